Context: an optimization exercise on an open-source flow, tuned for small area. The choices shown serve that exercise and are no tape-out recipe. RTL that was checked went through simulation tests only; none was proved equivalent to the original. The runs stand in the order in which they began. Some may have run side by side, so a run need not build on the results above it, and the first need not be the original design. The series may have gaps, and a smaller design here may also do less where the tests do not look. No functional check of the RTL was part of runs 2 and 3. Power and IR drop assume default switching activity.

<file path="flow/config.mk">
export PLATFORM = sky130hd
export DESIGN_NAME = regfile_sb
export DESIGN_NICKNAME = regfile_sb
export VERILOG_FILES = /design/flow/design.v
export SDC_FILE = /design/flow/constraint.sdc
export NUM_CORES = 4
export LEC_CHECK = 0
export ABC_AREA = 1
export CAP_MARGIN = 20
export CORE_MARGIN = 2
export CORE_UTILIZATION = 40
export SETUP_SLACK_MARGIN = 0.2
export SLEW_MARGIN = 20
</file>
<file path="flow/constraint.sdc">
create_clock -name core_clock -period 7.0 [get_ports {clk}]
set_input_delay 1.4000 -clock core_clock [delete_from_list [all_inputs] [get_ports {clk}]]
set_output_delay 1.4000 -clock core_clock [all_outputs]
set_load 0.01 [all_outputs]
</file>
<file path="flow/design.v">
package regfile_pkg;
    localparam int XLEN       = 32;
    localparam int DEF_DATA_W = XLEN;
    localparam int DEF_ADDR_W = 5;
    localparam int ZERO_IDX   = 0;
endpackage
module regfile_scoreboard
#(
    parameter int ADDR_W   = regfile_pkg::DEF_ADDR_W,
    parameter bit ZERO_REG = 1'b1
) (
    input  logic              clk,
    input  logic              rst_n,
    input  logic [ADDR_W-1:0] rs1_addr,
    input  logic [ADDR_W-1:0] rs2_addr,
    input  logic              iss_valid,
    input  logic [ADDR_W-1:0] iss_rd,
    input  logic              wb_en,
    input  logic [ADDR_W-1:0] wb_addr,
    output logic              rs1_busy,
    output logic              rs2_busy,
    output logic [ADDR_W:0]   pend_cnt
);
    localparam int DEPTH = 1 << ADDR_W;
    localparam logic [ADDR_W:0] CNT_ONE = (ADDR_W+1)'(1);
    logic [DEPTH-1:0] pend_q, pend_d;
    logic [ADDR_W:0]  cnt_q, cnt_d;
    logic             setEn;
    logic             clrEn;
    assign setEn = iss_valid && !(ZERO_REG && iss_rd == ADDR_W'(regfile_pkg::ZERO_IDX));
    assign clrEn = wb_en;
    always_comb begin
        pend_d = pend_q;
        cnt_d  = cnt_q;
        if (clrEn) begin
            pend_d[wb_addr] = 1'b0;
        end
        if (setEn) begin
            pend_d[iss_rd] = 1'b1;
        end
        if (setEn && !pend_q[iss_rd]) begin
            cnt_d = cnt_d + CNT_ONE;
        end
        if (clrEn && pend_q[wb_addr] && !(setEn && iss_rd == wb_addr)) begin
            cnt_d = cnt_d - CNT_ONE;
        end
    end
    always_ff @(posedge clk or negedge rst_n) begin
        if (!rst_n) begin
            pend_q <= '0;
            cnt_q  <= '0;
        end else begin
            pend_q <= pend_d;
            cnt_q  <= cnt_d;
        end
    end
    always_comb begin
        rs1_busy = pend_q[rs1_addr] && !(wb_en && wb_addr == rs1_addr);
        rs2_busy = pend_q[rs2_addr] && !(wb_en && wb_addr == rs2_addr);
    end
    assign pend_cnt = cnt_q;
endmodule
module regfile_sb
#(
    parameter int DATA_W   = regfile_pkg::DEF_DATA_W,
    parameter int ADDR_W   = regfile_pkg::DEF_ADDR_W,
    parameter bit ZERO_REG = 1'b1
) (
    input  logic              clk,
    input  logic              rst_n,
    input  logic [ADDR_W-1:0] rs1_addr,
    input  logic [ADDR_W-1:0] rs2_addr,
    output logic [DATA_W-1:0] rs1_data,
    output logic [DATA_W-1:0] rs2_data,
    output logic              rs1_busy,
    output logic              rs2_busy,
    input  logic              iss_valid,
    input  logic [ADDR_W-1:0] iss_rd,
    input  logic              wb_en,
    input  logic [ADDR_W-1:0] wb_addr,
    input  logic [DATA_W-1:0] wb_data,
    output logic [ADDR_W:0]   pend_cnt
);
    localparam int DEPTH = 1 << ADDR_W;
    logic [DATA_W-1:0] mem_q [DEPTH];
    logic              wrEn;
    assign wrEn = wb_en && !(ZERO_REG && wb_addr == ADDR_W'(regfile_pkg::ZERO_IDX));
    always_ff @(posedge clk or negedge rst_n) begin
        if (!rst_n) begin
            for (int i = 0; i < DEPTH; i++) begin
                mem_q[i] <= '0;
            end
        end else if (wrEn) begin
            mem_q[wb_addr] <= wb_data;
        end
    end
    always_comb begin
        rs1_data = mem_q[rs1_addr];
        if (ZERO_REG && rs1_addr == ADDR_W'(regfile_pkg::ZERO_IDX)) begin
            rs1_data = '0;
        end else if (rst_n && wrEn && wb_addr == rs1_addr) begin
            rs1_data = wb_data;
        end
    end
    always_comb begin
        rs2_data = mem_q[rs2_addr];
        if (ZERO_REG && rs2_addr == ADDR_W'(regfile_pkg::ZERO_IDX)) begin
            rs2_data = '0;
        end else if (rst_n && wrEn && wb_addr == rs2_addr) begin
            rs2_data = wb_data;
        end
    end
    regfile_scoreboard #(
        .ADDR_W   (ADDR_W),
        .ZERO_REG (ZERO_REG)
    ) u_scoreboard (
        .clk       (clk),
        .rst_n     (rst_n),
        .rs1_addr  (rs1_addr),
        .rs2_addr  (rs2_addr),
        .iss_valid (iss_valid),
        .iss_rd    (iss_rd),
        .wb_en     (wb_en),
        .wb_addr   (wb_addr),
        .rs1_busy  (rs1_busy),
        .rs2_busy  (rs2_busy),
        .pend_cnt  (pend_cnt)
    );
endmodule
</file>
<file path="flow/run.sh">
#!/bin/bash
# synth_recipe.tcl (not shown) runs the flow's synth.tcl, then flattens the netlist and writes it again
# the make line also repeats each setting of config.mk as NAME=value (left out here)
make -C /OpenROAD-flow-scripts/flow DESIGN_CONFIG=/design/flow/config.mk WORK_HOME=/design/flow/orfs CLKGATE_MAP_FILE= SYNTH_SCRIPT=/design/flow/synth_recipe.tcl finish
</file>
==> flow_summary_export.csv, run 1 <==
group,metric,value,unit
clock_network,cts-root-buf,"clkbuf_16",
sta,setup_ws,0.251,ns
cells_and_area,finish.utilization,46.6,%
clock_network,htreeDepth,3,
sta,worst_pin_slew,1.24,ns
power,swShare,33.0,%
floorplanning,die_w,371,um
place,routabilityCongestion,1.04,
synth,syn_area,53900,um2
clock_network,cts.sinks,1030,
sta,max_slew_margin,17.6,%
place,pre_cts_ws,0.463,ns
floorplanning,io_pins,128,
sta,fin_skew,0.00366,ns
setup_path,endpoint_kind,"primary output",
global_route,track_usage,45.4,%
synth,yosysWarnings,3,
floorplanning,start_util,40.3,%
setup_path,critical_path.max_fanout,14,
synth,syn_avg_cell_area,7.47,um2
detailed_routing,drc,0,
floorplanning,coreArea,134000,um2
cells_and_area,area_growth,15.6,%
cells_and_area,fin_nets,7338,
floorplanning,dieArea,138000,um2
global_route,grt_pass1_vias,53161,
synth,synth_edf_count,0,
hold_path,hold_path_class,"flip-flop to flip-flop",
synth,synth_cell_types,45,
sta,finalHoldViolCount,0,
clock_network,clkTransAtPathRegs,0.06,ns
synth,synth-seq-cells,1030,
power,power_switching,5.96,mW
detailed_routing,drt_iter0_drc,9683,
power,power.leakage,28.6,nW
global_route,grt_overflow,0,
setup_path,cp.arrival,5.35,ns
power,p_int,12.1,mW
place,place_hpwl,202,mm
sta,max_freq,148,MHz
place,io_buffer_count,127,
setup_path,cp-start-kind,"input pin",
power,powerDensity,290,nW/um2
cells_and_area,seq_area,25800,um2
detailed_routing,drtAntennaViolNets,0,
setup_path,worst_ep_required_time,5.60,ns
clock_network,tritoncts,"done",
synth,synth-main-ff-cell,"dfrtp_1",
clock_network,cts_setup_buffers,0,
setup_path,ff2ff_setup_slack,4.56,ns
clock_network,cts_resized,0,
detailed_routing,wl_per_cell,34.5,um
power,seqPwrFrac,44.4,%
clock_network,ctsHoldBuffers,0,
cells_and_area,final_common_cell,"nand2_1",
sta,fin_crit_sh,96.4,%
synth,yosysSeqAreaShare,47.8,%
setup_path,reg2reg_from,"u_scoreboard.pend_q[29]$_DFF_PN0_",
clock_network,numCtsBuffers,115,
sta,drv_slew,0,
detailed_routing,wl,316,mm
power,clockPowerShare,37.0,%
sta,rsz0062_at_grt,"no",
clock_network,cts_max_path_buffers,3,
global_route,grt_start_max_net_pins,153,
synth,netlist_instances,7216,
setup_path,crit_type,"input pin to primary output",
sta,fin_tns_setup,0,ns
detailed_routing,vias_per_cell,6.35,
floorplanning,fp.dieH,371,um
cells_and_area,fill_cells,13530,
floorplanning,num_rows,134,
sta,period_needed,6.75,ns
detailed_routing,first_pass_iters,7,
power,ir_drop,0.194,mV
power,p_comb_share,18.7,%
outcome,outcome,"no timing/DRC/antenna violations",
cells_and_area,layout_common_cells,"1819 x nand2_1, 1280 x o21ai_0, 1030 x dfrtp_1, 927 x inv_1, 545 x o22ai_1",
global_route,antenna_found_initial,36,
synth,async_reset_ff_share,100,%
cells_and_area,multi_input_area,22900,um2
setup_path,r2r_cells,16,
detailed_routing,num_vias,58132,
setup_path,crit_end,"rs2_data[10]",
power,power,18.1,mW
setup_path,timing.rr.end,"u_scoreboard.cnt_q[4]$_DFF_PN0_",
sta,setup-violations-final,0,
job,max_cap_violations,0,
clock_network,clk-insertion-delay-late,0.76,ns
cells_and_area,drive_gt1_share,7.66,%
global_route,grt_pass1_wl,433,mm
setup_path,cp-startpoint,"rs2_addr[1]",
## power groups by stage
stage	Clock [mW]	Combinational [mW]	Sequential (mW)
6_report	6.67	3.38	8.01
5_1_grt	6.94	3.70	8.13
4_1_cts	6.67	3.28	7.96
3_5_place_dp	0	3.27	8.05
3_3_place_gp	0	3.23	8.03
2_1_floorplan	0	1.93	7.76
## cell usage after synthesis (all sizes together) (13+ instances only)
cell type	instances	share of area, %
a211oi	66	0.92
a21oi	144	1.3
a221oi	18	0.29
a22oi	48	0.67
buf	145	1.4
clkbuf	320	2.2
dfrtp	1030	48
inv	942	6.6
nand2	1857	13
nand3	105	1.0
nand4	75	0.87
nor2	488	3.4
nor3	13	0.16
nor4	15	0.17
o2111ai	53	0.86
o21ai	1285	12
o22ai	545	6.3
## critical path, cell delays in order
cell and delay, ns:
clkdlybuf4s50_1 0.63, nor2_2 0.63, nand3_2 0.62, inv_1 0.21, buf_4 0.40, nand2_1 0.11, nand2_1 0.08, nor2_1 0.05
o2111ai_1 0.09, nor2_1 0.07, nand2_1 0.20, nand2_1 0.13, a21oi_1 0.15, clkdlybuf4s50_1 0.56
## stage by stage
step	hold slack, ns	instance area, um2	std cells
6_report	0.485	62300	9154
5_1_grt	0.500	62200	9136
4_1_cts	0.488	62200	9135
3_5_place_dp	0.472	58100	8921
3_3_place_gp	0.466	58100	8921
2_1_floorplan	0.453	53900	7216
## flip-flops by register name, summed over array words and instances (netlist names)
register / count
mem_q: 992
u_scoreboard.cnt_q: 6
u_scoreboard.pend_q: 32
## cells by family (layout without fill, tap and decap cells)
family                     after synthesis  count (layout)  synth area share (%)
buffers and inverters                 1419            1570                  10.3
AOI/OAI and AO/OA                     2176            2176                  22.6
xor gates and xnor gates                11              11                 0.179
adders and majority gates               12              12                 0.279
and+or+nand+nor                       2568            2568                  18.9
other                                    0              19                     0
DFF                                   1030            1030                  47.8
## worst min-delay path by stage
stage / startpoint / cells past startpoint / slack, ns / to
3_3_place_gp: mem_q[25][17]$_DFFE_PN0P_ / 2 / 0.47 / mem_q[25][17]$_DFFE_PN0P_
4_1_cts: mem_q[3][19]$_DFFE_PN0P_ / 2 / 0.49 / mem_q[3][19]$_DFFE_PN0P_
5_1_grt: mem_q[26][11]$_DFFE_PN0P_ / 2 / 0.50 / mem_q[26][11]$_DFFE_PN0P_
3_5_place_dp: mem_q[1][23]$_DFFE_PN0P_ / 2 / 0.47 / mem_q[1][23]$_DFFE_PN0P_
6_report: mem_q[19][12]$_DFFE_PN0P_ / 2 / 0.48 / mem_q[19][12]$_DFFE_PN0P_
2_1_floorplan: mem_q[10][0]$_DFFE_PN0P_ / 2 / 0.45 / mem_q[10][0]$_DFFE_PN0P_
## area by class of cell
type,instances,share of cell area [%]
diodes,19,0.0763
clock buffers,163,5.46
clock inverters,51,1.11
inverters,954,5.75
multi-input cells,4767,36.8
flip-flops and latches,1030,41.4
well taps,1768,3.55
repair buffers,402,5.88
## routing by layer
layer	GRT usage [%]	up-vias	part of all wire, %
li1	-	23943	-
met1	59.1	27802	38
met2	62.5	4887	39
met3	16.6	1466	14
met4	30.5	34	8.7
met5	0.350	-	0.087
==> inputs of run 2 (changes only) <==
==> flow/design.v (replaced) <==
package regfile_pkg;
    localparam int XLEN       = 32;
    localparam int DEF_DATA_W = XLEN;
    localparam int DEF_ADDR_W = 5;
    localparam int ZERO_IDX   = 0;
endpackage
module regfile_scoreboard
#(
    parameter int NR       = 31,
    parameter int ADDR_W   = regfile_pkg::DEF_ADDR_W,
    parameter bit ZERO_REG = 1'b1
) (
    input  logic              clk,
    input  logic              rst_n,
    input  logic [NR-1:0]     rdec1,
    input  logic [NR-1:0]     rdec2,
    input  logic [NR-1:0]     wdec,
    input  logic              eq1,
    input  logic              eq2,
    input  logic              iss_valid,
    input  logic [ADDR_W-1:0] iss_rd,
    input  logic              wb_en,
    input  logic [ADDR_W-1:0] wb_addr,
    output logic              rs1_busy,
    output logic              rs2_busy,
    output logic [ADDR_W:0]   pend_cnt
);
    localparam int LO = ZERO_REG ? 1 : 0;
    logic [NR-1:0]   pend_q, pend_d, idec, iset;
    logic [ADDR_W:0] cnt_q;
    logic            setEn, same, iss_hit, wb_hit, inc, dec;
    logic            rs1_busy_p, rs2_busy_p;
    always_comb begin
        for (int i = 0; i < NR; i++) begin
            idec[i] = iss_rd == ADDR_W'(i + LO);
        end
    end
    assign setEn  = iss_valid && (|idec || !ZERO_REG);
    assign iset   = idec & {NR{setEn}};
    assign same   = iss_rd == wb_addr;
    assign pend_d = iset | (pend_q & ~(wdec & {NR{wb_en}}));
    regfile_andor #(.N(NR)) u_iss (.a(idec),  .b(pend_q), .y(iss_hit));
    regfile_andor #(.N(NR)) u_wb  (.a(wdec),  .b(pend_q), .y(wb_hit));
    regfile_andor #(.N(NR)) u_r1  (.a(rdec1), .b(pend_q), .y(rs1_busy_p));
    regfile_andor #(.N(NR)) u_r2  (.a(rdec2), .b(pend_q), .y(rs2_busy_p));
    assign inc = setEn && !iss_hit;
    assign dec = wb_en && wb_hit && !(setEn && same);
    always_ff @(posedge clk or negedge rst_n) begin
        if (!rst_n) begin
            pend_q <= '0;
            cnt_q  <= '0;
        end else begin
            pend_q <= pend_d;
            if (inc && !dec) begin
                cnt_q <= cnt_q + 1'b1;
            end else if (dec && !inc) begin
                cnt_q <= cnt_q - 1'b1;
            end
        end
    end
    assign rs1_busy = rs1_busy_p && !(wb_en && eq1);
    assign rs2_busy = rs2_busy_p && !(wb_en && eq2);
    assign pend_cnt = cnt_q;
endmodule
module regfile_sb
#(
    parameter int DATA_W   = regfile_pkg::DEF_DATA_W,
    parameter int ADDR_W   = regfile_pkg::DEF_ADDR_W,
    parameter bit ZERO_REG = 1'b1
) (
    input  logic              clk,
    input  logic              rst_n,
    input  logic [ADDR_W-1:0] rs1_addr,
    input  logic [ADDR_W-1:0] rs2_addr,
    output logic [DATA_W-1:0] rs1_data,
    output logic [DATA_W-1:0] rs2_data,
    output logic              rs1_busy,
    output logic              rs2_busy,
    input  logic              iss_valid,
    input  logic [ADDR_W-1:0] iss_rd,
    input  logic              wb_en,
    input  logic [ADDR_W-1:0] wb_addr,
    input  logic [DATA_W-1:0] wb_data,
    output logic [ADDR_W:0]   pend_cnt
);
    localparam int DEPTH = 1 << ADDR_W;
    localparam int LO    = ZERO_REG ? 1 : 0;
    localparam int NR    = DEPTH - LO;            
    localparam int NT    = NR + 1;                
    logic [DATA_W-1:0] mem_q [NR];
    logic [NR-1:0]     vld_q;
    logic [NR-1:0]     wdec, wsel, rdec1, rdec2;
    logic              eq1, eq2, byp1, byp2;
    always_comb begin
        for (int i = 0; i < NR; i++) begin
            wdec[i]  = wb_addr  == ADDR_W'(i + LO);
            rdec1[i] = rs1_addr == ADDR_W'(i + LO);
            rdec2[i] = rs2_addr == ADDR_W'(i + LO);
        end
    end
    assign wsel = wdec & {NR{wb_en}};
    always_ff @(posedge clk) begin
        for (int i = 0; i < NR; i++) begin
            if (wsel[i]) begin
                mem_q[i] <= wb_data;
            end
        end
    end
    always_ff @(posedge clk or negedge rst_n) begin
        if (!rst_n) begin
            vld_q <= '0;
        end else begin
            vld_q <= vld_q | wsel;
        end
    end
    assign eq1  = wb_addr == rs1_addr;
    assign eq2  = wb_addr == rs2_addr;
    assign byp1 = rst_n && wb_en && eq1 && (|rdec1 || !ZERO_REG);
    assign byp2 = rst_n && wb_en && eq2 && (|rdec2 || !ZERO_REG);
    logic [NT-1:0]     t_sel1, t_sel2;
    logic [DATA_W-1:0] t_dat [NT];
    always_comb begin
        for (int i = 0; i < NR; i++) begin
            t_sel1[i] = rdec1[i] && vld_q[i] && !byp1;
            t_sel2[i] = rdec2[i] && vld_q[i] && !byp2;
            t_dat[i]  = mem_q[i];
        end
        t_sel1[NT-1] = byp1;
        t_sel2[NT-1] = byp2;
        t_dat[NT-1]  = wb_data;
    end
    for (genvar b = 0; b < DATA_W; b++) begin : g_bit
        logic [NT-1:0] d;
        for (genvar k = 0; k < NT; k++) begin : g_d
            assign d[k] = t_dat[k][b];
        end
        regfile_andor #(.N(NT)) u_rd1 (.a(t_sel1), .b(d), .y(rs1_data[b]));
        regfile_andor #(.N(NT)) u_rd2 (.a(t_sel2), .b(d), .y(rs2_data[b]));
    end
    regfile_scoreboard #(
        .NR       (NR),
        .ADDR_W   (ADDR_W),
        .ZERO_REG (ZERO_REG)
    ) u_scoreboard (
        .clk       (clk),
        .rst_n     (rst_n),
        .rdec1     (rdec1),
        .rdec2     (rdec2),
        .wdec      (wdec),
        .eq1       (eq1),
        .eq2       (eq2),
        .iss_valid (iss_valid),
        .iss_rd    (iss_rd),
        .wb_en     (wb_en),
        .wb_addr   (wb_addr),
        .rs1_busy  (rs1_busy),
        .rs2_busy  (rs2_busy),
        .pend_cnt  (pend_cnt)
    );
endmodule
module regfile_andor
#(
    parameter int N = 3
) (
    input  logic [N-1:0] a,
    input  logic [N-1:0] b,
    output logic         y
);
    localparam int N3 = N / 3;
    localparam int NR = N % 3;
    logic [N3-1:0] s_n;
    for (genvar s = 0; s < N3; s++) begin : g_sl
        regfile_aoi222 u_s (.a(a[3*s +: 3]), .b(b[3*s +: 3]), .y(s_n[s]));
    end
    if (NR == 2) begin : g_r2
        logic r_n;
        regfile_aoi22 u_r (.a(a[N-1 -: 2]), .b(b[N-1 -: 2]), .y(r_n));
        assign y = ~&{s_n, r_n};
    end else if (NR == 1) begin : g_r1
        assign y = ~&{s_n, ~(a[N-1] & b[N-1])};
    end else begin : g_r0
        assign y = ~&s_n;
    end
endmodule
module regfile_aoi222 (
    input  logic [2:0] a,
    input  logic [2:0] b,
    output logic       y
);
    assign y = ~|(a & b);
endmodule
module regfile_aoi22 (
    input  logic [1:0] a,
    input  logic [1:0] b,
    output logic       y
);
    assign y = ~|(a & b);
endmodule
==> flow/flow/run.sh (new file) <==
#!/bin/bash
# Standard ORFS layout with: area-oriented ABC mapping in synthesis, minimum
# size port buffers, a clock tree of larger clusters without dummy loads, and
# power (size) recovery after global routing.
set -euo pipefail
F=$PWD/flow
CTS="-sink_clustering_enable -repair_clock_nets -dont_use_dummy_load"
CTS="$CTS -buf_list {sky130_fd_sc_hd__clkbuf_8} -sink_clustering_size 16 -sink_clustering_max_diameter 80"
bash standard.sh \
  SYNTH_SCRIPT=$F/synth.tcl AREA_ABC_SCRIPT=$F/area.abc \
  BUFFER_PORTS_ARGS="-buffer_cell sky130_fd_sc_hd__buf_1" \
  CTS_ARGS="$CTS" RECOVER_POWER=100 \
  finish > make.log 2>&1
==> flow/flow/area.abc (new file) <==
strash
&get -n
&fraig -x
&put
scorr
dc2
dretime
strash
&get -n
&dch -f
&nf -R 1000 -p -C 32
&put
==> flow/flow/synth.tcl (new file) <==
# The standard flow's synthesis (synth_recipe.tcl) with an area-oriented ABC mapping script.
proc synth {args} { yosys synth -nofsm -noshare {*}$args }
proc abc {args} {
  set new [list]
  set skip 0
  foreach a $args {
    if {$skip} { set skip 0; continue }
    if {$a eq "-script" || $a eq "-constr" || $a eq "-D"} { set skip 1; continue }
    lappend new $a
  }
  yosys abc -script $::env(AREA_ABC_SCRIPT) {*}$new
}
source $::env(SCRIPTS_DIR)/synth.tcl
# left out here: clear keep_hierarchy, flatten, clean up, hide names made inside functions, write 1_2_yosys.v
==> flow/standard.sh (new file) <==
#!/bin/bash
# synth_recipe.tcl (not shown) runs the flow's synth.tcl, then flattens the netlist and writes it again
# the make line also repeats each setting of config.mk as NAME=value (left out here)
make -C /OpenROAD-flow-scripts/flow DESIGN_CONFIG=/design/flow/config.mk WORK_HOME=/design/flow/orfs CLKGATE_MAP_FILE= SYNTH_SCRIPT=/design/flow/synth_recipe.tcl "${@:-finish}"
--- a/flow/config.mk
+++ b/flow/config.mk
@@ -8,6 +8,8 @@
 export ABC_AREA = 1
-export CAP_MARGIN = 20
+export CAP_MARGIN = 0
 export CORE_MARGIN = 2
-export CORE_UTILIZATION = 40
+export CORE_UTILIZATION = 50
+export GPL_TIMING_DRIVEN = 0
 export SETUP_SLACK_MARGIN = 0.2
-export SLEW_MARGIN = 20
+export SLEW_MARGIN = 0
+export SYNTH_HIERARCHICAL = 1
removed: flow/run.sh
==> flow_summary_export.csv, run 2 <==
group,metric,value,unit
sta,setup_ws,0.0617,ns
detailed_routing,drt_iter0_drc,8029,
sta,period_needed,6.94,ns
clock_network,numCtsBuffers,78,
floorplanning,fp.dieH,297,um
setup_path,crit_chain,"buf_2 > or2_4 > nor3_2 > nor4_1 > nand4_1 > nand4_1 > buf_12 > buf_4 > and3_4 > buf_12 > a222oi_1 > nand4_1 > nor2_2 > nand4_1 > buf_1",
sta,max_slew_margin,-61.0,%
power,ir_drop,0.168,mV
setup_path,ff2ff_setup_slack,3.26,ns
sta,holdWs,0.470,ns
clock_network,clkTransAtPathRegs,0.10,ns
synth,yosysWarnings,10,
setup_path,reg2reg_from,"u_scoreboard.pend_q[6]$_DFF_PN0_",
setup_path,cp_slowest_cell,"nor3_2",
synth,synth_cell_types,36,
synth,async_reset_ff_share,6.42,%
cells_and_area,fin_cells,4023,
detailed_routing,drtAntennaViolNets,0,
synth,synth_common_cells,"992 x edfxtp_1, 680 x a222oi_1, 205 x nand4_1, 132 x nor2_1, 89 x and3_1",
hold_path,hold_end,"u_scoreboard.cnt_q[5]$_DFFE_PN0P_",
place,io_buffer_count,127,
setup_path,cp-start-kind,"input pin",
synth,synth_edf_count,992,
detailed_routing,wl_per_cell,42.0,um
synth,synth_compound_area_share,18.0,%
cells_and_area,largest_reg_flops,992,
cells_and_area,finish.utilization,56.4,%
setup_path,endpoint_kind,"primary output",
setup_path,cp_num_buf_inv,5,
global_route,grt_start_max_net_pins,56,
clock_network,cts_max_path_buffers,3,
clock_network,cts.sinks,1060,
cells_and_area,layout_common_cells,"992 x edfxtp_1, 680 x a222oi_1, 206 x nand4_1, 131 x nor2_1, 78 x clkbuf_8",
synth,yosysMostFrequentCell,"edfxtp_1",
outcome,outcome,"finished with violations",
global_route,track_usage,36.8,%
detailed_routing,num_vias,33196,
synth,synthMuxAreaShare,0.0262,%
cells_and_area,fin_nets,2938,
synth,yosysSeqAreaShare,73.1,%
power,powerDensity,235,nW/um2
synth,synth-simple-area-share,8.27,%
power,power,11.3,mW
cells_and_area,drive_gt1_share,8.98,%
synth,yosys.area.top_type,"edfxtp_1",
setup_path,r2r_cells,14,
synth,netlist_instances,2549,
global_route,grt_pass1_wl,233,mm
setup_path,worst_ep_required_time,5.60,ns
sta,setup-violations-final,0,
cells_and_area,seq_area,31500,um2
clock_network,cts-root-buf,"clkbuf_8",
floorplanning,coreArea,85300,um2
job,max_cap_violations,57,
place,routabilityCongestion,0.947,
power,power.leakage,14.6,nW
setup_path,path_delay_family,"simple AND/OR/NAND/NOR gates",
synth,synth-main-ff-cell,"edfxtp_1",
clock_network,clk-insertion-delay-late,0.70,ns
detailed_routing,wl,169,mm
cells_and_area,final_common_cell,"edfxtp_1",
synth,syn_area,43100,um2
floorplanning,num_rows,107,
floorplanning,dieArea,88500,um2
setup_path,timing.rr.end,"u_scoreboard.cnt_q[5]$_DFFE_PN0P_",
cells_and_area,design_area,48100,um2
global_route,grt_overflow,0,
sta,fin_tns_setup,0,ns
sta,drv_slew,1338,
sta,finalHoldViolCount,0,
global_route,antenna_found_initial,7,
global_route,grt_pass1_vias,32271,
hold_path,min_from,"u_scoreboard.cnt_q[5]$_DFFE_PN0P_",
setup_path,critical_path.max_fanout,16,
setup_path,cp.arrival,5.54,ns
clock_network,tritoncts,"done",
detailed_routing,vias_per_cell,8.25,
sta,rsz0062_at_grt,"yes",
synth,yosys.area_share.adder,0.192,%
outcome,violations,"max-capacitance violations, max-slew violations",
place,place_hpwl,107,mm
place,pre_cts_ws,-1.35,ns
floorplanning,start_util,50.5,%
cells_and_area,fill_cells,6770,
synth,synth-xor-area-share,0.325,%
synth,yosys-top-cells-area,"edfxtp_1 69%, a222oi_1 16%, dfrtp_1 4.0%",
synth,synth_comb_area_leader,"compound AO/OA/AOI/OAI gates",
detailed_routing,drc,0,
hold_path,min_delay_path_depth,1,
cells_and_area,area_growth,11.7,%
cells_and_area,largest_register,"mem_q",
sta,worst_pin_slew,2.42,ns
hold_path,hold_path_class,"flip-flop to flip-flop",
setup_path,cp_common_cell,"nand4_1",
synth,synth_top_area_share,69.2,%
floorplanning,io_pins,128,
place,dp.cells,3910,
synth,syn_avg_cell_area,16.9,um2
cells_and_area,top_regs,"mem_q (992), u_scoreboard.pend_q (31), vld_q (31)",
place,dpl_cell_area,47100,um2
setup_path,cp_slowest_stage_delay,0.74,ns
floorplanning,die_w,297,um
clock_network,htreeDepth,3,
cells_and_area,multi_input_area,11800,um2
sta,fin_skew,0.0257,ns
detailed_routing,first_pass_iters,12,
synth,synth-seq-cells,1060,
sta,fin_crit_sh,99.1,%
setup_path,crit_type,"input pin to primary output",
sta,max_freq,144,MHz
run 2: worst max-delay path by stage:
stage	startpoint	endpoint	slack [ns]	cells after the start
final	rs1_addr[2]	rs1_data[10]	0.06	15
after global routing	rs2_addr[2]	rs2_data[10]	0.12	14
after CTS	rs1_addr[2]	rs1_data[10]	0.20	15
after detailed placement	rs1_addr[4]	rs1_data[10]	-1.35	14
after global placement	rst_n	rs1_data[10]	-4.14	8
after floorplan	rs2_addr[3]	rs2_data[0]	0.71	9
run 2: layer usage:
metal / GRT usage [%] / share of wire [%] / vias to the layer above
li1: - / - / 12921
met1: 48.6 / 35 / 16642
met2: 55.5 / 44 / 3032
met3: 12.5 / 15 / 601
met4: 16.5 / 5.1 / 0
met5: 0 / 0 / -
run 2: per-module statistics from Yosys (local to each module, per instance), a selection:
module          cells inside  times used
regfile_aoi22              1          64
regfile_sb              1335           1
regfile_aoi222             1         680
run 2: report_power, final:
group | internal (mW) | switching, mW | total, mW | leakage (nW)
Sequential | 7.10 | 0.181 | 7.28 | 9.76
Combinational | 0.341 | 0.767 | 1.11 | 4.25
Clock | 1.00 | 1.93 | 2.93 | 0.561
Total | 8.45 | 2.88 | 11.3 | 14.6
run 2: layout make-up:
| cell class | instances | share of cell area (%) |
|---|---|---|
| Sequential cell | 1060 | 65.5 |
| Multi-Input combinational cell | 1483 | 24.6 |
| Timing Repair Buffer | 243 | 4.60 |
| Tap cell | 1144 | 2.98 |
| Clock buffer | 78 | 2.23 |
| Inverter | 10 | 0.0884 |
| Antenna cell | 5 | 0.0260 |
run 2: worst register-to-register path, stage by stage, from the launching register on:
cell      delay [ns]
dfrtp_1         0.49
a222oi_1        0.46
nand4_1         0.25
a2111o_1        0.48
nor2b_1         0.15
ha_1            0.21
clkinv_1        0.19
ha_1            0.33
a21o_1          0.17
a21oi_1         0.26
o21bai_1        0.11
a21oi_1         0.22
a21oi_1         0.09
o21ai_0         0.10
xnor2_1         0.13
run 2: what timing repair did:
action,4_1_cts,5_1_grt
pin swaps,6,18
resized for setup,49,26
setup buffers,5,17
hold buffers,0,0
gates cloned,4,4
setup endpoints to repair,54,58
run 2: cell families (layout without fill, tap and decap cells):
| kind of cell | Yosys count | after routing |
|---|---|---|
| mux | 1 | 1 |
| xor+xnor | 16 | 16 |
| compound gates | 800 | 800 |
| buf+inv | 10 | 331 |
| flops | 1060 | 1060 |
| fa+ha+maj | 6 | 6 |
| simple gates | 656 | 660 |
| other cells | 0 | 5 |
==> inputs of run 3 (changes only) <==
--- a/flow/design.v
+++ b/flow/design.v
@@ -12,4 +12,4 @@
 ) (
-    input  logic              clk,
-    input  logic              rst_n,
+    input  logic [NR-1:0]     pend_q,
+    input  logic [ADDR_W:0]   cnt_q,
     input  logic [NR-1:0]     rdec1,
@@ -23,11 +23,11 @@
     input  logic [ADDR_W-1:0] wb_addr,
+    output logic [NR-1:0]     pend_d,
+    output logic [ADDR_W:0]   cnt_d,
     output logic              rs1_busy,
-    output logic              rs2_busy,
-    output logic [ADDR_W:0]   pend_cnt
+    output logic              rs2_busy
 );
     localparam int LO = ZERO_REG ? 1 : 0;
-    logic [NR-1:0]   pend_q, pend_d, idec, iset;
-    logic [ADDR_W:0] cnt_q;
-    logic            setEn, same, iss_hit, wb_hit, inc, dec;
-    logic            rs1_busy_p, rs2_busy_p;
+    logic [NR-1:0] idec, iset;
+    logic          setEn, same, iss_hit, wb_hit, inc, dec;
+    logic          rs1_busy_p, rs2_busy_p;
     always_comb begin
@@ -47,13 +47,8 @@
     assign dec = wb_en && wb_hit && !(setEn && same);
-    always_ff @(posedge clk or negedge rst_n) begin
-        if (!rst_n) begin
-            pend_q <= '0;
-            cnt_q  <= '0;
-        end else begin
-            pend_q <= pend_d;
-            if (inc && !dec) begin
-                cnt_q <= cnt_q + 1'b1;
-            end else if (dec && !inc) begin
-                cnt_q <= cnt_q - 1'b1;
-            end
+    always_comb begin
+        cnt_d = cnt_q;
+        if (inc && !dec) begin
+            cnt_d = cnt_q + 1'b1;
+        end else if (dec && !inc) begin
+            cnt_d = cnt_q - 1'b1;
         end
@@ -62,3 +57,2 @@
     assign rs2_busy = rs2_busy_p && !(wb_en && eq2);
-    assign pend_cnt = cnt_q;
 endmodule
@@ -91,2 +85,4 @@
     logic [NR-1:0]     vld_q;
+    logic [NR-1:0]     pend_q, pend_d;
+    logic [ADDR_W:0]   cnt_q, cnt_d;
     logic [NR-1:0]     wdec, wsel, rdec1, rdec2;
@@ -110,5 +106,9 @@
         if (!rst_n) begin
-            vld_q <= '0;
+            vld_q  <= '0;
+            pend_q <= '0;
+            cnt_q  <= '0;
         end else begin
-            vld_q <= vld_q | wsel;
+            vld_q  <= vld_q | wsel;
+            pend_q <= pend_d;
+            cnt_q  <= cnt_d;
         end
@@ -123,4 +123,4 @@
         for (int i = 0; i < NR; i++) begin
-            t_sel1[i] = rdec1[i] && vld_q[i] && !byp1;
-            t_sel2[i] = rdec2[i] && vld_q[i] && !byp2;
+            t_sel1[i] = rdec1[i] && vld_q[i] && !wsel[i];
+            t_sel2[i] = rdec2[i] && vld_q[i] && !wsel[i];
             t_dat[i]  = mem_q[i];
@@ -144,4 +144,4 @@
     ) u_scoreboard (
-        .clk       (clk),
-        .rst_n     (rst_n),
+        .pend_q    (pend_q),
+        .cnt_q     (cnt_q),
         .rdec1     (rdec1),
@@ -155,6 +155,8 @@
         .wb_addr   (wb_addr),
+        .pend_d    (pend_d),
+        .cnt_d     (cnt_d),
         .rs1_busy  (rs1_busy),
-        .rs2_busy  (rs2_busy),
-        .pend_cnt  (pend_cnt)
+        .rs2_busy  (rs2_busy)
     );
+    assign pend_cnt = cnt_q;
 endmodule
==> flow/flow/run.sh (replaced) <==
#!/bin/bash
# Standard ORFS layout with: area-oriented ABC mapping in synthesis (with the
# AND-OR-invert slice modules mapped on their own), minimum size port buffers,
# high-fanout drivers upsized before repair_design, a clock tree of larger
# clusters without dummy loads, and size recovery after global routing.
set -euo pipefail
F=$PWD/flow
CTS="-sink_clustering_enable -repair_clock_nets -dont_use_dummy_load"
CTS="$CTS -buf_list {sky130_fd_sc_hd__clkbuf_8} -sink_clustering_size 16 -sink_clustering_max_diameter 80"
bash standard.sh \
  SYNTH_SCRIPT=$F/synth.tcl AREA_ABC_SCRIPT=$F/area.abc \
  SYNTH_KEEP_MODULES="regfile_aoi222 regfile_aoi22" \
  BUFFER_PORTS_ARGS="-buffer_cell sky130_fd_sc_hd__buf_1" \
  PRE_RESIZE_TCL=$F/upsize.tcl \
  CTS_ARGS="$CTS" RECOVER_POWER=100 \
  finish > make.log 2>&1
==> flow/flow/upsize.tcl (new file) <==
# Upsize the drivers of high-fanout nets to their X4 variant (or X2), so that
# repair_design does not need large buffers to meet slew/capacitance limits.
proc upsize_hifo {thr} {
  set db [ord::get_db]
  set n 0
  foreach inst [[ord::get_db_block] getInsts] {
    set m [[$inst getMaster] getName]
    if {![regexp {^sky130_fd_sc_hd__(.*)_([0-9]+)$} $m -> fn sz]} continue
    if {[string match *buf* $fn] || [string match df* $fn] || [string match edf* $fn]} continue
    set fo 0
    foreach it [$inst getITerms] {
      if {[$it isOutputSignal] && [$it getNet] ne "NULL"} {
        set fo [expr {[llength [[$it getNet] getITerms]] - 1}]
      }
    }
    if {$fo < $thr} continue
    foreach s {4 2} {
      if {$s <= $sz} break
      set nm "sky130_fd_sc_hd__${fn}_$s"
      if {[$db findMaster $nm] ne "NULL"} {
        replace_cell [$inst getName] $nm
        incr n
        break
      }
    }
  }
  puts "upsize_hifo: upsized $n drivers with fanout >= $thr"
}

estimate_parasitics -placement
upsize_hifo 12
--- a/flow/config.mk
+++ b/flow/config.mk
@@ -10,6 +10,5 @@
 export CORE_MARGIN = 2
-export CORE_UTILIZATION = 50
+export CORE_UTILIZATION = 55
 export GPL_TIMING_DRIVEN = 0
-export SETUP_SLACK_MARGIN = 0.2
+export SETUP_SLACK_MARGIN = 0.1
 export SLEW_MARGIN = 0
-export SYNTH_HIERARCHICAL = 1
==> flow_summary_export.csv, run 3 <==
group,metric,value,unit
power,ir_drop,0.222,mV
setup_path,ff2ff_setup_slack,3.02,ns
hold_path,hold_end,"vld_q[3]$_DFF_PN0_",
cells_and_area,largest_reg_flops,992,
synth,synth_edf_count,992,
hold_path,min_from,"vld_q[3]$_DFF_PN0_",
power,power,11.3,mW
setup_path,critical_path.max_fanout,16,
sta,period_needed,7.00,ns
hold_path,min_delay_path_depth,1,
cells_and_area,fin_nets,2904,
clock_network,htreeDepth,3,
clock_network,ctsHoldBuffers,0,
floorplanning,num_rows,103,
synth,syn_area,43500,um2
cells_and_area,fin_cells,3891,
setup_path,crit_type,"input pin to primary output",
detailed_routing,drt_iter0_drc,8469,
detailed_routing,num_vias,32727,
sta,max_slew_margin,-94.2,%
sta,fin_crit_sh,100,%
global_route,grt_start_max_net_pins,37,
synth,synth-seq-cells,1060,
floorplanning,dieArea,81300,um2
cells_and_area,largest_register,"mem_q",
sta,max_freq,143,MHz
sta,worst_pin_slew,2.90,ns
sta,holdWs,0.472,ns
synth,yosysMostFrequentCell,"edfxtp_1",
cells_and_area,top_regs,"mem_q (992), pend_q (31), vld_q (31)",
synth,yosysWarnings,4,
synth,yosys.area.top_type,"edfxtp_1",
synth,yosys-top-cells-area,"edfxtp_1 68%, a222oi_1 16%, dfrtp_1 3.9%",
cells_and_area,drive_gt1_share,8.59,%
setup_path,cp.arrival,5.60,ns
setup_path,worst_ep_required_time,5.60,ns
synth,netlist_instances,2625,
hold_path,hold_path_class,"flip-flop to flip-flop",
outcome,outcome,"finished with violations",
setup_path,timing.rr.end,"cnt_q[5]$_DFFE_PN0P_",
clock_network,clk-insertion-delay-late,0.72,ns
floorplanning,die_w,285,um
floorplanning,start_util,55.3,%
detailed_routing,first_pass_iters,13,
power,powerDensity,241,nW/um2
detailed_routing,wl,168,mm
sta,rsz0062_at_grt,"yes",
synth,synth-main-ff-cell,"edfxtp_1",
place,pre_cts_ws,0.112,ns
clock_network,cts.sinks,1060,
global_route,grt_pass1_vias,32145,
sta,setup-violations-final,1,
cells_and_area,area_growth,7.82,%
synth,synth_top_area_share,68.5,%
clock_network,clkTransAtPathRegs,0.06,ns
floorplanning,fp.dieH,285,um
sta,setup_ws,-0.0000280,ns
clock_network,cts_max_path_buffers,3,
detailed_routing,drtAntennaViolNets,0,
place,place_hpwl,93.3,mm
power,power.leakage,14.0,nW
setup_path,endpoint_kind,"primary output",
detailed_routing,wl_per_cell,43.2,um
global_route,grt_pass1_wl,230,mm
sta,finalHoldViolCount,0,
clock_network,cts-root-buf,"clkbuf_8",
cells_and_area,fill_cells,6133,
synth,synth_cell_types,39,
cells_and_area,layout_common_cells,"992 x edfxtp_1, 680 x a222oi_1, 204 x nand4_1, 132 x nor2_1, 77 x clkbuf_8",
detailed_routing,vias_per_cell,8.41,
synth,async_reset_ff_share,6.42,%
synth,yosysSeqAreaShare,72.4,%
floorplanning,io_pins,128,
sta,fin_skew,0.0530,ns
synth,synth_common_cells,"992 x edfxtp_1, 680 x a222oi_1, 204 x nand4_1, 137 x nor2_1, 77 x and3_1",
synth,syn_avg_cell_area,16.6,um2
clock_network,tritoncts,"done",
clock_network,numCtsBuffers,77,
global_route,track_usage,40.2,%
global_route,grt_overflow,0,
place,routabilityCongestion,0.942,
setup_path,cp-start-kind,"input pin",
job,max_cap_violations,56,
cells_and_area,final_common_cell,"edfxtp_1",
clock_network,cts_setup_buffers,0,
setup_path,r2r_cells,14,
place,io_buffer_count,127,
place,dp.cells,3809,
floorplanning,coreArea,78600,um2
global_route,antenna_found_initial,4,
setup_path,reg2reg_from,"pend_q[0]$_DFF_PN0_",
detailed_routing,drc,0,
sta,drv_slew,1875,
outcome,violations,"max-capacitance violations, max-slew violations, negative setup slack",
run 3: changes by cell type after synthesis, moves of 5 or more:
cell,change
nor2_1,+5
and3_1,-12
nand3_1,+9
buf_4,+64
and2_0,-26
clkinv_1,+37
nor2b_1,+6
nor3_1,-14
or2_0,-29
nand2_1,+9
nand2b_1,+25
run 3: kinds of logic after synthesis:
kind of cell               count (synthesis)  synth area share (%)
AOI/OAI and AO/OA                        804                  17.8
xor gates and xnor gates                  20                 0.403
adders and majority gates                  6                 0.190
buffers and inverters                    111                  1.51
DFF                                     1060                  72.4
muxes                                      1                0.0259
and+or+nand+nor                          623                  7.63
run 3: metrics by stage:
stage          cell area [um2]  utilization, %  setup TNS [ns]
2_1_floorplan            43500               -               0
3_3_place_gp             45300            57.6         -233.97
3_5_place_dp             45900            58.4               0
4_1_cts                  47000            59.8               0
5_1_grt                  46900            59.7               0
6_report                 46900            59.7      -0.0000280
run 3: modules after synthesis (local to each module, per instance):
module	times used	cell area, um2	flip-flops and latches	cells inside
regfile_aoi222	680	10.0	0	1
regfile_sb	1	36200	1060	1881
regfile_aoi22	64	7.51	0	1
run 3: worst max-delay path, stage by stage:
cell and delay [ns]:
clkbuf_1 0.42, nand2b_1 0.26, nor3_1 0.78, nor2_1 0.12, o311a_1 0.16, nand4_1 0.13
a2111oi_4 0.11, nor2_2 1.14, a22oi_1 0.18, nand4_1 0.19, nor2_1 0.07, nand4_1 0.16
clkbuf_1 0.26, buf_1 0.20
run 3: layer usage:
metal,up-vias,GRT usage (%),part of all wire [%]
met3,535,10.9,15
met2,3075,59.9,44
li1,12804,-,-
met5,-,2.44,0.22
met4,10,25.9,7.5
met1,16303,52.2,34
run 3: layout make-up:
class | count | area [um2] | share of cell area (%)
sequential | 1060 | 31500 | 67.2
multi-input combinational | 1455 | 11700 | 25.0
tap | 1050 | 1310 | 2.80
clock buffer | 77 | 1060 | 2.26
timing repair buffer | 137 | 639 | 1.36
buffer | 64 | 458 | 0.977
inverter | 47 | 215 | 0.459
antenna | 1 | 2.50 | 0.00534
run 3: worst max path at each step:
stage                       end         from  slack [ns]
floorplan           rs2_data[0]  rs2_addr[1]        1.41
global placement    rs2_data[2]   wb_addr[4]       -3.98
detailed placement  rs2_data[2]  rs2_addr[4]        0.11
CTS                 rs2_data[2]  rs2_addr[4]        0.12
global route        rs2_data[3]  rs2_addr[2]        0.15
finish              rs2_data[3]  rs2_addr[3]    -0.00003
run 3: timing repair:
action / 4_1_cts / 5_1_grt
setup endpoints to repair: 1 / 58
cloned: 0 / 1
pin swaps: 0 / 1
resized for setup: 1 / 8
run 3: power by group:
group          internal, mW  total (mW)  switching (mW)
Clock                 0.991        2.90            1.91
Combinational         0.380        1.15           0.772
Sequential             7.11        7.26           0.153
Total                  8.48        11.3            2.84
==> inputs of run 4 (changes only) <==
--- a/flow/design.v
+++ b/flow/design.v
@@ -12,4 +12,4 @@
 ) (
-    input  logic [NR-1:0]     pend_q,
-    input  logic [ADDR_W:0]   cnt_q,
+    input  logic              clk,
+    input  logic              rst_n,
     input  logic [NR-1:0]     rdec1,
@@ -23,11 +23,12 @@
     input  logic [ADDR_W-1:0] wb_addr,
-    output logic [NR-1:0]     pend_d,
-    output logic [ADDR_W:0]   cnt_d,
     output logic              rs1_busy,
-    output logic              rs2_busy
+    output logic              rs2_busy,
+    output logic [ADDR_W:0]   pend_cnt
 );
     localparam int LO = ZERO_REG ? 1 : 0;
-    logic [NR-1:0] idec, iset;
-    logic          setEn, same, iss_hit, wb_hit, inc, dec;
-    logic          rs1_busy_p, rs2_busy_p;
+    localparam int NP = 3 * ((NR + 2) / 3);
+    logic [NR-1:0]   pend_q, pend_d, idec, iset;
+    logic [ADDR_W:0] cnt_q;
+    logic            setEn, same, iss_hit, wb_hit, inc, dec;
+    logic            rs1_busy_p, rs2_busy_p;
     always_comb begin
@@ -41,14 +42,19 @@
     assign pend_d = iset | (pend_q & ~(wdec & {NR{wb_en}}));
-    regfile_andor #(.N(NR)) u_iss (.a(idec),  .b(pend_q), .y(iss_hit));
-    regfile_andor #(.N(NR)) u_wb  (.a(wdec),  .b(pend_q), .y(wb_hit));
-    regfile_andor #(.N(NR)) u_r1  (.a(rdec1), .b(pend_q), .y(rs1_busy_p));
-    regfile_andor #(.N(NR)) u_r2  (.a(rdec2), .b(pend_q), .y(rs2_busy_p));
+    regfile_andor #(.N(NP)) u_iss (.a(NP'(idec)),  .b(NP'(pend_q)), .y(iss_hit));
+    regfile_andor #(.N(NP)) u_wb  (.a(NP'(wdec)),  .b(NP'(pend_q)), .y(wb_hit));
+    regfile_andor #(.N(NP)) u_r1  (.a(NP'(rdec1)), .b(NP'(pend_q)), .y(rs1_busy_p));
+    regfile_andor #(.N(NP)) u_r2  (.a(NP'(rdec2)), .b(NP'(pend_q)), .y(rs2_busy_p));
     assign inc = setEn && !iss_hit;
     assign dec = wb_en && wb_hit && !(setEn && same);
-    always_comb begin
-        cnt_d = cnt_q;
-        if (inc && !dec) begin
-            cnt_d = cnt_q + 1'b1;
-        end else if (dec && !inc) begin
-            cnt_d = cnt_q - 1'b1;
+    always_ff @(posedge clk or negedge rst_n) begin
+        if (!rst_n) begin
+            pend_q <= '0;
+            cnt_q  <= '0;
+        end else begin
+            pend_q <= pend_d;
+            if (inc && !dec) begin
+                cnt_q <= cnt_q + 1'b1;
+            end else if (dec && !inc) begin
+                cnt_q <= cnt_q - 1'b1;
+            end
         end
@@ -57,2 +63,3 @@
     assign rs2_busy = rs2_busy_p && !(wb_en && eq2);
+    assign pend_cnt = cnt_q;
 endmodule
@@ -83,6 +90,5 @@
     localparam int NT    = NR + 1;                
+    localparam int NS    = (NT + 2) / 3;          
     logic [DATA_W-1:0] mem_q [NR];
     logic [NR-1:0]     vld_q;
-    logic [NR-1:0]     pend_q, pend_d;
-    logic [ADDR_W:0]   cnt_q, cnt_d;
     logic [NR-1:0]     wdec, wsel, rdec1, rdec2;
@@ -106,9 +112,5 @@
         if (!rst_n) begin
-            vld_q  <= '0;
-            pend_q <= '0;
-            cnt_q  <= '0;
+            vld_q <= '0;
         end else begin
-            vld_q  <= vld_q | wsel;
-            pend_q <= pend_d;
-            cnt_q  <= cnt_d;
+            vld_q <= vld_q | wsel;
         end
@@ -119,8 +121,11 @@
     assign byp2 = rst_n && wb_en && eq2 && (|rdec2 || !ZERO_REG);
-    logic [NT-1:0]     t_sel1, t_sel2;
-    logic [DATA_W-1:0] t_dat [NT];
+    logic [3*NS-1:0]   t_sel1, t_sel2;
+    logic [DATA_W-1:0] t_dat [3*NS];
     always_comb begin
+        t_sel1 = '0;
+        t_sel2 = '0;
+        for (int k = 0; k < 3*NS; k++) t_dat[k] = '0;
         for (int i = 0; i < NR; i++) begin
-            t_sel1[i] = rdec1[i] && vld_q[i] && !wsel[i];
-            t_sel2[i] = rdec2[i] && vld_q[i] && !wsel[i];
+            t_sel1[i] = rdec1[i] && vld_q[i] && !byp1;
+            t_sel2[i] = rdec2[i] && vld_q[i] && !byp2;
             t_dat[i]  = mem_q[i];
@@ -132,8 +137,8 @@
     for (genvar b = 0; b < DATA_W; b++) begin : g_bit
-        logic [NT-1:0] d;
-        for (genvar k = 0; k < NT; k++) begin : g_d
+        logic [3*NS-1:0] d;
+        for (genvar k = 0; k < 3*NS; k++) begin : g_d
             assign d[k] = t_dat[k][b];
         end
-        regfile_andor #(.N(NT)) u_rd1 (.a(t_sel1), .b(d), .y(rs1_data[b]));
-        regfile_andor #(.N(NT)) u_rd2 (.a(t_sel2), .b(d), .y(rs2_data[b]));
+        regfile_andor #(.N(3*NS)) u_rd1 (.a(t_sel1), .b(d), .y(rs1_data[b]));
+        regfile_andor #(.N(3*NS)) u_rd2 (.a(t_sel2), .b(d), .y(rs2_data[b]));
     end
@@ -144,4 +149,4 @@
     ) u_scoreboard (
-        .pend_q    (pend_q),
-        .cnt_q     (cnt_q),
+        .clk       (clk),
+        .rst_n     (rst_n),
         .rdec1     (rdec1),
@@ -155,8 +160,6 @@
         .wb_addr   (wb_addr),
-        .pend_d    (pend_d),
-        .cnt_d     (cnt_d),
         .rs1_busy  (rs1_busy),
-        .rs2_busy  (rs2_busy)
+        .rs2_busy  (rs2_busy),
+        .pend_cnt  (pend_cnt)
     );
-    assign pend_cnt = cnt_q;
 endmodule
@@ -170,17 +173,7 @@
 );
-    localparam int N3 = N / 3;
-    localparam int NR = N % 3;
-    logic [N3-1:0] s_n;
-    for (genvar s = 0; s < N3; s++) begin : g_sl
+    logic [N/3-1:0] s_n;
+    for (genvar s = 0; s < N/3; s++) begin : g_sl
         regfile_aoi222 u_s (.a(a[3*s +: 3]), .b(b[3*s +: 3]), .y(s_n[s]));
     end
-    if (NR == 2) begin : g_r2
-        logic r_n;
-        regfile_aoi22 u_r (.a(a[N-1 -: 2]), .b(b[N-1 -: 2]), .y(r_n));
-        assign y = ~&{s_n, r_n};
-    end else if (NR == 1) begin : g_r1
-        assign y = ~&{s_n, ~(a[N-1] & b[N-1])};
-    end else begin : g_r0
-        assign y = ~&s_n;
-    end
+    assign y = ~&s_n;
 endmodule
@@ -193,8 +186 @@
 endmodule
-module regfile_aoi22 (
-    input  logic [1:0] a,
-    input  logic [1:0] b,
-    output logic       y
-);
-    assign y = ~|(a & b);
-endmodule
==> flow/flow/run.sh (replaced) <==
#!/bin/bash
# Standard ORFS layout with: area-oriented ABC mapping in synthesis, minimum
# size port buffers, and a clock tree without dummy loads.
set -euo pipefail
F=$PWD/flow
CTS="-sink_clustering_enable -repair_clock_nets -dont_use_dummy_load"
CTS="$CTS -buf_list {sky130_fd_sc_hd__clkbuf_4 sky130_fd_sc_hd__clkbuf_8}"
bash standard.sh \
  SYNTH_SCRIPT=$F/synth.tcl AREA_ABC_SCRIPT=$F/area.abc \
  BUFFER_PORTS_ARGS="-buffer_cell sky130_fd_sc_hd__buf_1" \
  CTS_ARGS="$CTS" \
  finish > make.log 2>&1
--- a/flow/config.mk
+++ b/flow/config.mk
@@ -10,5 +10,5 @@
 export CORE_MARGIN = 2
-export CORE_UTILIZATION = 55
-export GPL_TIMING_DRIVEN = 0
-export SETUP_SLACK_MARGIN = 0.1
+export CORE_UTILIZATION = 60
+export SETUP_SLACK_MARGIN = 0.2
 export SLEW_MARGIN = 0
+export SYNTH_HIERARCHICAL = 1
removed: flow/flow/upsize.tcl
==> flow_summary_export.csv, run 4 <==
group,metric,value,unit
outcome,outcome,"no timing/DRC/antenna violations",
floorplanning,num_rows,98,
clock_network,ctsHoldBuffers,0,
global_route,track_usage,44.3,%
power,power_switching,3.09,mW
synth,yosys-top-cells-area,"edfxtp_1 69%, a222oi_1 17%, dfrtp_1 3.9%",
clock_network,htreeDepth,4,
sta,worst_pin_slew,1.30,ns
setup_path,cp-start-kind,"input pin",
setup_path,cp.arrival,5.33,ns
detailed_routing,first_pass_iters,17,
place,routabilityCongestion,1.00,
hold_path,min_from,"u_scoreboard.cnt_q[5]$_DFFE_PN0P_",
power,power,12.6,mW
power,swShare,24.5,%
floorplanning,start_util,60.6,%
synth,synth-main-ff-cell,"edfxtp_1",
sta,finalHoldViolCount,0,
cells_and_area,finish.utilization,69.9,%
synth,yosys.area.top_type,"edfxtp_1",
cells_and_area,top_regs,"mem_q (992), u_scoreboard.pend_q (31), vld_q (31)",
sta,fin_skew,0.0382,ns
synth,async_reset_ff_share,6.42,%
sta,max_freq,149,MHz
cells_and_area,fill_cells,4790,
global_route,use_met1,60.5,%
power,p_comb_share,8.8,%
setup_path,worst_ep_required_time,5.60,ns
detailed_routing,drc,0,
clock_network,clkTransAtPathRegs,0.05,ns
detailed_routing,wl,167,mm
floorplanning,io_pins,128,
global_route,grt_pass1_vias,34082,
floorplanning,die_w,272,um
clock_network,numCtsBuffers,166,
cells_and_area,drive_gt1_share,13.2,%
cells_and_area,area_growth,15.4,%
synth,syn_avg_cell_area,16.9,um2
global_route,grt_overflow,0,
clock_network,clk-insertion-delay-late,0.75,ns
sta,setup-violations-final,0,
synth,synth_cell_types,35,
sta,max_slew_margin,13.2,%
place,io_buffer_count,127,
hold_path,hold_end,"u_scoreboard.cnt_q[5]$_DFFE_PN0P_",
sta,period_needed,6.73,ns
setup_path,ff2ff_setup_slack,3.48,ns
cells_and_area,largest_register,"mem_q",
global_route,use_met2,62.7,%
synth,yosysWarnings,10,
synth,synth-seq-cells,1060,
synth,netlist_instances,2555,
detailed_routing,vias_per_cell,8.46,
power,ir_drop,0.214,mV
global_route,grt_pass1_wl,233,mm
detailed_routing,wl_per_cell,40.6,um
global_route,antenna_found_initial,10,
clock_network,cts.sinks,1060,
sta,fin_crit_sh,96.1,%
synth,yosysMostFrequentCell,"edfxtp_1",
power,clockPowerShare,33.3,%
setup_path,r2r_cells,15,
cells_and_area,design_area,49900,um2
global_route,grt_start_max_net_pins,66,
global_route,grt_use_met3,18.4,%
floorplanning,dieArea,74200,um2
setup_path,endpoint_kind,"primary output",
synth,yosysSeqAreaShare,72.8,%
sta,holdWs,0.475,ns
setup_path,reg2reg_from,"u_scoreboard.pend_q[18]$_DFF_PN0_",
detailed_routing,num_vias,34832,
detailed_routing,drt_iter0_drc,10093,
floorplanning,coreArea,71400,um2
sta,drv_slew,0,
hold_path,min_delay_path_depth,1,
place,place_hpwl,97.4,mm
power,p_int,9.55,mW
synth,syn_area,43200,um2
setup_path,crit_type,"input pin to primary output",
hold_path,hold_path_class,"flip-flop to flip-flop",
cells_and_area,layout_common_cells,"992 x edfxtp_1, 748 x a222oi_1, 209 x nand4_1, 166 x clkbuf_8, 144 x conb_1",
global_route,busiest_layer,"met2",
synth,synth_edf_count,992,
cells_and_area,fin_nets,3231,
cells_and_area,final_common_cell,"edfxtp_1",
power,powerDensity,253,nW/um2
cells_and_area,largest_reg_flops,992,
power,power.leakage,16.0,nW
detailed_routing,drtAntennaViolNets,0,
power,seqPwrFrac,57.9,%
clock_network,cts-root-buf,"clkbuf_8",
job,max_cap_violations,0,
sta,rsz0062_at_grt,"yes",
clock_network,tritoncts,"done",
setup_path,timing.rr.end,"u_scoreboard.cnt_q[5]$_DFFE_PN0P_",
floorplanning,fp.dieH,272,um
synth,synth_top_area_share,68.9,%
sta,fin_tns_setup,0,ns
setup_path,critical_path.max_fanout,32,
clock_network,cts_max_path_buffers,3,
synth,synth_common_cells,"992 x edfxtp_1, 748 x a222oi_1, 209 x nand4_1, 136 x nor2_1, 89 x and3_1",
place,dpl_cell_area,47600,um2
run 4: worst max path at each step:
stage	start	to	slack [ns]	cells past startpoint
after floorplan	rs2_addr[3]	rs2_data[0]	0.61	9
after global placement	rs2_addr[0]	rs2_data[8]	0.26	15
after detailed placement	rs2_addr[1]	rs2_data[8]	0.20	15
after CTS	rs2_addr[1]	rs2_data[8]	0.21	15
after global routing	rs2_addr[0]	rs2_data[27]	0.17	15
final	rs1_addr[0]	rs1_data[2]	0.27	15
run 4: layout make-up:
type	instances	area (um2)	area share [%]
antenna	1	2.50	0.00501
clock buffer	166	2280	4.58
inverter	10	37.5	0.0752
multi-input combinational	1627	12400	24.7
sequential	1060	31500	63.1
tap	950	1190	2.38
timing repair buffer	304	2560	5.13
run 4: Yosys stat by module, one instance, submodules excluded, excerpt:
module	cells	flops+latches	times used	cell area (um2)
regfile_sb	1336	1023	1	32300
regfile_aoi222	1	0	748	10.0
run 4: power by group through the flow:
stage / Clock [mW] / Sequential (mW) / Combinational, mW
2_1_floorplan: 0 / 7.35 / 0.504
3_3_place_gp: 0 / 7.41 / 1.03
3_5_place_dp: 0 / 7.43 / 1.05
4_1_cts: 4.20 / 7.30 / 1.06
5_1_grt: 4.48 / 7.32 / 1.16
6_report: 4.21 / 7.32 / 1.11
run 4: per-layer routing:
metal | share of wire, % | vias to the layer above | wire, um
met5 | 0.020 | - | 34
met4 | 4.7 | 6 | 7870
met3 | 19 | 606 | 31700
met2 | 42 | 3683 | 70800
met1 | 34 | 17032 | 56800
li1 | - | 13505 | -
run 4: worst max-delay path, stage by stage:
cell,delay [ns]
buf_1,0.18
nand2b_1,0.21
buf_4,0.18
nor3_1,0.61
nor4_1,0.17
nand4_1,0.13
nand4_1,0.16
buf_12,0.22
and3_1,0.22
buf_12,0.20
a222oi_1,0.42
nand4_1,0.57
nor2_1,0.33
nand4_1,0.13
buf_1,0.15
run 4: kinds of logic (layout without fill, tap and decap cells):
kind of cell	count (synthesis)	count (layout)	synth area share, %
buf+inv	10	480	0.0868
simple gates	660	660	8.29
compound gates	800	800	18.2
fa+ha+maj	6	6	0.191
flops	1060	1060	72.8
other cells	2	145	0.0174
xor+xnor	16	16	0.324
mux	1	1	0.0260
run 4: what timing repair did:
item	CTS	global route
setup buffers	0	0
endpoints found under the hold margin	0	0
setup endpoints to repair	0	39
gates resized for setup	0	5
run 4: through the flow:
| stage | setup slack (ns) | cells |
|---|---|---|
| after floorplan | 0.615 | 2697 |
| after global placement | 0.255 | 3951 |
| after detailed placement | 0.200 | 3951 |
| after CTS | 0.206 | 4117 |
| after global routing | 0.172 | 4118 |
| final | 0.270 | 4118 |
==> inputs of run 5 (changes only) <==
--- a/flow/design.v
+++ b/flow/design.v
@@ -12,4 +12,4 @@
 ) (
-    input  logic              clk,
-    input  logic              rst_n,
+    input  logic [NR-1:0]     pend_q,
+    input  logic [ADDR_W:0]   cnt_q,
     input  logic [NR-1:0]     rdec1,
@@ -23,12 +23,11 @@
     input  logic [ADDR_W-1:0] wb_addr,
+    output logic [NR-1:0]     pend_d,
+    output logic [ADDR_W:0]   cnt_d,
     output logic              rs1_busy,
-    output logic              rs2_busy,
-    output logic [ADDR_W:0]   pend_cnt
+    output logic              rs2_busy
 );
     localparam int LO = ZERO_REG ? 1 : 0;
-    localparam int NP = 3 * ((NR + 2) / 3);
-    logic [NR-1:0]   pend_q, pend_d, idec, iset;
-    logic [ADDR_W:0] cnt_q;
-    logic            setEn, same, iss_hit, wb_hit, inc, dec;
-    logic            rs1_busy_p, rs2_busy_p;
+    logic [NR-1:0] idec, iset;
+    logic          setEn, same, iss_hit, wb_hit, inc, dec;
+    logic          rs1_busy_p, rs2_busy_p;
     always_comb begin
@@ -42,19 +41,19 @@
     assign pend_d = iset | (pend_q & ~(wdec & {NR{wb_en}}));
-    regfile_andor #(.N(NP)) u_iss (.a(NP'(idec)),  .b(NP'(pend_q)), .y(iss_hit));
-    regfile_andor #(.N(NP)) u_wb  (.a(NP'(wdec)),  .b(NP'(pend_q)), .y(wb_hit));
-    regfile_andor #(.N(NP)) u_r1  (.a(NP'(rdec1)), .b(NP'(pend_q)), .y(rs1_busy_p));
-    regfile_andor #(.N(NP)) u_r2  (.a(NP'(rdec2)), .b(NP'(pend_q)), .y(rs2_busy_p));
+    logic [(NR+2)/3-1:0] iss_n, wb_n, r1_n, r2_n;
+    regfile_aoi_slices #(.N(NR)) u_iss (.a(idec),  .b(pend_q), .s_n(iss_n));
+    regfile_aoi_slices #(.N(NR)) u_wb  (.a(wdec),  .b(pend_q), .s_n(wb_n));
+    regfile_aoi_slices #(.N(NR)) u_r1  (.a(rdec1), .b(pend_q), .s_n(r1_n));
+    regfile_aoi_slices #(.N(NR)) u_r2  (.a(rdec2), .b(pend_q), .s_n(r2_n));
+    assign iss_hit    = ~&iss_n;
+    assign wb_hit     = ~&wb_n;
+    assign rs1_busy_p = ~&r1_n;
+    assign rs2_busy_p = ~&r2_n;
     assign inc = setEn && !iss_hit;
     assign dec = wb_en && wb_hit && !(setEn && same);
-    always_ff @(posedge clk or negedge rst_n) begin
-        if (!rst_n) begin
-            pend_q <= '0;
-            cnt_q  <= '0;
-        end else begin
-            pend_q <= pend_d;
-            if (inc && !dec) begin
-                cnt_q <= cnt_q + 1'b1;
-            end else if (dec && !inc) begin
-                cnt_q <= cnt_q - 1'b1;
-            end
+    always_comb begin
+        cnt_d = cnt_q;
+        if (inc && !dec) begin
+            cnt_d = cnt_q + 1'b1;
+        end else if (dec && !inc) begin
+            cnt_d = cnt_q - 1'b1;
         end
@@ -63,3 +62,2 @@
     assign rs2_busy = rs2_busy_p && !(wb_en && eq2);
-    assign pend_cnt = cnt_q;
 endmodule
@@ -90,5 +88,6 @@
     localparam int NT    = NR + 1;                
-    localparam int NS    = (NT + 2) / 3;          
     logic [DATA_W-1:0] mem_q [NR];
     logic [NR-1:0]     vld_q;
+    logic [NR-1:0]     pend_q, pend_d;
+    logic [ADDR_W:0]   cnt_q, cnt_d;
     logic [NR-1:0]     wdec, wsel, rdec1, rdec2;
@@ -112,5 +111,9 @@
         if (!rst_n) begin
-            vld_q <= '0;
+            vld_q  <= '0;
+            pend_q <= '0;
+            cnt_q  <= '0;
         end else begin
-            vld_q <= vld_q | wsel;
+            vld_q  <= vld_q | wsel;
+            pend_q <= pend_d;
+            cnt_q  <= cnt_d;
         end
@@ -121,11 +124,8 @@
     assign byp2 = rst_n && wb_en && eq2 && (|rdec2 || !ZERO_REG);
-    logic [3*NS-1:0]   t_sel1, t_sel2;
-    logic [DATA_W-1:0] t_dat [3*NS];
-    always_comb begin
-        t_sel1 = '0;
-        t_sel2 = '0;
-        for (int k = 0; k < 3*NS; k++) t_dat[k] = '0;
-        for (int i = 0; i < NR; i++) begin
-            t_sel1[i] = rdec1[i] && vld_q[i] && !byp1;
-            t_sel2[i] = rdec2[i] && vld_q[i] && !byp2;
+    logic [NT-1:0]     t_sel1, t_sel2;
+    logic [DATA_W-1:0] t_dat [NT];
+    always_comb begin
+        for (int i = 0; i < NR; i++) begin
+            t_sel1[i] = rdec1[i] && vld_q[i] && !wsel[i];
+            t_sel2[i] = rdec2[i] && vld_q[i] && !wsel[i];
             t_dat[i]  = mem_q[i];
@@ -137,8 +137,11 @@
     for (genvar b = 0; b < DATA_W; b++) begin : g_bit
-        logic [3*NS-1:0] d;
-        for (genvar k = 0; k < 3*NS; k++) begin : g_d
+        logic [NT-1:0] d;
+        for (genvar k = 0; k < NT; k++) begin : g_d
             assign d[k] = t_dat[k][b];
         end
-        regfile_andor #(.N(3*NS)) u_rd1 (.a(t_sel1), .b(d), .y(rs1_data[b]));
-        regfile_andor #(.N(3*NS)) u_rd2 (.a(t_sel2), .b(d), .y(rs2_data[b]));
+        logic [(NT+2)/3-1:0] s1_n, s2_n;
+        regfile_aoi_slices #(.N(NT)) u_rd1 (.a(t_sel1), .b(d), .s_n(s1_n));
+        regfile_aoi_slices #(.N(NT)) u_rd2 (.a(t_sel2), .b(d), .s_n(s2_n));
+        assign rs1_data[b] = ~&s1_n;
+        assign rs2_data[b] = ~&s2_n;
     end
@@ -149,4 +152,4 @@
     ) u_scoreboard (
-        .clk       (clk),
-        .rst_n     (rst_n),
+        .pend_q    (pend_q),
+        .cnt_q     (cnt_q),
         .rdec1     (rdec1),
@@ -160,8 +163,10 @@
         .wb_addr   (wb_addr),
+        .pend_d    (pend_d),
+        .cnt_d     (cnt_d),
         .rs1_busy  (rs1_busy),
-        .rs2_busy  (rs2_busy),
-        .pend_cnt  (pend_cnt)
+        .rs2_busy  (rs2_busy)
     );
-endmodule
-module regfile_andor
+    assign pend_cnt = cnt_q;
+endmodule
+module regfile_aoi_slices
 #(
@@ -169,11 +174,16 @@
 ) (
-    input  logic [N-1:0] a,
-    input  logic [N-1:0] b,
-    output logic         y
-);
-    logic [N/3-1:0] s_n;
-    for (genvar s = 0; s < N/3; s++) begin : g_sl
+    input  logic [N-1:0]         a,
+    input  logic [N-1:0]         b,
+    output logic [(N+2)/3-1:0]   s_n
+);
+    localparam int N3 = N / 3;
+    localparam int NR = N % 3;
+    for (genvar s = 0; s < N3; s++) begin : g_sl
         regfile_aoi222 u_s (.a(a[3*s +: 3]), .b(b[3*s +: 3]), .y(s_n[s]));
     end
-    assign y = ~&s_n;
+    if (NR == 2) begin : g_r2
+        regfile_aoi22 u_r (.a(a[N-1 -: 2]), .b(b[N-1 -: 2]), .y(s_n[N3]));
+    end else if (NR == 1) begin : g_r1
+        assign s_n[N3] = ~(a[N-1] & b[N-1]);
+    end
 endmodule
@@ -186 +196,8 @@
 endmodule
+module regfile_aoi22 (
+    input  logic [1:0] a,
+    input  logic [1:0] b,
+    output logic       y
+);
+    assign y = ~|(a & b);
+endmodule
==> flow/flow/run.sh (replaced) <==
#!/bin/bash
# Standard ORFS layout with: area-oriented ABC mapping in synthesis (with the
# AND-OR-invert slice modules mapped on their own), minimum size port buffers,
# high-fanout drivers upsized before repair_design, and a clock tree of larger
# clusters without dummy loads.
set -euo pipefail
F=$PWD/flow
CTS="-sink_clustering_enable -repair_clock_nets -dont_use_dummy_load"
CTS="$CTS -buf_list {sky130_fd_sc_hd__clkbuf_8} -sink_clustering_size 16 -sink_clustering_max_diameter 80"
bash standard.sh \
  SYNTH_SCRIPT=$F/synth.tcl AREA_ABC_SCRIPT=$F/area.abc \
  SYNTH_KEEP_MODULES="regfile_aoi222 regfile_aoi22" \
  BUFFER_PORTS_ARGS="-buffer_cell sky130_fd_sc_hd__buf_1" \
  PRE_RESIZE_TCL=$F/upsize.tcl \
  CTS_ARGS="$CTS" \
  finish > make.log 2>&1
==> flow/flow/upsize.tcl (new file) <==
# Upsize the drivers of high-fanout nets to their X4 variant (or X2), so that
# repair_design does not need large buffers to meet slew/capacitance limits.
proc upsize_hifo {thr} {
  set db [ord::get_db]
  set n 0
  foreach inst [[ord::get_db_block] getInsts] {
    set m [[$inst getMaster] getName]
    if {![regexp {^sky130_fd_sc_hd__(.*)_([0-9]+)$} $m -> fn sz]} continue
    if {[string match *buf* $fn] || [string match df* $fn] || [string match edf* $fn]} continue
    set fo 0
    foreach it [$inst getITerms] {
      if {[$it isOutputSignal] && [$it getNet] ne "NULL"} {
        set fo [expr {[llength [[$it getNet] getITerms]] - 1}]
      }
    }
    if {$fo < $thr} continue
    foreach s {4 2} {
      if {$s <= $sz} break
      set nm "sky130_fd_sc_hd__${fn}_$s"
      if {[$db findMaster $nm] ne "NULL"} {
        replace_cell [$inst getName] $nm
        incr n
        break
      }
    }
  }
  puts "upsize_hifo: upsized $n drivers with fanout >= $thr"
}

estimate_parasitics -placement
upsize_hifo 12
--- a/flow/config.mk
+++ b/flow/config.mk
@@ -11,4 +11,4 @@
 export CORE_UTILIZATION = 60
-export SETUP_SLACK_MARGIN = 0.2
+export GPL_TIMING_DRIVEN = 0
+export SETUP_SLACK_MARGIN = 0.1
 export SLEW_MARGIN = 0
-export SYNTH_HIERARCHICAL = 1
==> flow_summary_export.csv, run 5 <==
group,metric,value,unit
global_route,grt_pass1_vias,31917,
power,p_int,8.41,mW
sta,fin_skew,0.0432,ns
sta,setup-violations-final,0,
detailed_routing,drc,0,
setup_path,cp.arrival,5.22,ns
global_route,grt_pass1_wl,221,mm
global_route,grt_overflow,0,
cells_and_area,largest_register,"mem_q",
cells_and_area,drive_gt1_share,7.69,%
setup_path,worst_ep_required_time,5.60,ns
cells_and_area,final_common_cell,"edfxtp_1",
cells_and_area,fin_nets,2847,
global_route,grt_use_met3,12.7,%
power,ir_drop,0.227,mV
sta,setup_ws,0.382,ns
power,p_comb_share,9.4,%
floorplanning,io_pins,128,
clock_network,cts_setup_buffers,0,
clock_network,clk-insertion-delay-late,0.67,ns
synth,synthMuxAreaShare,0.0261,%
setup_path,critical_path.max_fanout,32,
synth,netlist_instances,2568,
floorplanning,fp.dieH,272,um
synth,syn_area,43100,um2
synth,synth-simple-area-share,7.94,%
place,routabilityCongestion,1.04,
sta,finalHoldViolCount,0,
sta,holdWs,0.474,ns
synth,synth_top_area_share,69.2,%
cells_and_area,layout_common_cells,"992 x edfxtp_1, 680 x a222oi_1, 200 x nand4_1, 125 x nor2_1, 99 x buf_1",
place,dp.cells,3652,
clock_network,htreeDepth,3,
clock_network,cts-root-buf,"clkbuf_8",
power,powerDensity,240,nW/um2
synth,synth_compound_area_share,18.0,%
synth,syn_avg_cell_area,16.8,um2
power,seqPwrFrac,64.9,%
cells_and_area,largest_reg_flops,992,
sta,rsz0062_at_grt,"no",
synth,yosys.area_share.adder,0.192,%
sta,period_needed,6.62,ns
synth,yosysMostFrequentCell,"edfxtp_1",
global_route,use_met2,63.1,%
synth,synth-seq-cells,1060,
synth,synth_common_cells,"992 x edfxtp_1, 680 x a222oi_1, 200 x nand4_1, 133 x nor2_1, 94 x and3_1",
clock_network,cts_resized,0,
floorplanning,coreArea,71200,um2
cells_and_area,seq_area,31500,um2
global_route,use_met1,57.0,%
floorplanning,dieArea,73900,um2
power,power.leakage,14.1,nW
cells_and_area,fin_cells,3736,
detailed_routing,wl_per_cell,42.4,um
power,power_switching,2.78,mW
sta,fin_tns_setup,0,ns
cells_and_area,area_growth,8.14,%
synth,yosysWarnings,4,
place,place_hpwl,87.9,mm
synth,yosys.area.top_type,"edfxtp_1",
hold_path,min_delay_path_depth,1,
clock_network,ctsHoldBuffers,0,
detailed_routing,drt_iter0_drc,8668,
setup_path,endpoint_kind,"primary output",
power,power,11.2,mW
hold_path,min_from,"cnt_q[5]$_DFFE_PN0P_",
setup_path,timing.rr.end,"cnt_q[5]$_DFFE_PN0P_",
detailed_routing,drtAntennaViolNets,0,
synth,synth_edf_count,992,
clock_network,cts_max_path_buffers,3,
floorplanning,die_w,272,um
floorplanning,num_rows,98,
global_route,antenna_found_initial,5,
global_route,grt_start_max_net_pins,39,
hold_path,hold_end,"cnt_q[5]$_DFFE_PN0P_",
clock_network,numCtsBuffers,77,
cells_and_area,top_regs,"mem_q (992), pend_q (31), vld_q (31)",
setup_path,crit_type,"input pin to primary output",
detailed_routing,num_vias,32805,
detailed_routing,first_pass_iters,13,
setup_path,r2r_cells,14,
global_route,busiest_layer,"met2",
power,swShare,24.8,%
sta,fin_crit_sh,94.5,%
sta,max_slew_margin,-1.77,%
place,io_buffer_count,127,
place,dpl_cell_area,45400,um2
synth,synth_cell_types,40,
power,clockPowerShare,25.7,%
hold_path,hold_path_class,"flip-flop to flip-flop",
detailed_routing,vias_per_cell,8.78,
clock_network,tritoncts,"done",
cells_and_area,finish.utilization,65.4,%
synth,yosys-top-cells-area,"edfxtp_1 69%, a222oi_1 16%, dfrtp_1 4.0%",
cells_and_area,multi_input_area,11800,um2
global_route,track_usage,42.2,%
outcome,violations,"max-capacitance violations, max-slew violations",
synth,yosysSeqAreaShare,73.1,%
setup_path,ff2ff_setup_slack,2.99,ns
setup_path,cp-start-kind,"input pin",
cells_and_area,design_area,46600,um2
job,max_cap_violations,2,
cells_and_area,fill_cells,5004,
synth,synth-main-ff-cell,"edfxtp_1",
sta,drv_slew,48,
synth,async_reset_ff_share,6.42,%
clock_network,cts.sinks,1060,
floorplanning,start_util,60.5,%
place,pre_cts_ws,0.595,ns
sta,max_freq,151,MHz
outcome,outcome,"finished with violations",
sta,worst_pin_slew,1.53,ns
synth,synth_comb_area_leader,"compound AO/OA/AOI/OAI gates",
detailed_routing,wl,159,mm
synth,synth-xor-area-share,0.305,%
setup_path,reg2reg_from,"pend_q[6]$_DFF_PN0_",
clock_network,clkTransAtPathRegs,0.08,ns
## run 5: changes by cell type in the layout (fill, tap and decap cells not counted), sizes merged, moves of 28 or more
cell	delta
a222oi	-68
a22oi	+64
buf	-188
clkbuf	-67
clkinv	+40
conb	-144
nor3	-28
or2	-30
## run 5: how the worst max path moves through the flow
stage / start / end
after floorplan: rs1_addr[4] / rs1_data[0]
after global placement: rst_n / rs1_data[15]
after detailed placement: wb_addr[0] / rs1_data[27]
after CTS: wb_addr[0] / rs1_data[27]
after global routing: wb_addr[0] / rs1_data[1]
final: wb_addr[0] / rs2_data[1]
## run 5: power by group through the flow
stage	Sequential, mW	Combinational (mW)	Clock [mW]
floorplan	7.34	0.497	0
global placement	7.38	0.956	0
detailed placement	7.39	1.01	0
CTS	7.25	1.01	2.88
global route	7.28	1.10	3.10
finish	7.26	1.05	2.88
## run 5: layout make-up
class                   instances  area share, %
diodes                          3         0.0161
repair buffers                138           1.54
well taps                     950           2.55
multi-input cells            1458           25.3
inverters                      50          0.747
flip-flops and latches       1060           67.6
clock buffers                  77           2.28
## run 5: metal layers
layer  wire length, um  vias to the layer above
li1                  -                    12714
met1             54000                    16340
met2             69400                     3223
met3             26500                      528
met4              8690                        0
met5                 0                        -
## run 5: modules after synthesis (local to each module, per instance)
module	cell area [um2]	times used	flip-flops and latches
regfile_sb	35800	1	1060
regfile_aoi22	7.51	64	0
regfile_aoi222	10.0	680	0
## run 5: kinds of logic (layout without fill, tap and decap cells)
family	after synthesis	count (layout)
AND/OR/NAND/NOR	634	634
flip-flops	1060	1060
XOR/XNOR	15	15
adder cells (fa/ha/maj)	6	6
other	0	3
AO/OA/AOI/OAI	802	802
buffers and inverters	50	265
multiplexers	1	1
## run 5: worst max-delay path, cell delays in order
cell and delay (ns):
buf_1 0.35, clkinv_1 0.42, nor4_1 0.54, nand2_1 0.28, and3_4 0.46, a222oi_1 0.40, nand4_1 0.54, nor2_1 0.41
nand4_1 0.15, buf_1 0.25
==> inputs of run 6 (changes only) <==
--- a/flow/flow/run.sh
+++ b/flow/flow/run.sh
@@ -3,4 +3,5 @@
 # AND-OR-invert slice modules mapped on their own), minimum size port buffers,
-# high-fanout drivers upsized before repair_design, and a clock tree of larger
-# clusters without dummy loads.
+# high-fanout drivers upsized before repair_design, a clock tree of larger
+# clusters without dummy loads, and size recovery after global routing
+# followed by a slew, capacitance and setup repair.
 set -euo pipefail
@@ -14,3 +15,3 @@
   PRE_RESIZE_TCL=$F/upsize.tcl \
-  CTS_ARGS="$CTS" \
+  CTS_ARGS="$CTS" RECOVER_POWER=100 POST_GLOBAL_ROUTE_TCL=$F/postgrt.tcl \
   finish > make.log 2>&1
==> flow/flow/postgrt.tcl (new file) <==
# After power (size) recovery at global route: repair any slew, capacitance
# or setup damage it caused, then re-legalize and re-route the changed nets.
log_cmd estimate_parasitics -global_routing
log_cmd global_route -start_incremental
log_cmd repair_design -slew_margin 10 -cap_margin 10 -verbose
log_cmd estimate_parasitics -global_routing
log_cmd repair_timing -setup -setup_margin $::env(SETUP_SLACK_MARGIN) -verbose
log_cmd detailed_placement
log_cmd global_route -end_incremental
log_cmd estimate_parasitics -global_routing
report_worst_slack -max
==> flow_summary_export.csv, run 6 <==
group,metric,value,unit
sta,period_needed,6.84,ns
clock_network,tritoncts,"done",
cells_and_area,top_regs,"mem_q (992), pend_q (31), vld_q (31)",
synth,yosysWarnings,4,
detailed_routing,first_pass_iters,12,
power,ir_drop,0.227,mV
floorplanning,coreArea,71200,um2
cells_and_area,largest_register,"mem_q",
setup_path,worst_ep_required_time,5.60,ns
cells_and_area,final_common_cell,"edfxtp_1",
global_route,busiest_layer,"met2",
clock_network,cts.sinks,1060,
hold_path,hold_path_class,"flip-flop to flip-flop",
global_route,grt_use_met3,12.7,%
synth,syn_area,43100,um2
detailed_routing,num_vias,32925,
sta,fin_tns_setup,0,ns
setup_path,crit_type,"input pin to primary output",
sta,fin_skew,0.0431,ns
synth,syn_avg_cell_area,16.8,um2
floorplanning,io_pins,128,
synth,netlist_instances,2568,
synth,yosysSeqAreaShare,73.1,%
outcome,outcome,"no timing/DRC/antenna violations",
synth,synth-main-ff-cell,"edfxtp_1",
floorplanning,dieArea,73900,um2
setup_path,endpoint_kind,"primary output",
setup_path,cp_common_cell,"nand4_1",
global_route,track_usage,42.2,%
sta,worst_pin_slew,1.39,ns
clock_network,clkTransAtPathRegs,0.08,ns
place,place_hpwl,87.9,mm
detailed_routing,drt_iter0_drc,8721,
synth,synth_common_cells,"992 x edfxtp_1, 680 x a222oi_1, 200 x nand4_1, 133 x nor2_1, 94 x and3_1",
cells_and_area,layout_common_cells,"992 x edfxtp_1, 680 x a222oi_1, 200 x nand4_1, 125 x nor2_1, 82 x buf_1",
setup_path,critical_path.max_fanout,32,
place,routabilityCongestion,1.04,
clock_network,htreeDepth,3,
global_route,grt_start_max_net_pins,39,
clock_network,cts_setup_buffers,0,
global_route,use_met2,63.1,%
setup_path,path_delay_family,"simple AND/OR/NAND/NOR gates",
power,power,11.2,mW
clock_network,clk-insertion-delay-late,0.68,ns
setup_path,cp_slowest_stage_delay,0.73,ns
clock_network,numCtsBuffers,77,
place,io_buffer_count,127,
floorplanning,num_rows,98,
setup_path,cp_slowest_cell,"clkbuf_1",
floorplanning,fp.dieH,272,um
synth,yosys.area.top_type,"edfxtp_1",
cells_and_area,drive_gt1_share,8.56,%
floorplanning,start_util,60.5,%
synth,async_reset_ff_share,6.42,%
sta,setup-violations-final,0,
power,powerDensity,238,nW/um2
sta,fin_crit_sh,97.7,%
global_route,use_met1,57.0,%
detailed_routing,wl,160,mm
global_route,antenna_found_initial,5,
sta,finalHoldViolCount,0,
sta,drv_slew,0,
synth,synth_cell_types,40,
setup_path,crit_chain,"clkbuf_1 > clkinv_4 > nor4_1 > nand2_1 > and3_2 > a222oi_1 > nand4_1 > nor2_1 > nand4_1 > buf_1",
global_route,grt_pass1_wl,221,mm
cells_and_area,fin_nets,2881,
synth,synth-seq-cells,1060,
cells_and_area,largest_reg_flops,992,
power,power.leakage,14.1,nW
job,max_cap_violations,0,
detailed_routing,drtAntennaViolNets,0,
setup_path,cp.arrival,5.44,ns
detailed_routing,vias_per_cell,8.73,
clock_network,cts_resized,0,
detailed_routing,drc,0,
setup_path,cp-start-kind,"input pin",
floorplanning,die_w,272,um
clock_network,cts-root-buf,"clkbuf_8",
setup_path,cp_num_buf_inv,3,
synth,yosys-top-cells-area,"edfxtp_1 69%, a222oi_1 16%, dfrtp_1 4.0%",
detailed_routing,wl_per_cell,42.4,um
clock_network,cts_max_path_buffers,3,
sta,max_freq,146,MHz
global_route,grt_pass1_vias,31917,
synth,yosysMostFrequentCell,"edfxtp_1",
cells_and_area,area_growth,9.41,%
clock_network,ctsHoldBuffers,0,
sta,max_slew_margin,7.44,%
global_route,grt_overflow,0,
synth,synth_edf_count,992,
synth,synth_top_area_share,69.2,%
run 6: metrics by stage:
stage	area, um2	util, %	hold WS [ns]	worst slack [ns]	cells
floorplan	43100	-	0.435	1.35	2568
global placement	44700	62.8	0.455	-4.32	3645
detailed placement	45400	63.7	0.456	0.595	3652
CTS	46500	65.2	0.481	0.581	3729
finish	47100	66.1	0.474	0.158	3770
run 6: modules after synthesis, one instance, submodules excluded:
| module | cells | area [um2] |
|---|---|---|
| regfile_sb | 1824 | 35800 |
| regfile_aoi222 | 1 | 10.0 |
| regfile_aoi22 | 1 | 7.51 |
run 6: cell type report:
type                       count  area (um2)
sequential                  1060       31500
multi-input combinational   1458       11700
tap                          950        1190
inverter                      50         308
clock buffer                  77        1060
antenna                        3        7.51
timing repair buffer         172        1330
fill                        4955       24100
run 6: cells by family (layout without fill, tap and decap cells):
logic type	Yosys count	after routing	synth area share, %
AOI/OAI and AO/OA	802	802	18.0
xor gates and xnor gates	15	15	0.305
adders and majority gates	6	6	0.192
buffers and inverters	50	299	0.436
DFF	1060	1060	73.1
muxes	1	1	0.0261
other	0	3	0
and+or+nand+nor	634	634	7.94
run 6: where the power goes:
group / leakage (nW) / total [mW] / switching (mW) / internal (mW)
clock: 0.554 / 2.89 / 1.90 / 0.990
combinational: 3.84 / 1.06 / 0.734 / 0.327
sequential: 9.75 / 7.26 / 0.163 / 7.10
total: 14.1 / 11.2 / 2.79 / 8.42
run 6: per-layer routing:
metal	wire length, um	share of wire [%]	up-vias
li1	-	-	12777
met1	54500	34	16356
met2	70400	44	3304
met3	27200	17	488
met4	7670	4.8	0
met5	0	0	-
run 6: worst paths after layout:
| check | startpoint | to | slack [ns] | depth (start not counted) |
|---|---|---|---|---|
| min reg2reg | cnt_q[5]$_DFFE_PN0P_ | cnt_q[5]$_DFFE_PN0P_ | 0.47 | 1 |
| min | cnt_q[5]$_DFFE_PN0P_ | cnt_q[5]$_DFFE_PN0P_ | 0.47 | 1 |
| max in group asynchronous | rst_n | pend_q[30]$_DFF_PN0_ | 5.78 | 3 |
| max reg2reg | pend_q[18]$_DFF_PN0_ | cnt_q[5]$_DFFE_PN0P_ | 2.97 | 14 |
| max | wb_addr[4] | rs2_data[15] | 0.16 | 10 |
| min in group asynchronous | rst_n | cnt_q[4]$_DFFE_PN0P_ | 0.50 | 1 |
==> inputs of run 7 (changes only) <==
--- a/flow/flow/run.sh
+++ b/flow/flow/run.sh
@@ -3,5 +3,4 @@
 # AND-OR-invert slice modules mapped on their own), minimum size port buffers,
-# high-fanout drivers upsized before repair_design, a clock tree of larger
-# clusters without dummy loads, and size recovery after global routing
-# followed by a slew, capacitance and setup repair.
+# high-fanout drivers upsized before repair_design, and a clock tree of larger
+# clusters without dummy loads.
 set -euo pipefail
@@ -15,3 +14,3 @@
   PRE_RESIZE_TCL=$F/upsize.tcl \
-  CTS_ARGS="$CTS" RECOVER_POWER=100 POST_GLOBAL_ROUTE_TCL=$F/postgrt.tcl \
+  CTS_ARGS="$CTS" \
   finish > make.log 2>&1
--- a/flow/config.mk
+++ b/flow/config.mk
@@ -8,3 +8,3 @@
 export ABC_AREA = 1
-export CAP_MARGIN = 0
+export CAP_MARGIN = 15
 export CORE_MARGIN = 2
@@ -13,2 +13,2 @@
 export SETUP_SLACK_MARGIN = 0.1
-export SLEW_MARGIN = 0
+export SLEW_MARGIN = 15
removed: flow/flow/postgrt.tcl
==> flow_summary_export.csv, run 7 <==
group,metric,value,unit
sta,fin_tns_setup,0,ns
detailed_routing,first_pass_iters,14,
setup_path,ff2ff_setup_slack,2.82,ns
clock_network,cts-root-buf,"clkbuf_8",
setup_path,worst_ep_required_time,5.60,ns
power,p_comb_share,9.4,%
clock_network,cts_max_path_buffers,3,
power,p_int,8.42,mW
power,swShare,24.8,%
cells_and_area,layout_common_cells,"992 x edfxtp_1, 680 x a222oi_1, 200 x nand4_1, 125 x nor2_1, 92 x buf_1",
floorplanning,io_pins,128,
setup_path,crit_end,"rs1_data[27]",
global_route,grt_start_max_net_pins,36,
detailed_routing,wl_per_cell,42.3,um
cells_and_area,area_growth,8.38,%
sta,period_needed,6.72,ns
cells_and_area,drive_gt1_share,8.04,%
synth,synth_cell_types,40,
detailed_routing,drtAntennaViolNets,0,
global_route,grt_overflow,0,
clock_network,clkTransAtPathRegs,0.04,ns
clock_network,ctsHoldBuffers,0,
synth,yosysWarnings,4,
power,ir_drop,0.218,mV
power,power,11.2,mW
place,io_buffer_count,127,
synth,synth_top_area_share,69.2,%
global_route,grt_pass1_vias,31960,
outcome,outcome,"no timing/DRC/antenna violations",
sta,max_freq,149,MHz
synth,async_reset_ff_share,6.42,%
detailed_routing,num_vias,32679,
global_route,track_usage,42.0,%
floorplanning,coreArea,71200,um2
cells_and_area,largest_register,"mem_q",
synth,synth-main-ff-cell,"edfxtp_1",
sta,fin_crit_sh,95.9,%
setup_path,reg2reg_from,"pend_q[18]$_DFF_PN0_",
sta,max_slew_margin,10.3,%
sta,setup-violations-final,0,
place,dp.cells,3658,
clock_network,htreeDepth,3,
cells_and_area,fin_nets,2850,
setup_path,cp-start-kind,"input pin",
setup_path,critical_path.max_fanout,32,
job,max_cap_violations,0,
setup_path,timing.rr.end,"cnt_q[5]$_DFFE_PN0P_",
synth,yosysMostFrequentCell,"edfxtp_1",
cells_and_area,finish.utilization,65.5,%
sta,drv_slew,0,
clock_network,clk-insertion-delay-late,0.68,ns
floorplanning,fp.dieH,272,um
cells_and_area,top_regs,"mem_q (992), pend_q (31), vld_q (31)",
synth,synth-seq-cells,1060,
power,seqPwrFrac,64.8,%
global_route,antenna_found_initial,4,
global_route,grt_pass1_wl,220,mm
clock_network,numCtsBuffers,78,
setup_path,crit_chain,"buf_1 > nor2b_1 > and3_1 > nand2_1 > and3_4 > a222oi_1 > nand4_1 > nor2_1 > nand4_1 > buf_1",
setup_path,cp_slowest_cell,"buf_1",
floorplanning,num_rows,98,
setup_path,crit_type,"input pin to primary output",
place,pre_cts_ws,0.569,ns
clock_network,cts_resized,0,
synth,synth_edf_count,992,
place,place_hpwl,89.1,mm
detailed_routing,drt_iter0_drc,8751,
floorplanning,die_w,272,um
synth,yosys.area.top_type,"edfxtp_1",
sta,setup_ws,0.284,ns
clock_network,cts.sinks,1060,
sta,finalHoldViolCount,0,
power,clockPowerShare,25.8,%
cells_and_area,final_common_cell,"edfxtp_1",
setup_path,cp_slowest_stage_delay,0.56,ns
detailed_routing,drc,0,
power,power_switching,2.77,mW
detailed_routing,wl,158,mm
cells_and_area,fin_cells,3738,
clock_network,cts_setup_buffers,0,
synth,syn_area,43100,um2
power,powerDensity,240,nW/um2
floorplanning,start_util,60.5,%
sta,fin_skew,0.0577,ns
hold_path,hold_path_class,"flip-flop to flip-flop",
cells_and_area,largest_reg_flops,992,
synth,yosysSeqAreaShare,73.1,%
setup_path,endpoint_kind,"primary output",
clock_network,tritoncts,"done",
power,power.leakage,14.1,nW
synth,synth_common_cells,"992 x edfxtp_1, 680 x a222oi_1, 200 x nand4_1, 133 x nor2_1, 94 x and3_1",
sta,worst_pin_slew,1.34,ns
sta,rsz0062_at_grt,"no",
detailed_routing,vias_per_cell,8.74,
synth,syn_avg_cell_area,16.8,um2
setup_path,cp.arrival,5.32,ns
synth,yosys-top-cells-area,"edfxtp_1 69%, a222oi_1 16%, dfrtp_1 4.0%",
setup_path,cp-startpoint,"wb_addr[1]",
place,routabilityCongestion,1.04,
setup_path,r2r_cells,14,
floorplanning,dieArea,73900,um2
synth,netlist_instances,2568,
run 7: cell counts after synthesis:
No cell type changed its count.
run 7: stage by stage:
stage	area (um2)	hold slack (ns)
2_1_floorplan	43100	0.435
3_3_place_gp	44700	0.455
3_5_place_dp	45600	0.456
4_1_cts	46700	0.469
5_1_grt	46700	0.488
6_report	46700	0.472
run 7: cell type report:
type	instances	area (um2)
multi-input cells	1458	11800
diodes	2	5.00
fillers	5014	24600
inverters	50	348
flip-flops and latches	1060	31500
repair buffers	140	808
clock buffers	78	1070
well taps	950	1190
run 7: power by group through the flow:
| stage | clock network (mW) | logic [mW] | registers (mW) |
|---|---|---|---|
| 2_1_floorplan | 0 | 0.497 | 7.34 |
| 3_3_place_gp | 0 | 0.956 | 7.38 |
| 3_5_place_dp | 0 | 1.01 | 7.39 |
| 4_1_cts | 2.89 | 1.01 | 7.25 |
| 5_1_grt | 3.11 | 1.10 | 7.28 |
| 6_report | 2.88 | 1.05 | 7.26 |
run 7: logic make-up after synthesis:
family	Yosys count	share of synthesized area, %
AO/OA/AOI/OAI	802	18.0
XOR/XNOR	15	0.305
adder cells (fa/ha/maj)	6	0.192
buffers and inverters	50	0.436
flip-flops	1060	73.1
multiplexers	1	0.0261
AND/OR/NAND/NOR	634	7.94
run 7: per-layer routing:
metal	vias to the layer above	track usage [%]	routed length, um
li1	12708	-	-
met1	16117	56.4	53700
met2	3310	62.4	68800
met3	542	12.9	26700
met4	2	21.9	8890
met5	-	0	13
run 7: worst min path at each step:
stage	from	to	slack, ns	cells after the start
after floorplan	vld_q[25]$_DFF_PN0_	vld_q[25]$_DFF_PN0_	0.43	1
after global placement	vld_q[25]$_DFF_PN0_	vld_q[25]$_DFF_PN0_	0.46	1
after detailed placement	vld_q[25]$_DFF_PN0_	vld_q[25]$_DFF_PN0_	0.46	1
after CTS	vld_q[25]$_DFF_PN0_	vld_q[25]$_DFF_PN0_	0.47	1
after global routing	vld_q[25]$_DFF_PN0_	vld_q[25]$_DFF_PN0_	0.49	1
final	vld_q[25]$_DFF_PN0_	vld_q[25]$_DFF_PN0_	0.47	1
run 7: Yosys stat by module (local to each module, per instance):
module,times used,cells inside,flops+latches
regfile_sb,1,1824,1060
regfile_aoi222,680,1,0
regfile_aoi22,64,1,0
run 7: worst max-delay path: cells and delay by family:
| family | cells | cell delay (ns) |
|---|---|---|
| AO/OA/AOI/OAI | 1 | 0.47 |
| AND/OR/NAND/NOR | 7 | 2.69 |
| buffers and inverters | 2 | 0.73 |
==> inputs of run 8 (changes only) <==
--- a/flow/flow/upsize.tcl
+++ b/flow/flow/upsize.tcl
@@ -1,2 +1,2 @@
-# Upsize the drivers of high-fanout nets to their X4 variant (or X2), so that
+# Upsize the drivers of high-fanout nets to their X2 variant (or X4), so that
 # repair_design does not need large buffers to meet slew/capacitance limits.
@@ -16,4 +16,4 @@
     if {$fo < $thr} continue
-    foreach s {4 2} {
-      if {$s <= $sz} break
+    foreach s {2 4} {
+      if {$s <= $sz} continue
       set nm "sky130_fd_sc_hd__${fn}_$s"
==> flow_summary_export.csv, run 8 <==
group,metric,value,unit
global_route,grt_pass1_wl,219,mm
synth,syn_avg_cell_area,16.8,um2
setup_path,endpoint_kind,"primary output",
detailed_routing,wl,158,mm
sta,setup-violations-final,0,
synth,synth_top_area_share,69.2,%
synth,synth-main-ff-cell,"edfxtp_1",
floorplanning,io_pins,128,
hold_path,min_from,"vld_q[25]$_DFF_PN0_",
setup_path,worst_ep_required_time,5.60,ns
clock_network,htreeDepth,3,
clock_network,numCtsBuffers,78,
global_route,antenna_found_initial,5,
global_route,grt_pass1_vias,31941,
detailed_routing,drc,0,
synth,netlist_instances,2568,
synth,synth-seq-cells,1060,
setup_path,cp_slowest_stage_delay,0.62,ns
power,power.leakage,14.3,nW
synth,async_reset_ff_share,6.42,%
sta,finalHoldViolCount,0,
global_route,grt_start_max_net_pins,36,
cells_and_area,largest_register,"mem_q",
detailed_routing,num_vias,32705,
cells_and_area,top_regs,"mem_q (992), pend_q (31), vld_q (31)",
power,power,11.2,mW
clock_network,clk-insertion-delay-late,0.67,ns
setup_path,path_delay_family,"simple AND/OR/NAND/NOR gates",
sta,setup_ws,0.158,ns
sta,max_freq,146,MHz
synth,synth_edf_count,992,
floorplanning,coreArea,71200,um2
place,place_hpwl,89.4,mm
setup_path,cp-startpoint,"wb_addr[1]",
sta,period_needed,6.84,ns
setup_path,critical_path.max_fanout,32,
sta,rsz0062_at_grt,"yes",
synth,yosysSeqAreaShare,73.1,%
cells_and_area,area_growth,7.76,%
setup_path,cp.arrival,5.44,ns
setup_path,cp_slowest_cell,"and3_2",
sta,worst_pin_slew,1.30,ns
cells_and_area,largest_reg_flops,992,
place,pre_cts_ws,0.379,ns
synth,synth_common_cells,"992 x edfxtp_1, 680 x a222oi_1, 200 x nand4_1, 133 x nor2_1, 94 x and3_1",
detailed_routing,vias_per_cell,8.74,
place,routabilityCongestion,1.04,
global_route,track_usage,41.9,%
clock_network,tritoncts,"done",
setup_path,crit_type,"input pin to primary output",
setup_path,cp-start-kind,"input pin",
cells_and_area,multi_input_area,11600,um2
cells_and_area,fill_cells,5085,
synth,yosys-top-cells-area,"edfxtp_1 69%, a222oi_1 16%, dfrtp_1 4.0%",
detailed_routing,wl_per_cell,42.3,um
sta,fin_crit_sh,97.7,%
clock_network,cts-root-buf,"clkbuf_8",
cells_and_area,layout_common_cells,"992 x edfxtp_1, 680 x a222oi_1, 200 x nand4_1, 124 x nor2_1, 91 x buf_1",
sta,max_slew_margin,13.5,%
synth,syn_area,43100,um2
sta,fin_skew,0.0466,ns
power,powerDensity,241,nW/um2
cells_and_area,seq_area,31500,um2
floorplanning,fp.dieH,272,um
clock_network,cts_setup_buffers,0,
setup_path,crit_chain,"buf_1 > nor2b_1 > and3_1 > nand2_1 > and3_2 > a222oi_1 > nand4_1 > nor2_1 > nand4_1 > buf_1",
sta,drv_slew,0,
floorplanning,dieArea,73900,um2
floorplanning,num_rows,98,
detailed_routing,drtAntennaViolNets,0,
detailed_routing,first_pass_iters,13,
synth,yosysMostFrequentCell,"edfxtp_1",
place,io_buffer_count,127,
setup_path,reg2reg_from,"pend_q[18]$_DFF_PN0_",
clock_network,clkTransAtPathRegs,0.07,ns
setup_path,cp_num_buf_inv,2,
outcome,outcome,"no timing/DRC/antenna violations",
cells_and_area,drive_gt1_share,8.18,%
synth,synth_cell_types,40,
synth,yosys.area.top_type,"edfxtp_1",
clock_network,cts.sinks,1060,
floorplanning,start_util,60.5,%
floorplanning,die_w,272,um
power,ir_drop,0.219,mV
hold_path,hold_path_class,"flip-flop to flip-flop",
synth,yosysWarnings,4,
cells_and_area,final_common_cell,"edfxtp_1",
job,max_cap_violations,0,
global_route,grt_overflow,0,
clock_network,cts_max_path_buffers,3,
cells_and_area,fin_nets,2852,
detailed_routing,drt_iter0_drc,8548,
==> run 8: cell types whose count changed in the layout (fill, tap and decap cells not counted), sizes merged <==
cell    delta
clkbuf     +1
buf        +1
diode      +3
==> run 8: worst paths after layout <==
path / endpoint / slack [ns] / cells past startpoint
setup reg to reg: cnt_q[5]$_DFFE_PN0P_ / 2.96 / 14
setup / recovery: rs2_data[27] / 0.16 / 10
max in group asynchronous: pend_q[25]$_DFF_PN0_ / 5.74 / 3
hold reg to reg: vld_q[25]$_DFF_PN0_ / 0.48 / 1
hold / removal: vld_q[25]$_DFF_PN0_ / 0.48 / 1
min in group asynchronous: cnt_q[1]$_DFFE_PN0P_ / 0.53 / 1
==> run 8: power by group <==
part	switching (mW)	internal, mW
clock network	1.88	1.00
registers	0.156	7.10
logic	0.729	0.320
==> run 8: area by class of cell <==
type	count	area share [%]
sequential	1060	67.8
multi-input combinational	1458	24.9
tap	950	2.56
clock buffer	78	2.31
timing repair buffer	142	1.86
inverter	50	0.491
antenna	5	0.0270
==> run 8: worst reg2reg max path: stages (launching register included) <==
cell and delay [ns]:
dfrtp_1 0.45, a222oi_1 0.40, nand3_1 0.24, a2111oi_0 0.81, and3_1 0.28, ha_1 0.20
clkinv_1 0.20, ha_1 0.33, a21o_1 0.18, a21oi_1 0.23, o21bai_1 0.11, a21oi_1 0.19
a21oi_1 0.08, o21ai_0 0.10, xnor2_1 0.14
==> run 8: modules after synthesis (local to each module, per instance) <==
module,flip-flops and latches,copies in the design
regfile_aoi22,0,64
regfile_sb,1060,1
regfile_aoi222,0,680
==> run 8: timing repair <==
action | CTS | global route
hold endpoints to repair | 0 | 0
hold buffers | 0 | 0
resized for setup | 0 | 4
setup endpoints to repair | 0 | 11
==> run 8: kinds of logic (layout without fill, tap and decap cells) <==
logic type,Yosys count,in the layout,share of synthesized area (%)
and+or+nand+nor,634,634,7.94
buffers and inverters,50,270,0.436
DFF,1060,1060,73.1
AOI/OAI and AO/OA,802,802,18.0
adders and majority gates,6,6,0.192
xor gates and xnor gates,15,15,0.305
other,0,5,0
muxes,1,1,0.0261
==> run 8: routing by layer <==
metal | GRT usage, % | share of wire (%) | wire (um) | vias up
met5 | 0 | 0 | 0 | -
met2 | 62.4 | 44 | 69200 | 3256
li1 | - | - | - | 12709
met4 | 21.7 | 5.4 | 8610 | 0
met3 | 14.1 | 17 | 27500 | 548
met1 | 55.5 | 34 | 53100 | 16192
==> run 8: metrics by stage <==
stage          setup TNS [ns]  utilization [%]  hold slack (ns)  std cells  area, um2
2_1_floorplan               0                -            0.435       2568      43100
3_3_place_gp          -249.99             62.8            0.455       3645      44700
3_5_place_dp                0             63.6            0.461       3660      45300
4_1_cts                     0             65.1            0.479       3738      46400
5_1_grt                     0             65.1            0.506       3740      46400
6_report                    0             65.1            0.478       3743      46400
==> inputs of run 9 (changes only) <==
==> flow/flow/area.abc (replaced) <==
strash
&get -n
&fraig -x
&put
scorr
dc2
dretime
strash
&get -n
&dch -f
&nf -R 1000 -p
&put
strash
&get -n
&synch2
&nf -R 1000 -p
&put
==> flow_summary_export.csv, run 9 <==
group,metric,value,unit
place,place_hpwl,94.6,mm
detailed_routing,wl,166,mm
power,seqPwrFrac,65.0,%
setup_path,path_depth,10,
clock_network,ctsHoldBuffers,0,
cells_and_area,top_regs,"mem_q (992), pend_q (31), vld_q (31)",
power,power.leakage,14.3,nW
synth,yosys.area.top_type,"edfxtp_1",
sta,max_slew_margin,10.3,%
place,io_buffer_count,127,
cells_and_area,finish.utilization,66.7,%
clock_network,cts-root-buf,"clkbuf_8",
power,swShare,24.9,%
place,routabilityCongestion,0.948,
sta,setup-violations-final,0,
clock_network,cts.sinks,1060,
sta,drv_slew,0,
setup_path,cp_slowest_stage_delay,0.71,ns
floorplanning,start_util,60.9,%
clock_network,tritoncts,"done",
synth,netlist_instances,2543,
synth,synth_edf_count,992,
floorplanning,die_w,271,um
cells_and_area,area_growth,9.60,%
sta,fin_skew,0.0118,ns
power,power,11.2,mW
sta,holdWs,0.478,ns
detailed_routing,wl_per_cell,44.4,um
power,power_switching,2.78,mW
floorplanning,coreArea,70300,um2
sta,worst_pin_slew,1.35,ns
detailed_routing,drc,0,
synth,syn_avg_cell_area,16.8,um2
synth,yosysMostFrequentCell,"edfxtp_1",
cells_and_area,fin_cells,3743,
cells_and_area,design_area,46900,um2
power,p_comb_share,9.3,%
setup_path,cp_slowest_cell,"and3_2",
synth,yosys-top-cells-area,"edfxtp_1 70%, a222oi_1 16%, dfrtp_1 4.0%",
cells_and_area,final_common_cell,"edfxtp_1",
clock_network,clk-insertion-delay-late,0.69,ns
cells_and_area,drive_gt1_share,9.39,%
place,pre_cts_ws,0.285,ns
synth,synth-main-ff-cell,"edfxtp_1",
synth,syn_area,42800,um2
power,p_int,8.38,mW
clock_network,clkTransAtPathRegs,0.10,ns
setup_path,endpoint_kind,"primary output",
clock_network,cts_max_path_buffers,3,
sta,fin_crit_sh,96.5,%
floorplanning,num_rows,97,
global_route,grt_overflow,0,
detailed_routing,drtAntennaViolNets,0,
synth,yosysSeqAreaShare,73.6,%
detailed_routing,drt_iter0_drc,8945,
global_route,grt_pass1_wl,228,mm
synth,synth-seq-cells,1060,
setup_path,ff2ff_setup_slack,3.33,ns
global_route,grt_pass1_vias,32360,
sta,fin_tns_setup,0,ns
clock_network,numCtsBuffers,76,
setup_path,critical_path.max_fanout,32,
sta,period_needed,6.76,ns
synth,synth_cell_types,38,
floorplanning,dieArea,73400,um2
sta,finalHoldViolCount,0,
synth,async_reset_ff_share,6.42,%
setup_path,crit_chain,"buf_1 > nand3_1 > nor2_1 > nand2_1 > and3_2 > a222oi_1 > nand4_1 > nor2_1 > nand4_1 > buf_1",
place,dpl_cell_area,45700,um2
setup_path,r2r_cells,15,
cells_and_area,layout_common_cells,"992 x edfxtp_1, 680 x a222oi_1, 201 x nand4_1, 156 x nor2_1, 93 x buf_1",
setup_path,cp_num_buf_inv,2,
job,max_cap_violations,0,
power,powerDensity,238,nW/um2
sta,setup_ws,0.244,ns
synth,synth_top_area_share,69.6,%
detailed_routing,vias_per_cell,8.92,
setup_path,cp-start-kind,"input pin",
floorplanning,fp.dieH,271,um
setup_path,worst_ep_required_time,5.60,ns
hold_path,min_delay_path_depth,1,
cells_and_area,largest_reg_flops,992,
global_route,track_usage,44.2,%
floorplanning,io_pins,128,
detailed_routing,first_pass_iters,13,
power,ir_drop,0.195,mV
sta,rsz0062_at_grt,"no",
outcome,outcome,"no timing/DRC/antenna violations",
hold_path,hold_path_class,"flip-flop to flip-flop",
detailed_routing,num_vias,33388,
cells_and_area,largest_register,"mem_q",
setup_path,cp.arrival,5.36,ns
sta,max_freq,148,MHz
power,clockPowerShare,25.7,%
setup_path,path_delay_family,"simple AND/OR/NAND/NOR gates",
clock_network,cts_resized,0,
global_route,antenna_found_initial,3,
clock_network,htreeDepth,3,
synth,synth_common_cells,"992 x edfxtp_1, 680 x a222oi_1, 201 x nand4_1, 163 x nor2_1, 70 x nand2_1",
setup_path,crit_type,"input pin to primary output",
synth,yosysWarnings,4,
cells_and_area,fin_nets,2866,
place,dp.cells,3664,
global_route,grt_start_max_net_pins,34,
clock_network,cts_setup_buffers,0,
==> run 9: metal layers <==
| metal | GRT usage (%) | routed length [um] | up-vias |
|---|---|---|---|
| li1 | - | - | 12648 |
| met1 | 58.6 | 53200 | 16299 |
| met2 | 65.0 | 72300 | 3713 |
| met3 | 13.7 | 29300 | 724 |
| met4 | 25.8 | 11400 | 4 |
| met5 | 0 | 24 | - |
==> run 9: final timing paths <==
check	start	endpoint
worst min register to register	vld_q[30]$_DFF_PN0_	vld_q[30]$_DFF_PN0_
max in group asynchronous	rst_n	vld_q[1]$_DFF_PN0_
min in group asynchronous	rst_n	cnt_q[2]$_DFFE_PN0P_
worst max register to register	pend_q[18]$_DFF_PN0_	cnt_q[5]$_DFFE_PN0P_
worst max-delay path	wb_addr[0]	rs2_data[0]
worst min-delay path	vld_q[30]$_DFF_PN0_	vld_q[30]$_DFF_PN0_
==> run 9: power groups by stage <==
stage,clock network [mW],logic (mW),registers (mW)
after CTS,2.87,0.999,7.25
after global placement,0,0.931,7.38
after floorplan,0,0.481,7.34
final,2.87,1.04,7.26
after global routing,3.07,1.08,7.27
after detailed placement,0,0.998,7.39
==> run 9: final cells by class <==
| class | count | area (um2) |
|---|---|---|
| sequential | 1060 | 31500 |
| fill | 4918 | 23400 |
| multi-input combinational | 1455 | 11500 |
| timing repair buffer | 183 | 1510 |
| tap | 940 | 1180 |
| clock buffer | 76 | 1050 |
| inverter | 28 | 135 |
| antenna | 1 | 2.50 |
==> run 9: kinds of logic after synthesis <==
kind of cell / count (synthesis) / synth area share (%)
simple gates: 622 / 7.59
fa+ha+maj: 6 / 0.193
compound gates: 805 / 17.9
buf+inv: 28 / 0.246
mux: 1 / 0.0263
flops: 1060 / 73.6
xor+xnor: 21 / 0.430
==> run 9: modules after synthesis (local to each module, per instance) <==
module,cell area (um2),times used
regfile_aoi222,10.0,680
regfile_sb,35500,1
regfile_aoi22,7.51,64
==> inputs of run 10 (changes only) <==
--- a/flow/flow/run.sh
+++ b/flow/flow/run.sh
@@ -3,4 +3,4 @@
 # AND-OR-invert slice modules mapped on their own), minimum size port buffers,
-# high-fanout drivers upsized before repair_design, and a clock tree of larger
-# clusters without dummy loads.
+# high-fanout drivers sized to their load before repair_design, and a clock
+# tree of larger clusters without dummy loads.
 set -euo pipefail
==> flow/flow/area.abc (replaced) <==
strash
&get -n
&fraig -x
&put
scorr
dc2
dretime
strash
&get -n
&dch -f
&nf -R 1000 -p -C 32
&put
==> flow/flow/upsize.tcl (replaced) <==
# Size the drivers of high-fanout nets before repair_design: each gets the
# smallest drive strength of its function whose library max_capacitance
# covers the net's estimated load with some margin, so that repair_design
# does not need to insert large buffers to meet slew/capacitance limits.
proc lib_max_caps {lib_file} {
  set caps [dict create]
  set f [open $lib_file r]
  set cell ""
  while {[gets $f line] >= 0} {
    if {[regexp {^\s*cell\s*\(\s*"?([A-Za-z0-9_]+)"?\s*\)} $line -> c]} { set cell $c; continue }
    if {$cell ne "" && [regexp {^\s*max_capacitance\s*:\s*([0-9.eE+-]+)} $line -> v]} {
      if {![dict exists $caps $cell]} { dict set caps $cell $v }
    }
  }
  close $f
  return $caps
}

proc size_hifo {thr margin} {
  set caps [lib_max_caps [lindex $::env(LIB_FILES) 0]]
  set db [ord::get_db]
  set n 0
  foreach inst [[ord::get_db_block] getInsts] {
    set m [[$inst getMaster] getName]
    if {![regexp {^sky130_fd_sc_hd__(.*)_([0-9]+)$} $m -> fn sz]} continue
    if {[string match *buf* $fn] || [string match df* $fn] || [string match edf* $fn]} continue
    set outs {}
    foreach it [$inst getITerms] {
      if {[$it isOutputSignal] && [$it getNet] ne "NULL"} { lappend outs [$it getNet] }
    }
    if {[llength $outs] != 1} continue
    set net [lindex $outs 0]
    if {[llength [$net getITerms]] - 1 < $thr} continue
    set cell [get_cells -quiet [string map {[ \\[ ] \\]} [$inst getName]]]
    if {[llength $cell] != 1} continue
    set snet [get_nets -quiet -of_objects [get_pins -of_objects $cell -filter "direction==output"]]
    if {[llength $snet] != 1} continue
    set load [expr {[sta::Net_capacitance $snet [sta::cmd_scene] max] * 1e12}]
    set need [expr {$load * $margin}]
    set best ""
    foreach s {1 2 4 8 12 16} {
      if {$s < $sz && $sz > 0} continue
      set nm "sky130_fd_sc_hd__${fn}_$s"
      if {![dict exists $caps $nm] || [$db findMaster $nm] eq "NULL"} continue
      set best $nm
      if {[dict get $caps $nm] >= $need} break
    }
    if {$best ne "" && $best ne $m} {
      replace_cell [$inst getName] $best
      incr n
    }
  }
  puts "size_hifo: resized $n drivers of nets with fanout >= $thr"
}

estimate_parasitics -placement
size_hifo 12 1.3
==> flow_summary_export.csv, run 10 <==
group,metric,value,unit
sta,finalHoldViolCount,0,
synth,synth-main-ff-cell,"edfxtp_1",
sta,fin_skew,0.0464,ns
global_route,grt_start_max_net_pins,36,
floorplanning,start_util,60.5,%
global_route,track_usage,41.9,%
place,dpl_cell_area,45200,um2
synth,synth_edf_count,992,
sta,holdWs,0.478,ns
place,dp.cells,3651,
setup_path,worst_ep_required_time,5.60,ns
place,routabilityCongestion,1.04,
hold_path,min_delay_path_depth,1,
place,io_buffer_count,127,
detailed_routing,vias_per_cell,8.81,
setup_path,endpoint_kind,"primary output",
cells_and_area,final_common_cell,"edfxtp_1",
clock_network,tritoncts,"done",
power,power,11.2,mW
cells_and_area,top_regs,"mem_q (992), pend_q (31), vld_q (31)",
sta,period_needed,6.75,ns
detailed_routing,drtAntennaViolNets,0,
setup_path,r2r_cells,14,
floorplanning,io_pins,128,
clock_network,htreeDepth,3,
synth,yosysSeqAreaShare,73.1,%
setup_path,cp-start-kind,"input pin",
floorplanning,num_rows,98,
cells_and_area,fin_nets,2842,
synth,synthMuxAreaShare,0.0261,%
setup_path,crit_type,"input pin to primary output",
clock_network,clk-insertion-delay-late,0.66,ns
synth,yosys.area.top_type,"edfxtp_1",
sta,rsz0062_at_grt,"no",
sta,worst_pin_slew,1.33,ns
sta,max_slew_margin,11.5,%
synth,syn_avg_cell_area,16.8,um2
cells_and_area,largest_register,"mem_q",
cells_and_area,layout_common_cells,"992 x edfxtp_1, 680 x a222oi_1, 200 x nand4_1, 124 x nor2_1, 91 x buf_1",
clock_network,cts_resized,0,
cells_and_area,drive_gt1_share,7.81,%
cells_and_area,design_area,46300,um2
cells_and_area,multi_input_area,11600,um2
synth,synth-xor-area-share,0.305,%
power,powerDensity,241,nW/um2
global_route,grt_pass1_wl,219,mm
clock_network,cts_max_path_buffers,3,
synth,synth-seq-cells,1060,
synth,synth_cell_types,40,
cells_and_area,finish.utilization,64.9,%
detailed_routing,num_vias,32871,
clock_network,numCtsBuffers,77,
floorplanning,die_w,272,um
global_route,grt_overflow,0,
synth,async_reset_ff_share,6.42,%
floorplanning,fp.dieH,272,um
synth,synth-simple-area-share,7.94,%
synth,synth_comb_area_leader,"compound AO/OA/AOI/OAI gates",
synth,synth_compound_area_share,18.0,%
clock_network,ctsHoldBuffers,0,
floorplanning,coreArea,71200,um2
cells_and_area,seq_area,31500,um2
outcome,outcome,"no timing/DRC/antenna violations",
job,max_cap_violations,0,
global_route,grt_pass1_vias,31957,
clock_network,cts-root-buf,"clkbuf_8",
synth,yosysMostFrequentCell,"edfxtp_1",
setup_path,critical_path.max_fanout,32,
sta,setup-violations-final,0,
detailed_routing,wl,159,mm
synth,yosysWarnings,4,
synth,yosys-top-cells-area,"edfxtp_1 69%, a222oi_1 16%, dfrtp_1 4.0%",
sta,fin_crit_sh,96.5,%
cells_and_area,fin_cells,3732,
clock_network,cts_setup_buffers,0,
power,power.leakage,14.3,nW
global_route,antenna_found_initial,8,
sta,drv_slew,0,
cells_and_area,fill_cells,5075,
detailed_routing,drc,0,
cells_and_area,area_growth,7.39,%
synth,synth_top_area_share,69.2,%
clock_network,clkTransAtPathRegs,0.08,ns
synth,netlist_instances,2568,
setup_path,cp.arrival,5.35,ns
power,ir_drop,0.219,mV
clock_network,cts.sinks,1060,
synth,yosys.area_share.adder,0.192,%
synth,synth_common_cells,"992 x edfxtp_1, 680 x a222oi_1, 200 x nand4_1, 133 x nor2_1, 94 x and3_1",
synth,syn_area,43100,um2
place,place_hpwl,87.7,mm
detailed_routing,first_pass_iters,14,
detailed_routing,wl_per_cell,42.5,um
hold_path,hold_path_class,"flip-flop to flip-flop",
detailed_routing,drt_iter0_drc,8512,
sta,max_freq,148,MHz
cells_and_area,largest_reg_flops,992,
floorplanning,dieArea,73900,um2
-- run 10: cell count changes in the layout (fill, tap and decap cells not counted), sizes merged, moves of 22 or more --
cell	change
and3	+52
o21ai	-33
nor2	-30
nor3	-28
buf	-27
a22o	+24
clkbuf	-22
-- run 10: critical path, cell delays in order --
cell and delay, ns:
buf_1 0.32, clkinv_1 0.44, nor4_1 0.59, nand2_1 0.23, and3_2 0.62, a222oi_1 0.47
nand4_1 0.53, nor2_1 0.42, nand4_1 0.15, buf_1 0.17
-- run 10: cell type report --
type                            count  area share, %
Sequential cell                  1060           68.1
Inverter                           50          0.495
Timing Repair Buffer              133           1.40
Tap cell                          950           2.57
Multi-Input combinational cell   1458           25.1
Clock buffer                       77           2.29
Antenna cell                        4         0.0216
-- run 10: worst paths after layout --
path / from / to / slack, ns
max: wb_addr[0] / rs1_data[4] / 0.25
min: cnt_q[5]$_DFFE_PN0P_ / cnt_q[5]$_DFFE_PN0P_ / 0.48
max in group asynchronous: rst_n / pend_q[25]$_DFF_PN0_ / 5.74
min reg2reg: cnt_q[5]$_DFFE_PN0P_ / cnt_q[5]$_DFFE_PN0P_ / 0.48
min in group asynchronous: rst_n / cnt_q[2]$_DFFE_PN0P_ / 0.54
max reg2reg: pend_q[6]$_DFF_PN0_ / cnt_q[5]$_DFFE_PN0P_ / 2.99
-- run 10: logic make-up (layout without fill, tap and decap cells) --
kind of cell	Yosys count	after routing
simple gates	634	634
flops	1060	1060
mux	1	1
xor+xnor	15	15
buf+inv	50	260
fa+ha+maj	6	6
compound gates	802	802
other cells	0	4
-- run 10: where the power goes --
| part | switching (mW) | leakage (nW) | internal, mW |
|---|---|---|---|
| Clock | 1.87 | 0.554 | 0.990 |
| Sequential | 0.157 | 9.75 | 7.10 |
| Combinational | 0.733 | 3.98 | 0.317 |
-- run 10: metrics by stage --
stage	TNS [ns]	setup slack, ns
2_1_floorplan	0	1.35
3_3_place_gp	-249.99	-4.32
3_5_place_dp	0	0.179
4_1_cts	0	0.173
5_1_grt	0	0.110
6_report	0	0.246
-- run 10: per-module statistics from Yosys (local to each module, per instance) --
module          cell area (um2)  flops+latches
regfile_aoi22              7.51              0
regfile_aoi222             10.0              0
regfile_sb                35800           1060
-- run 10: routing by layer --
metal / GRT usage (%) / up-vias / share of wire (%)
met5: 0 / - / 0.0082
met4: 22.0 / 2 / 5.4
met3: 12.9 / 554 / 17
met2: 62.4 / 3284 / 44
met1: 56.0 / 16326 / 34
li1: - / 12705 / -

-- separate check: timing with driven ports --
In the flow no input, the clock included, has a driving cell. The finished layouts below were timed again as built, in two steps. Step 1: set_driving_cell puts a clkbuf_16 on clk and a buf_2 on each other input, an assumption about the parent block. Step 2 moves the port delays by t, midway between the first and last clock arrival at a register: inputs arrive t later, outputs are due t later. That takes back most of the time a late clock gives input paths. Three values: ideal, step 1, step 2; two values: the first two.
| run | shift t [ns] | slack for setup (ns) | hold WS [ns] | clock arrival spread, ns | slew violations |
|---|---|---|---|---|---|
| run 1 | 0.856 | 0.251 / 0.228 / 0.228 | 0.485 / 0.485 / 0.485 | 0.051 / 0.050 | 0 / 0 |
| run 2 | 0.770 | 0.062 / 0.040 / 0.040 | 0.470 / 0.470 / 0.470 | 0.061 / 0.061 | 1338 / 1372 |
| run 3 | 0.762 | 0.000 / -0.026 / -0.280 | 0.472 / 0.472 / 0.472 | 0.092 / 0.092 | 1875 / 1876 |
| run 4 | 0.840 | 0.270 / 0.249 / 0.249 | 0.475 / 0.475 / 0.475 | 0.132 / 0.132 | 0 / 0 |
| run 5 | 0.750 | 0.382 / 0.358 / 0.358 | 0.474 / 0.474 / 0.474 | 0.107 / 0.107 | 48 / 48 |
| run 6 | 0.754 | 0.158 / 0.126 / 0.126 | 0.474 / 0.461 / 0.474 | 0.101 / 0.101 | 0 / 0 |
| run 7 | 0.742 | 0.284 / 0.258 / 0.258 | 0.472 / 0.472 / 0.472 | 0.109 / 0.109 | 0 / 0 |
| run 8 | 0.740 | 0.158 / 0.132 / 0.132 | 0.478 / 0.478 / 0.478 | 0.111 / 0.111 | 0 / 0 |
| run 9 | 0.746 | 0.244 / 0.217 / 0.217 | 0.478 / 0.478 / 0.478 | 0.096 / 0.097 | 0 / 0 |
| run 10 | 0.742 | 0.246 / 0.219 / 0.219 | 0.478 / 0.478 / 0.478 | 0.118 / 0.118 | 0 / 0 |
The drivers bring new slew violations in run 2 and run 3. The setup slack of run 3, which loses most, moves by -0.026 ns with the drivers and by -0.280 ns with both steps.
